Background: an optimization exercise with open tools, aiming at small area. Do not read the settings as production practice. In this exercise RTL edits were held to simulation tests only and were not proved equivalent to the original. Runs are listed by start time; runs that overlapped did not see each other's results, and the first one shown may already differ from the original design. The series may have gaps, and a smaller design here may also do less where the tests do not look. Power and IR drop assume default switching activity. The clock port is modelled as an ideal driver; clocking choices that lean on that would not hold on a real chip.

<file path="config.mk">
export PLATFORM = sky130hd
export DESIGN_NAME = dds_spi_slave
export DESIGN_NICKNAME = dds_spi_slave
export VERILOG_FILES = /design/flow/design.v
export SDC_FILE = /design/flow/constraint.sdc
export NUM_CORES = 4
export LEC_CHECK = 0
export CAP_MARGIN = 20
export CORE_MARGIN = 2
export CORE_UTILIZATION = 60
export PLACE_DENSITY = 0.7
export SLEW_MARGIN = 20
export SYNTH_HIERARCHICAL = 1
</file>
<file path="design.v">
package dds_spi_pkg;
  localparam int unsigned ADDR_W       = 5;
  localparam int unsigned DATA_W       = 64;
  localparam int unsigned INSTR_RW_BIT = 7;
  localparam int unsigned CNT_W        = 7;
  typedef logic [2:0] state_t;
  localparam state_t IDLE    = 3'd0;
  localparam state_t INSTR   = 3'd1;
  localparam state_t DATA_WR = 3'd2;
  localparam state_t DATA_RD = 3'd3;
  localparam state_t DONE    = 3'd4;
  function automatic logic [3:0] nbytes(input logic [ADDR_W-1:0] addr,
                                        input int unsigned short_last);
    nbytes = ({27'd0, addr} <= short_last) ? 4'd4 : 4'd8;
  endfunction
endpackage
module dds_spi_sync #(
  parameter int unsigned STAGES = 2
) (
  input  logic clk,
  input  logic rst,
  input  logic d,
  output logic q,
  output logic p
);
  logic [STAGES:0] chain;
  always_ff @(posedge clk or negedge rst) begin
    if (!rst) chain <= '0;
    else      chain <= {chain[STAGES-1:0], d};
  end
  assign q = chain[STAGES-1];
  assign p = chain[STAGES];
endmodule
import dds_spi_pkg::*;
module dds_spi_slave #(
  parameter int unsigned NREG        = 23,
  parameter int unsigned SHORT_LAST  = 10,
  parameter int unsigned SYNC_STAGES = 2
) (
  input  logic              clk,
  input  logic              rst,
  input  logic              SCLK,
  input  logic              CS,
  input  logic              SDIO,
  output logic              SDO,
  input  logic              IO_UPDATE,
  input  logic [ADDR_W-1:0] rd_addr,
  output logic [DATA_W-1:0] rd_data,
  output logic              wr_strobe,
  output logic [ADDR_W-1:0] wr_addr,
  output logic              upd_pulse
);
  localparam int unsigned NLONG = NREG - SHORT_LAST - 1;   
  localparam int unsigned LBASE = SHORT_LAST + 1;          
  logic [SYNC_STAGES:0]   sclk_c, cs_c, upd_c;
  logic [SYNC_STAGES-1:0] sdio_c;
  logic sclk_q, sclk_p, sclk_rise, sclk_fall;
  logic cs_q, cs_p, cs_fall;
  logic sdio_q;
  logic upd_q, upd_p, upd_rise;
  always_ff @(posedge clk or negedge rst) begin
    if (!rst) begin
      sclk_c <= '0;
      cs_c   <= '0;
      upd_c  <= '0;
      sdio_c <= '0;
    end else begin
      sclk_c <= {sclk_c[SYNC_STAGES-1:0], SCLK};
      cs_c   <= {cs_c[SYNC_STAGES-1:0], CS};
      upd_c  <= {upd_c[SYNC_STAGES-1:0], IO_UPDATE};
      sdio_c <= {sdio_c[SYNC_STAGES-2:0], SDIO};
    end
  end
  assign sclk_q    = sclk_c[SYNC_STAGES-1];
  assign sclk_p    = sclk_c[SYNC_STAGES];
  assign cs_q      = cs_c[SYNC_STAGES-1];
  assign cs_p      = cs_c[SYNC_STAGES];
  assign upd_q     = upd_c[SYNC_STAGES-1];
  assign upd_p     = upd_c[SYNC_STAGES];
  assign sdio_q    = sdio_c[SYNC_STAGES-1];
  assign sclk_rise = sclk_q & ~sclk_p;
  assign sclk_fall = ~sclk_q & sclk_p;
  assign cs_fall   = ~cs_q & cs_p;
  assign upd_rise  = upd_q & ~upd_p;
  dds_spi_pkg::state_t state_q, state_d;
  logic [CNT_W-1:0]    bit_cnt_q, bit_cnt_d;
  logic [DATA_W-1:0]   sr_q, sr_d;
  logic [ADDR_W-1:0]   addr_q, addr_d;
  logic                commit_q, commit_d;
  logic                sdo_d;
  logic [7:0]          instr_c;
  logic [CNT_W-1:0]    nbits_c;
  logic                ld, sr_en;
  logic [31:0] sh_lo [NREG];
  logic [31:0] sh_hi [NLONG];
  logic [31:0] ac_lo [NREG];
  logic [31:0] ac_hi [NLONG];
  logic [NREG-1:0] sh_v, ac_v;
  assign instr_c = {sr_q[6:0], sdio_q};
  assign nbits_c = ({27'd0, addr_q} > SHORT_LAST) ? CNT_W'(64) : CNT_W'(32);
  assign ld = (state_q == INSTR) && !cs_q && sclk_rise && bit_cnt_q == CNT_W'(7) &&
              instr_c[INSTR_RW_BIT];
  assign sr_en = ld | ((state_q == DATA_RD) ? sclk_fall : sclk_rise);
  logic [NREG-1:0] rsel, isel;
  logic [DATA_W-1:0] rd_data_d;
  for (genvar r = 0; r < NREG; r++) begin : g_sel
    assign rsel[r] = (rd_addr == ADDR_W'(r)) & ac_v[r];
    assign isel[r] = (instr_c[ADDR_W-1:0] == ADDR_W'(r)) & ac_v[r] & ld;
  end
  for (genvar b = 0; b < 32; b++) begin : g_bit
    logic [NREG-1:0]  rlo;
    logic [NLONG-1:0] rhi;
    logic [NREG:0]    slo;    
    logic [NLONG:0]   shi;    
    logic [NREG:0]    slo_s;
    logic [NLONG:0]   shi_s;
    for (genvar r = 0; r < NREG; r++) begin : g_r
      assign rlo[r] = ac_lo[r][b];
      if (r < LBASE) assign slo[r] = ac_lo[r][b];
      else           assign slo[r] = ac_hi[r-LBASE][b];
    end
    for (genvar r = 0; r < NLONG; r++) begin : g_h
      assign rhi[r] = ac_hi[r][b];
      assign shi[r] = ac_lo[r+LBASE][b];
    end
    assign slo[NREG]    = sr_q[31+b];
    if (b == 0) begin : g_b0
      assign shi[NLONG] = sdio_q;
    end else begin : g_bn
      assign shi[NLONG] = sr_q[b-1];
    end
    assign slo_s        = {~ld, isel};
    assign shi_s        = {~ld, isel[NREG-1:LBASE]};
    dds_spi_ao23 u_rlo (.s(rsel),             .d(rlo), .y(rd_data_d[b]));
    dds_spi_ao12 u_rhi (.s(rsel[NREG-1:LBASE]), .d(rhi), .y(rd_data_d[32+b]));
    dds_spi_ao24 u_slo (.s(slo_s),            .d(slo), .y(sr_d[32+b]));
    dds_spi_ao13 u_shi (.s(shi_s),            .d(shi), .y(sr_d[b]));
  end
  always_comb begin
    state_d   = state_q;
    bit_cnt_d = bit_cnt_q;
    addr_d    = addr_q;
    commit_d  = 1'b0;
    sdo_d     = SDO;
    if (state_q != IDLE && cs_q) begin
      state_d   = IDLE;
      sdo_d     = 1'b0;
      bit_cnt_d = '0;
    end else begin
      case (state_q)
        IDLE: begin
          sdo_d     = 1'b0;
          bit_cnt_d = '0;
          if (cs_fall) state_d = INSTR;
        end
        INSTR: begin
          if (sclk_rise) begin
            bit_cnt_d = bit_cnt_q + CNT_W'(1);
            if (bit_cnt_q == CNT_W'(7)) begin
              addr_d    = instr_c[ADDR_W-1:0];
              bit_cnt_d = '0;
              state_d   = instr_c[INSTR_RW_BIT] ? DATA_RD : DATA_WR;
            end
          end
        end
        DATA_WR: begin
          if (sclk_rise) begin
            bit_cnt_d = bit_cnt_q + CNT_W'(1);
            if (bit_cnt_q == nbits_c - CNT_W'(1)) begin
              state_d  = DONE;
              commit_d = ({27'd0, addr_q} < NREG);
            end
          end
        end
        DATA_RD: begin
          if (sclk_fall) begin
            if (bit_cnt_q == nbits_c) begin
              sdo_d   = 1'b0;
              state_d = DONE;
            end else begin
              sdo_d     = sr_q[DATA_W-1];
              bit_cnt_d = bit_cnt_q + CNT_W'(1);
            end
          end
        end
        DONE: ;
        default: state_d = IDLE;
      endcase
    end
  end
  always_ff @(posedge clk or negedge rst) begin
    if (!rst) begin
      state_q   <= IDLE;
      bit_cnt_q <= '0;
      addr_q    <= '0;
      commit_q  <= 1'b0;
      SDO       <= 1'b0;
      wr_strobe <= 1'b0;
      wr_addr   <= '0;
      upd_pulse <= 1'b0;
      rd_data   <= '0;
    end else begin
      state_q   <= state_d;
      bit_cnt_q <= bit_cnt_d;
      addr_q    <= addr_d;
      commit_q  <= commit_d;
      SDO       <= sdo_d;
      wr_strobe <= commit_q;
      if (commit_q) wr_addr <= addr_q;
      upd_pulse <= upd_rise;
      rd_data   <= rd_data_d;
    end
  end
  always_ff @(posedge clk) begin
    if (sr_en) sr_q <= sr_d;
  end
  always_ff @(posedge clk or negedge rst) begin
    if (!rst) begin
      sh_v <= '0;
      ac_v <= '0;
    end else begin
      if (upd_rise) ac_v <= sh_v;
      for (int i = 0; i < NREG; i++)
        if (commit_q && addr_q == ADDR_W'(i)) sh_v[i] <= 1'b1;
    end
  end
  always_ff @(posedge clk) begin
    if (upd_rise) begin
      for (int i = 0; i < NREG; i++)  ac_lo[i] <= sh_lo[i];
      for (int i = 0; i < NLONG; i++) ac_hi[i] <= sh_hi[i];
    end
    for (int i = 0; i < NREG; i++)
      if (commit_q && addr_q == ADDR_W'(i)) sh_lo[i] <= sr_q[31:0];
    for (int i = 0; i < NLONG; i++)
      if (commit_q && addr_q == ADDR_W'(i + LBASE)) sh_hi[i] <= sr_q[63:32];
  end
endmodule
module dds_spi_aoi222 (
  input  logic [2:0] s,
  input  logic [2:0] d,
  output logic       y
);
  assign y = ~((s[0] & d[0]) | (s[1] & d[1]) | (s[2] & d[2]));
endmodule
module dds_spi_aoi22 (
  input  logic [1:0] s,
  input  logic [1:0] d,
  output logic       y
);
  assign y = ~((s[0] & d[0]) | (s[1] & d[1]));
endmodule
module dds_spi_ao12 (
  input  logic [11:0] s,
  input  logic [11:0] d,
  output logic        y
);
  logic [3:0] n;
  for (genvar k = 0; k < 4; k++) begin : g
    dds_spi_aoi222 u (.s(s[3*k +: 3]), .d(d[3*k +: 3]), .y(n[k]));
  end
  assign y = ~&n;
endmodule
module dds_spi_ao13 (
  input  logic [12:0] s,
  input  logic [12:0] d,
  output logic        y
);
  logic [4:0] n;
  for (genvar k = 0; k < 4; k++) begin : g
    dds_spi_aoi222 u (.s(s[3*k +: 3]), .d(d[3*k +: 3]), .y(n[k]));
  end
  assign n[4] = ~(s[12] & d[12]);
  assign y = ~&n;
endmodule
module dds_spi_ao23 (
  input  logic [22:0] s,
  input  logic [22:0] d,
  output logic        y
);
  logic [7:0] n;
  for (genvar k = 0; k < 7; k++) begin : g
    dds_spi_aoi222 u (.s(s[3*k +: 3]), .d(d[3*k +: 3]), .y(n[k]));
  end
  dds_spi_aoi22 u7 (.s(s[22:21]), .d(d[22:21]), .y(n[7]));
  assign y = ~&n;
endmodule
module dds_spi_ao24 (
  input  logic [23:0] s,
  input  logic [23:0] d,
  output logic        y
);
  logic [7:0] n;
  for (genvar k = 0; k < 8; k++) begin : g
    dds_spi_aoi222 u (.s(s[3*k +: 3]), .d(d[3*k +: 3]), .y(n[k]));
  end
  assign y = ~&n;
endmodule
</file>
<file path="run.sh">
#!/bin/bash
# synth_recipe.tcl (not shown) runs the flow's synth.tcl, then flattens the netlist and writes it again
# the make line also repeats each setting of config.mk as NAME=value (left out here)
make -C /OpenROAD-flow-scripts/flow DESIGN_CONFIG=/design/flow/config.mk WORK_HOME=/design/flow/orfs CLKGATE_MAP_FILE= SYNTH_SCRIPT=/design/flow/synth_recipe.tcl finish
</file>
<file path="constraint.sdc">
create_clock -name core_clock -period 5.0 [get_ports {clk}]
set_input_delay 1.0000 -clock core_clock [delete_from_list [all_inputs] [get_ports {clk}]]
set_output_delay 1.0000 -clock core_clock [all_outputs]
set_load 0.01 [all_outputs]
</file>
==> results of run 1 <==
## cells in the final DEF (no fill, tap or decap), drive strengths merged, types with 3 or more instances in the layout
| cell | n |
|---|---|
| bufinv | 30 |
| nor3 | 12 |
| o211ai | 3 |
| nor3b | 3 |
| o21ai | 7 |
| nor2b | 12 |
| nand2 | 16 |
| a22oi | 33 |
| inv | 17 |
| nand4 | 193 |
| a2111oi | 3 |
| clkdlybuf4s50 | 81 |
| clkinvlp | 3 |
| nor4 | 4 |
| nor2 | 37 |
| a21o | 33 |
| clkbuf | 288 |
| diode | 3 |
| and2 | 5 |
| a222oi | 736 |
| mux2i | 4 |
| clkinv | 92 |
| nand2b | 9 |
| edfxtp | 2304 |
| or2 | 89 |
| nand3b | 3 |
| dfrtp | 145 |
| mux2 | 33 |
| buf | 167 |
| a21oi | 8 |
| nand3 | 3 |
| and3 | 47 |
| o41ai | 3 |
## synth_stat cells (4+ instances only)
cell         n
a21o_1      33
nand2b_1     9
or2_1       64
nand4_1    193
o21ai_0      7
dfrtp_1    145
a222oi_1   736
clkbuf_1    12
and3_1      47
nor2b_1     12
edfxtp_1  2304
mux2i_1      4
nand2_1     16
nor2_1      35
nor3_1      12
a22oi_2     32
and2_1       5
inv_1        8
nor4_1       4
a21oi_1      8
mux2_2      33
or2_2       25
## flip-flops by register name, summed over array words and instances (netlist names)
| register | count |
|---|---|
| cs_c | 3 |
| SDO | 1 |
| rd_data | 64 |
| sr_q | 64 |
| ac_v | 23 |
| sh_v | 23 |
| sh_hi | 384 |
| bit_cnt_q | 7 |
| sdio_c | 2 |
| upd_pulse | 1 |
| ac_lo | 736 |
| wr_strobe | 1 |
| sclk_c | 3 |
| upd_c | 3 |
| wr_addr | 5 |
| ac_hi | 384 |
| addr_q | 5 |
| sh_lo | 736 |
| commit_q | 1 |
| state_q | 3 |
## Yosys stat by module (local to each module, per instance)
module,cells inside,times used,cell area (um^2)
dds_spi_aoi222,1,736,10.0
dds_spi_ao13,2,32,13.8
dds_spi_aoi22,1,32,12.5
dds_spi_ao24,3,32,18.8
dds_spi_slave,2733,1,74700
dds_spi_ao23,3,32,18.8
dds_spi_ao12,1,32,6.26
## power breakdown
part	internal, mW	switching (mW)
Sequential	22.5	0.208
Clock	9.93	7.40
Combinational	0.112	0.349
Total	32.5	7.95
## cell families after synthesis
family | synth area share, %
DFF | 86.4
AOI/OAI and AO/OA | 9.81
and+or+nand+nor | 3.15
muxes | 0.488
buffers and inverters | 0.120
adders and majority gates | 0.0297
## metal layers
layer  vias up  track usage (%)  wire length (um)  part of all wire (%)
met5         -                0                16                0.0060
met4         2             17.0             14800                   5.6
met3      1012             11.5             49400                    19
met2      5567             53.0            114000                    43
met1     24500             52.5             87400                    33
li1      18500                -                 -                     -
## final cells by class
type / instances / area share, %
multi-input combinational: 1317 / 12.0
antenna: 3 / 0.00773
tap: 1876 / 2.42
timing repair buffer: 249 / 2.84
clock buffer: 287 / 6.11
inverter: 8 / 0.0309
clock inverter: 134 / 1.54
sequential: 2449 / 75.0
## worst max-delay path, stage by stage, from the launching register on
cell       delay (ps)
dfrtp_1           450
or4_4             550
nand4bb_1         200
buf_4             200
nor4_1            600
and3_2            780
buf_4             500
a222oi_1          270
nand4_1           120
or2_1             100
## worst max path at each step
| stage | slack [ps] | cells after the start | from | to |
|---|---|---|---|---|
| 2_1_floorplan | 780 | 4 | commit_q | sh_hi[4][0] |
| 3_3_place_gp | 1160 | 8 | rd_addr[2] | rd_data[21] |
| 3_5_place_dp | 1100 | 8 | rd_addr[2] | rd_data[21] |
| 4_1_cts | 1310 | 10 | bit_cnt_q[5] | sr_q[32] |
| 5_1_grt | 1000 | 10 | bit_cnt_q[5] | sr_q[60] |
| 6_report | 1080 | 9 | bit_cnt_q[5] | sr_q[52] |
==> metrics.yaml, run 1 <==
multi_input_area_um2: 11700
wirelength_mm: 265
drive_above_1_share_pct: 14.8
grt_usage_pct: 37.0
clock_latency_ps: 850
synthesis.nets: 3802
layout.nets: 4264
portBuffers: 82
dominantRegCellSynth: "edfxtp_1"
dpl.cell_count: 5898
yosys-top-cells-area: "edfxtp_1 82%, a222oi_1 8.7%, dfrtp_1 4.3%"
grt_overflow: 0
numCtsBuffers: 226
start_util_pct: 60.4
num_vias: 49600
status: "finished clean"
place.detailed.hpwl_mm: 139
r2r-end: "sr_q[52]"
antenna_found_initial: 3
first_pass_iters: 14
tightest_slew_ps: 1230
detail-route-antenna-nets: 0
power_mw: 40.5
holdBufCountCts: 0
cp_max_fo: 14
seqCellArea_um2: 72800
cts_max_level: 4
drv_cap: 0
die_h_um: 379
synthArstFlopShare_pct: 5.92
die_area_um2: 143000
synth_top_area_share_pct: 82.1
rsz0062_at_grt: "no"
grt_max_degree: 141
p_per_area_nw_per_um2: 417
cts_buffer_depth: 3
ir_drop_uv: 311
io-pin-count: 83
cts.clk_slew.worst_paths_ps: 60
wire_per_inst_um: 42.0
syn2layout_area_growth_pct: 15.2
hold_viol_final: 0
crit_path_end_kind: "register"
cts_setup_buffers: 0
coreArea_um2: 140000
drcViolationCount: 0
critical_path_class: "register to register"
critical_path.startpoint_type: "register"
syn_area_per_cell_um2: 22.2
cts_resized: 0
worstReg2RegStart: "bit_cnt_q[5]"
drtIter0Drc: 13800
grt_pass1_vias: 48000
nFillCells: 8349
min_path_type: "input pin to async pin"
netlist_area_um2: 84300
design_area_um2: 97100
cts_tree: "done"
synth_warnings: 11
synth_seq_area_share_pct: 86.4
rows: 137
r2r_cells: 9
fmax_mhz: 255
synth_edf_count: 2304
rrSetupSlack_ps: 1080
yosysTopAreaCell: "edfxtp_1"
gp_congestion: 0.878
fin_skew_ps: 31.4
layout.cells.non_filler: 6323
placed_cell_area_um2: 89600
fin_hold_ws_ps: 224
slew_violations: 0
post-place-ws_ps: 1100
maxSlewHeadroom_pct: 18.2
synth-seq-cells: 2449
synth.distinct_cells: 50
final.setup.tns_ps: 0
leakage_nw: 31.5
cts_root_buffer: "clkbuf_16"
cts_sinks: 2449
crit_arrival_ps: 4640
final_util_pct: 69.6
cp.required_ps: 5720
vias_per_cell: 7.85
fin_ws_ps: 1080
grt_first_pass_wirelength_mm: 363
fin_crit_ps: 3920
syn_inst: 3789
setup_viol: 0
period_share_pct: 78.5
dieWidth_um: 379
==> run 2, diff against run 1 <==
--- a/design.v
+++ b/design.v
@@ -91,5 +91,6 @@
   logic [7:0]          instr_c;
   logic [CNT_W-1:0]    nbits_c;
-  logic                ld, sr_en;
+  logic                ld, ld_q, f_q, f_d, sr_en;
+  logic [ADDR_W-1:0]   raddr_q;
   logic [31:0] sh_lo [NREG];
   logic [31:0] sh_hi [NLONG];
@@ -101,10 +102,10 @@
   assign ld = (state_q == INSTR) && !cs_q && sclk_rise && bit_cnt_q == CNT_W'(7) &&
               instr_c[INSTR_RW_BIT];
-  assign sr_en = ld | ((state_q == DATA_RD) ? sclk_fall : sclk_rise);
+  assign f_d = ld_q ? sclk_fall : f_q;
+  assign sr_en = ld_q | ((state_q == DATA_RD) ? sclk_fall : sclk_rise);
   logic [NREG-1:0] rsel, isel;
-  logic [DATA_W-1:0] rd_data_d;
   for (genvar r = 0; r < NREG; r++) begin : g_sel
-    assign rsel[r] = (rd_addr == ADDR_W'(r)) & ac_v[r];
-    assign isel[r] = (instr_c[ADDR_W-1:0] == ADDR_W'(r)) & ac_v[r] & ld;
+    assign rsel[r] = (raddr_q == ADDR_W'(r)) & ac_v[r];
+    assign isel[r] = (addr_q == ADDR_W'(r)) & ac_v[r] & ld_q;
   end
   for (genvar b = 0; b < 32; b++) begin : g_bit
@@ -130,8 +131,8 @@
       assign shi[NLONG] = sr_q[b-1];
     end
-    assign slo_s        = {~ld, isel};
-    assign shi_s        = {~ld, isel[NREG-1:LBASE]};
-    dds_spi_ao23 u_rlo (.s(rsel),             .d(rlo), .y(rd_data_d[b]));
-    dds_spi_ao12 u_rhi (.s(rsel[NREG-1:LBASE]), .d(rhi), .y(rd_data_d[32+b]));
+    assign slo_s        = {~ld_q, isel};
+    assign shi_s        = {~ld_q, isel[NREG-1:LBASE]};
+    dds_spi_ao23 u_rlo (.s(rsel),             .d(rlo), .y(rd_data[b]));
+    dds_spi_ao12 u_rhi (.s(rsel[NREG-1:LBASE]), .d(rhi), .y(rd_data[32+b]));
     dds_spi_ao24 u_slo (.s(slo_s),            .d(slo), .y(sr_d[32+b]));
     dds_spi_ao13 u_shi (.s(shi_s),            .d(shi), .y(sr_d[b]));
@@ -179,5 +180,5 @@
               state_d = DONE;
             end else begin
-              sdo_d     = sr_q[DATA_W-1];
+              sdo_d     = ld_q ? sr_d[DATA_W-1] : f_q ? sr_q[DATA_W-2] : sr_q[DATA_W-1];
               bit_cnt_d = bit_cnt_q + CNT_W'(1);
             end
@@ -199,5 +200,7 @@
       wr_addr   <= '0;
       upd_pulse <= 1'b0;
-      rd_data   <= '0;
+      raddr_q   <= '0;
+      ld_q      <= 1'b0;
+      f_q       <= 1'b0;
     end else begin
       state_q   <= state_d;
@@ -209,5 +212,7 @@
       if (commit_q) wr_addr <= addr_q;
       upd_pulse <= upd_rise;
-      rd_data   <= rd_data_d;
+      raddr_q   <= rd_addr;
+      ld_q      <= ld;
+      f_q       <= f_d;
     end
   end
@@ -220,18 +225,18 @@
       ac_v <= '0;
     end else begin
-      if (upd_rise) ac_v <= sh_v;
+      if (upd_pulse) ac_v <= sh_v;
       for (int i = 0; i < NREG; i++)
-        if (commit_q && addr_q == ADDR_W'(i)) sh_v[i] <= 1'b1;
+        if (wr_strobe && wr_addr == ADDR_W'(i)) sh_v[i] <= 1'b1;
     end
   end
   always_ff @(posedge clk) begin
-    if (upd_rise) begin
+    if (upd_pulse) begin
       for (int i = 0; i < NREG; i++)  ac_lo[i] <= sh_lo[i];
       for (int i = 0; i < NLONG; i++) ac_hi[i] <= sh_hi[i];
     end
     for (int i = 0; i < NREG; i++)
-      if (commit_q && addr_q == ADDR_W'(i)) sh_lo[i] <= sr_q[31:0];
+      if (wr_strobe && wr_addr == ADDR_W'(i)) sh_lo[i] <= sr_q[31:0];
     for (int i = 0; i < NLONG; i++)
-      if (commit_q && addr_q == ADDR_W'(i + LBASE)) sh_hi[i] <= sr_q[63:32];
+      if (wr_strobe && wr_addr == ADDR_W'(i + LBASE)) sh_hi[i] <= sr_q[63:32];
   end
 endmodule
==> flow/run.sh (new file) <==
#!/bin/bash
# The standard layout (standard.sh, standard synthesis unchanged) with two changes:
# * the port buffers are buf_2 cells instead of the delay-cell buffer the default picks;
# * clock tree synthesis inserts no dummy loads.
# Every ORFS step writes its own log under orfs/logs/; make's output goes to flow_make.log.
set -euo pipefail
export BUFFER_PORTS_ARGS="-buffer_cell sky130_fd_sc_hd__buf_2"
export CTS_ARGS="-sink_clustering_enable -repair_clock_nets -sink_clustering_size 30 -sink_clustering_max_diameter 100 -dont_use_dummy_load"
bash standard.sh finish > flow_make.log 2>&1
==> standard.sh (new file) <==
#!/bin/bash
# synth_recipe.tcl (not shown) runs the flow's synth.tcl, then flattens the netlist and writes it again
# the make line also repeats each setting of config.mk as NAME=value (left out here)
make -C /OpenROAD-flow-scripts/flow DESIGN_CONFIG=/design/flow/config.mk WORK_HOME=/design/flow/orfs CLKGATE_MAP_FILE= SYNTH_SCRIPT=/design/flow/synth_recipe.tcl "${@:-finish}"
--- a/config.mk
+++ b/config.mk
@@ -8,6 +8,8 @@
 export CAP_MARGIN = 20
 export CORE_MARGIN = 2
-export CORE_UTILIZATION = 60
-export PLACE_DENSITY = 0.7
+export CORE_UTILIZATION = 65
+export CTS_CLUSTER_DIAMETER = 100
+export CTS_CLUSTER_SIZE = 30
+export PLACE_DENSITY = 0.75
 export SLEW_MARGIN = 20
 export SYNTH_HIERARCHICAL = 1
removed: run.sh
==> run 2 against run 1 <==
Core utilization is 1.2 points higher. Clock power is about 50% lower. Clock skew is 61 ps higher. Worst setup slack worse by 820 ps. Wire length is 7.0% lower. Critical endpoint is now rd_data[2]. Largest cell class unchanged.
==> metrics.yaml, run 2 <==
status: "finished clean"
first_pass_iters: 15  # +1
yosys-top-cells-area: "edfxtp_1 84%, a222oi_1 8.9%, dfrtp_1 2.7%"
fin_ws_ps: 260  # -816 ps
coreArea_um2: 126000  # -9.7%
rrSetupSlack_ps: 1450  # +370 ps
synthesis.nets: 3741  # -1.6%
p_clk_share_pct: 27.3  # -15 points
netlist_area_um2: 82800  # -1.7%
slew_violations: 0  # unchanged
p_int_mw: 25.6  # -21%
yosysTopAreaCell: "edfxtp_1"
rsz0062_at_grt: "no"
syn_inst: 3728  # -1.6%
final.setup.tns_ps: 0  # unchanged
fin_skew_ps: 92.0  # +60.6 ps
cp_max_fo: 41  # +27
die_h_um: 361  # -4.7%
post-place-ws_ps: 1250  # +155 ps
grt_max_degree: 182  # +29%
critical_path.startpoint_type: "register"
seq_power_share_pct: 70.8  # +15 points
grt_util_met1_pct: 51.9  # -0.64 points
swShare_pct: 19.6  # -0.067 points
fmax_mhz: 211  # -17%
cts_root_buffer: "clkbuf_16"
leakage_nw: 26.7  # -15%
place.detailed.hpwl_mm: 129  # -6.9%
holdBufCountCts: 0  # unchanged
fin_crit_ps: 4740  # +816 ps
design_area_um2: 89200  # -8.1%
met3_usage_pct: 12.3  # +0.83 points
cts_max_level: 3  # -1
start_util_pct: 65.7  # +5.3 points
wire_per_inst_um: 43.5  # +3.6%
synth_warnings: 11  # unchanged
cts_buffer_depth: 3  # unchanged
grt_usage_pct: 37.5  # +0.55 points
setup_viol: 0  # unchanged
numCtsBuffers: 90  # -60%
vias_per_cell: 8.33  # +6.1%
cts_setup_buffers: 0  # unchanged
cts_tree: "done"
critical_path_class: "register to output pin"
drtIter0Drc: 13900  # +0.86%
layout.nets: 4036  # -5.3%
ir_drop_uv: 396  # +27%
mostFrequentLayoutCells: "2,304 x edfxtp_1, 736 x a222oi_1, 192 x nand4_1"
reg_top3: "ac_lo x736, sh_lo x736"
synth_edf_count: 2304  # unchanged
placed_cell_area_um2: 87000  # -3.0%
clock_latency_ps: 760  # -90 ps
die_area_um2: 130000  # -9.2%
cp.required_ps: 4000  # -1720 ps
maxSlewHeadroom_pct: 15.7  # -2.5 points
crit_path_end_kind: "output pin"
io-pin-count: 83  # unchanged
cts_resized: 0  # unchanged
synth_top_area_share_pct: 83.5  # +1.4 points
grt_use_met2_pct: 54.1  # +1.1 points
dieWidth_um: 361  # -4.7%
period_share_pct: 94.8  # +16 points
drcViolationCount: 0  # unchanged
min_path_type: "input pin to async pin"
yosysMostFrequentCell: "edfxtp_1"
ys_top_cells_by_count: "2,304 x edfxtp_1, 736 x a222oi_1, 192 x nand4_1"
dominantRegCellSynth: "edfxtp_1"
p_per_area_nw_per_um2: 357  # -15%
hold_viol_final: 0  # unchanged
detail-route-antenna-nets: 0  # unchanged
crit_arrival_ps: 3740  # -900 ps
cts_sinks: 2392  # -2.3%
syn_area_per_cell_um2: 22.2  # -0.11%
antenna_found_initial: 10  # +7
grt_busiest_layer: "met2"
layout_commonest_cell: "edfxtp_1"
synth-seq-cells: 2392  # -2.3%
p_comb_share_pct: 1.8  # +0.7 points
p_sw_mw: 6.23  # -22%
rows: 130  # -5.1%
portBuffers: 82  # unchanged
tightest_slew_ps: 1260  # +37.9 ps
drv_cap: 0  # unchanged
gp_congestion: 0.882  # +0.43%
grt_first_pass_wirelength_mm: 336  # -7.3%
syn2layout_area_growth_pct: 7.74
cts.clk_slew.worst_paths_ps: 120  # +60 ps
wirelength_mm: 247  # -7.0%
synth_seq_area_share_pct: 86.2  # -0.21 points
grt_overflow: 0  # unchanged
num_vias: 47300  # -4.7%
drive_above_1_share_pct: 11.7  # -3.1 points
synthArstFlopShare_pct: 3.68  # -2.2 points
synth.distinct_cells: 47  # -6.0%
grt_pass1_vias: 45100  # -6.0%
run 2: changes by cell type in the layout (fill, tap and decap cells not counted), sizes merged, moves of 6 or more:
| cell | before | now |
|---|---|---|
| bufinv | 30 | 0 |
| inv | 17 | 11 |
| buf | 167 | 212 |
| clkdlybuf4s50 | 81 | 0 |
| clkinv | 92 | 0 |
| clkbuf | 288 | 90 |
| dfrtp | 145 | 88 |
run 2: final timing paths:
kind | start | endpoint | depth (start not counted)
setup / recovery | raddr_q[3] | rd_data[2] | 8
hold / removal | rst | sh_v[21] | 1
setup reg to reg | addr_q[3] | SDO | 8
hold reg to reg | upd_c[0] | upd_c[1] | 0
max in group asynchronous | rst | sh_v[16] | 2
min in group core_clock | upd_c[0] | upd_c[1] | 0
run 2: kinds of logic (layout without fill, tap and decap cells):
family | after synthesis | in the layout | share of synthesized area [%]
other | 0 | 7 | 0
adder cells (fa/ha/maj) | 2 | 2 | 0.0302
AO/OA/AOI/OAI | 828 | 828 | 9.93
flip-flops | 2392 | 2392 | 86.2
AND/OR/NAND/NOR | 448 | 448 | 3.25
multiplexers | 38 | 38 | 0.511
buffers and inverters | 20 | 313 | 0.0921
run 2: metrics by stage:
stage	hold slack, ps	cells	utilization (%)	power, mW
after CTS	298	5671	70.8	31.8
final	294	5678	70.8	31.8
after global routing	333	5673	70.8	32.5
after detailed placement	335	5581	69.0	23.6
after global placement	333	5581	69.0	23.5
after floorplan	331	3728	-	23.3
run 2: area by class of cell:
| type | instances | area, um^2 |
|---|---|---|
| Antenna cell | 7 | 17.5 |
| Fill cell | 7247 | 36800 |
| Timing Repair Buffer | 212 | 1760 |
| Tap cell | 1650 | 2060 |
| Inverter | 11 | 43.8 |
| Sequential cell | 2392 | 71400 |
| Multi-Input combinational cell | 1316 | 11700 |
| Clock buffer | 90 | 2250 |
run 2: power by group through the flow:
stage / clock, mW / combinational, mW / sequential (mW)
after floorplan: 0 / 0.251 / 23.1
after global placement: 0 / 0.548 / 23.0
after detailed placement: 0 / 0.570 / 23.0
after CTS: 8.70 / 0.570 / 22.5
after global routing: 9.28 / 0.618 / 22.6
final: 8.70 / 0.577 / 22.5
run 2: worst max-delay path, stage by stage (launching register included):
cell	delay, ps
dfrtp_1	430
nor2b_1	250
and2_1	220
and3_4	990
buf_4	500
a222oi_1	150
nand4_1	130
or2_1	150
buf_2	140
run 2: routing by layer:
metal / share of wire [%] / routed length, um
met4: 7.0 / 17400
met3: 19 / 47100
met1: 31 / 77400
met5: 0.068 / 167
met2: 42 / 105000
run 2: per-module statistics from Yosys, one instance, submodules excluded:
module          area (um^2)  times used  cells inside
dds_spi_ao13           13.8          32             2
dds_spi_aoi222         10.0         736             1
dds_spi_ao12           6.26          32             1
dds_spi_slave         73200           1          2672
dds_spi_ao23           18.8          32             3
dds_spi_ao24           18.8          32             3
dds_spi_aoi22          12.5          32             1
==> run 3, diff against run 2 <==
==> run.sh (new file) <==
#!/bin/bash
# synth_recipe.tcl (not shown) runs the flow's synth.tcl, then flattens the netlist and writes it again
# the make line also repeats each setting of config.mk as NAME=value (left out here)
make -C /OpenROAD-flow-scripts/flow DESIGN_CONFIG=/design/flow/config.mk WORK_HOME=/design/flow/orfs CLKGATE_MAP_FILE= SYNTH_SCRIPT=/design/flow/synth_recipe.tcl finish
removed: flow/run.sh
removed: standard.sh
==> run 3 against run 2 <==
Now fails the layout checks on negative setup slack. Cell count up 0.83%. Via count down 0.69%. Core utilization up 0.66 points. Non-clock buffer count up 25. Die area unchanged. Largest cell class unchanged. Largest power group unchanged.
==> metrics.yaml, run 3 <==
p_sw_mw: 6.32  # +1.4%
detail-route-antenna-nets: 0  # unchanged
crit_arrival_ps: 4040  # +300 ps
status: "finished with violations"
dominantRegCellSynth: "edfxtp_1"
clock_latency_ps: 750  # about the same
num_vias: 47000  # -0.69%
first_pass_iters: 12  # -3
start_util_pct: 65.7  # unchanged
p_clk_share_pct: 28.0  # +0.7 points
hold_viol_final: 0  # unchanged
placed_cell_area_um2: 87500  # +0.58%
synthArstFlopShare_pct: 3.68  # unchanged
leakage_nw: 26.8  # +0.36%
grt_pass1_vias: 44900  # -0.52%
layout_commonest_cell: "edfxtp_1"
drtIter0Drc: 13500  # -2.8%
dieWidth_um: 361  # unchanged
synth_top_area_share_pct: 83.5  # unchanged
grt_max_degree: 191  # +4.9%
synth_edf_count: 2304  # unchanged
die_area_um2: 130000  # unchanged
multi_input_area_um2: 11700  # +0.12%
p_per_area_nw_per_um2: 357  # about the same
cts_buffer_depth: 3  # unchanged
drive_above_1_share_pct: 10.4  # -1.3 points
holdBufCountCts: 0  # unchanged
crit_path_end_kind: "output pin"
design_area_um2: 90100  # +0.93%
drv_cap: 0  # unchanged
numCtsBuffers: 90  # unchanged
cts_max_level: 3  # unchanged
coreArea_um2: 126000  # unchanged
yosys-top-cells-area: "edfxtp_1 84%, a222oi_1 8.9%, dfrtp_1 2.7%"
seqCellArea_um2: 71400  # unchanged
final_util_pct: 71.5  # +0.66 points
synth_warnings: 11  # unchanged
fin_skew_ps: 57.8  # -34.2 ps
cp.required_ps: 4000  # about the same
cts_root_buffer: "clkbuf_16"
cts_sinks: 2392  # unchanged
slew_violations: 0  # unchanged
synth.distinct_cells: 47  # unchanged
seq_power_share_pct: 70.2  # -0.6 points
synth_seq_area_share_pct: 86.2  # unchanged
drcViolationCount: 0  # unchanged
post-place-ws_ps: 841  # -410 ps
syn_inst: 3728  # unchanged
final.setup.tns_ps: -44.2  # -44.2 ps
swShare_pct: 19.7  # +0.094 points
maxSlewHeadroom_pct: 13.1  # -2.6 points
reg_top3: "ac_lo x736, sh_lo x736"
critical_path.startpoint_type: "register"
worstReg2RegStart: "addr_q[4]"
wirelength_mm: 241  # -2.3%
antenna_found_initial: 7  # -3
netlist_area_um2: 82800  # unchanged
synth-seq-cells: 2392  # unchanged
grt_usage_pct: 36.7  # -0.85 points
cts.clk_slew.worst_paths_ps: 120  # about the same
die_h_um: 361  # unchanged
wire_per_inst_um: 42.1  # -3.2%
ir_drop_uv: 312  # -21%
fin_ws_ps: -37.2  # -297 ps
synthesis.nets: 3741  # unchanged
vias_per_cell: 8.20  # -1.5%
setup_viol: 2  # +2
portBuffers: 82  # unchanged
min_path_type: "input pin to async pin"
fin_crit_ps: 5040  # +297 ps
gp_congestion: 0.883  # about the same
nFillCells: 7140  # -1.5%
fmax_mhz: 199  # -5.9%
period_share_pct: 101  # +5.9 points
critical_path_class: "register to output pin"
io-pin-count: 83  # unchanged
syn_area_per_cell_um2: 22.2  # unchanged
p_int_mw: 25.8  # +0.80%
layout.nets: 4061  # +0.62%
yosysMostFrequentCell: "edfxtp_1"
cp-startpoint: "raddr_q[0]"
p_comb_share_pct: 1.8  # about the same
rows: 130  # unchanged
grt_overflow: 0  # unchanged
mostFrequentLayoutCells: "2,304 x edfxtp_1, 736 x a222oi_1, 192 x nand4_1"
cts_tree: "done"
failed_checks: "negative setup slack"
yosysTopAreaCell: "edfxtp_1"
syn2layout_area_growth_pct: 8.74
power_mw: 32.1  # +0.91%
ys_top_cells_by_count: "2,304 x edfxtp_1, 736 x a222oi_1, 192 x nand4_1"
place.detailed.hpwl_mm: 134  # +3.9%
grt_first_pass_wirelength_mm: 331  # -1.7%
tightest_slew_ps: 1300  # +39.4 ps
cp_max_fo: 26  # -37%
run 3: critical path: stages, from the launching register on:
cell	delay, ps
dfrtp_1	450
nor3_1	400
and3_2	1020
buf_4	360
a222oi_1	160
nand4_1	140
or2_1	180
clkdlybuf4s50_1	560
run 3: layout make-up:
cell class	count	area share, %
timing repair buffer	237	2.61
antenna	3	0.00833
sequential	2392	79.3
tap	1650	2.29
clock inverter	9	0.158
clock buffer	107	2.61
multi-input combinational	1316	13.0
inverter	11	0.0486
run 3: final timing paths:
path	end	slack [ps]	cells past startpoint
min	sclk_c[0]	320	1
min in group core_clock	cs_c[1]	350	0
max reg2reg	sr_q[48]	1510	7
max	rd_data[0]	-40	7
max in group asynchronous	ac_v[20]	3710	2
min reg2reg	cs_c[1]	350	0
run 3: kinds of logic after synthesis:
logic type	after synthesis	share of synthesized area, %
flops	2392	86.2
compound gates	828	9.93
simple gates	448	3.25
mux	38	0.511
buf+inv	20	0.0921
fa+ha+maj	2	0.0302
run 3: what timing repair did:
| action | in CTS | in global routing |
|---|---|---|
| setup buffers | 0 | 0 |
| endpoints found under the setup margin | 0 | 12 |
| resized for setup | 0 | 7 |
run 3: power by group through the flow:
stage,clock (mW),combinational (mW),sequential [mW]
after detailed placement,0,0.586,23.0
final,8.99,0.592,22.5
after global routing,9.60,0.639,22.6
after global placement,0,0.567,23.0
after floorplan,0,0.251,23.1
after CTS,8.97,0.588,22.5
run 3: per-layer routing:
| layer | GRT usage [%] | vias up | routed length (um) |
|---|---|---|---|
| met4 | 16.7 | 6 | 14200 |
| met3 | 11.3 | 885 | 44200 |
| met1 | 51.5 | 23000 | 77800 |
| met2 | 53.6 | 5234 | 105000 |
| li1 | - | 17800 | - |
| met5 | 0.481 | - | 106 |
run 3: modules after synthesis (local to each module, per instance):
module,times used,flops+latches
dds_spi_slave,1,2392
dds_spi_ao23,32,0
dds_spi_ao24,32,0
dds_spi_ao12,32,0
dds_spi_ao13,32,0
dds_spi_aoi222,736,0
dds_spi_aoi22,32,0
run 3: through the flow:
step | hold WS [ps] | cells
after floorplan | 331 | 3728
after global placement | 333 | 5602
after detailed placement | 335 | 5603
after CTS | 327 | 5719
after global routing | 351 | 5722
final | 321 | 5725
==> run 4, diff against run 3 <==
--- a/design.v
+++ b/design.v
@@ -225,7 +225,7 @@
       ac_v <= '0;
     end else begin
-      if (upd_pulse) ac_v <= sh_v;
+      ac_v <= ac_v | ({NREG{upd_pulse}} & sh_v);
       for (int i = 0; i < NREG; i++)
-        if (wr_strobe && wr_addr == ADDR_W'(i)) sh_v[i] <= 1'b1;
+        sh_v[i] <= sh_v[i] | (wr_strobe && wr_addr == ADDR_W'(i));
     end
   end
@@ -248,11 +248,4 @@
   assign y = ~((s[0] & d[0]) | (s[1] & d[1]) | (s[2] & d[2]));
 endmodule
-module dds_spi_aoi22 (
-  input  logic [1:0] s,
-  input  logic [1:0] d,
-  output logic       y
-);
-  assign y = ~((s[0] & d[0]) | (s[1] & d[1]));
-endmodule
 module dds_spi_ao12 (
   input  logic [11:0] s,
@@ -287,5 +280,5 @@
     dds_spi_aoi222 u (.s(s[3*k +: 3]), .d(d[3*k +: 3]), .y(n[k]));
   end
-  dds_spi_aoi22 u7 (.s(s[22:21]), .d(d[22:21]), .y(n[7]));
+  assign n[7] = ~((s[21] & d[21]) | (s[22] & d[22]));
   assign y = ~&n;
 endmodule
==> flow/run.sh (new file) <==
#!/bin/bash
# The standard layout (standard.sh, standard synthesis unchanged) with two changes:
# * the port buffers are buf_2 cells instead of the delay-cell buffer the default picks;
# * clock tree synthesis inserts no dummy loads.
# Every ORFS step writes its own log under orfs/logs/; make's output goes to flow_make.log.
set -euo pipefail
export BUFFER_PORTS_ARGS="-buffer_cell sky130_fd_sc_hd__buf_2"
export CTS_ARGS="-sink_clustering_enable -repair_clock_nets -sink_clustering_size 30 -sink_clustering_max_diameter 100 -dont_use_dummy_load"
bash standard.sh finish > flow_make.log 2>&1
==> standard.sh (new file) <==
#!/bin/bash
# synth_recipe.tcl (not shown) runs the flow's synth.tcl, then flattens the netlist and writes it again
# the make line also repeats each setting of config.mk as NAME=value (left out here)
make -C /OpenROAD-flow-scripts/flow DESIGN_CONFIG=/design/flow/config.mk WORK_HOME=/design/flow/orfs CLKGATE_MAP_FILE= SYNTH_SCRIPT=/design/flow/synth_recipe.tcl "${@:-finish}"
removed: run.sh
==> run 4 against run 3 <==
Now clean on timing, DRC and antenna. Synthesized cell count grew 0.11%. Wire length fell by 0.16%. Clock skew up 4.4 ps. Critical path type unchanged. Clock-buffer cell count down 17. Highest routed layer unchanged.
==> metrics.yaml, run 4 <==
place.detailed.hpwl_mm: 130  # -3.2%
cp_max_fo: 30  # +15%
synthArstFlopShare_pct: 3.68  # unchanged
critical_path_class: "register to output pin"
fin_skew_ps: 62.2  # +4.38 ps
synth_edf_count: 2304  # unchanged
cts.clk_slew.worst_paths_ps: 110  # about the same
ys_top_cells_by_count: "2,304 x edfxtp_1, 736 x a222oi_1, 161 x nand4_1"
grt_busiest_layer: "met2"
drtIter0Drc: 13500  # +0.14%
coreArea_um2: 126000  # -0.13%
rsz0062_at_grt: "no"
grt_first_pass_wirelength_mm: 331  # +0.10%
cts_sinks: 2392  # unchanged
cts_tree: "done"
slew_violations: 0  # unchanged
antenna_found_initial: 10  # +3
yosysMostFrequentCell: "edfxtp_1"
period_share_pct: 97.2  # -3.5 points
maxSlewHeadroom_pct: 11.3  # -1.8 points
crit_path_end_kind: "output pin"
gp_congestion: 0.892  # +1.1%
grt_max_degree: 191  # unchanged
drcViolationCount: 0  # unchanged
p_per_area_nw_per_um2: 362  # +1.6%
dieWidth_um: 361  # -0.11%
fmax_mhz: 206  # +3.6%
syn_inst: 3732  # +0.11%
die_area_um2: 130000  # -0.22%
max_stage_delay_ps: 890  # -130 ps
synth_seq_area_share_pct: 86.4  # +0.20 points
grt_pass1_vias: 45200  # +0.86%
portBuffers: 82  # unchanged
power_mw: 32.3  # +0.44%
synth_top_area_share_pct: 83.7  # +0.19 points
wirelength_mm: 241  # -0.16%
grt_overflow: 0  # unchanged
wire_per_inst_um: 42.3  # +0.46%
setup_viol: 0  # -2
ir_drop_uv: 310  # -0.76%
start_util_pct: 65.6  # about the same
cp.required_ps: 4000  # about the same
reg_top3: "ac_lo x736, sh_lo x736"
holdBufCountCts: 0  # unchanged
synth-seq-cells: 2392  # unchanged
io-pin-count: 83  # unchanged
crit_chain: "nor3b_1, and3_4, buf_4, a222oi_1, nand3_1, or3_1, buf_2"
yosys-top-cells-area: "edfxtp_1 84%, a222oi_1 8.9%, dfrtp_1 2.7%"
grt_util_met1_pct: 51.9  # +0.35 points
num_vias: 46800  # -0.37%
crit_buf_inv: 2  # unchanged
cts_resized: 0  # unchanged
rows: 130  # unchanged
vias_per_cell: 8.22  # +0.24%
cts_buffer_depth: 3  # unchanged
min_path_type: "input pin to async pin"
synth.distinct_cells: 58  # +23%
tightest_slew_ps: 1330  # +26.7 ps
grt_usage_pct: 36.6  # -0.060 points
critical_path.startpoint_type: "register"
yosysTopAreaCell: "edfxtp_1"
numCtsBuffers: 90  # unchanged
hold_viol_final: 0  # unchanged
crit_arrival_ps: 3860  # -180 ps
syn_area_per_cell_um2: 22.1  # -0.34%
met3_usage_pct: 12.4  # +1.1 points
layout_commonest_cell: "edfxtp_1"
first_pass_iters: 14  # +2
post-place-ws_ps: 1110  # +269 ps
drv_cap: 0  # unchanged
cts_setup_buffers: 0  # unchanged
final_util_pct: 70.7  # -0.70 points
cts_root_buffer: "clkbuf_16"
syn2layout_area_growth_pct: 7.78
synth_warnings: 11  # unchanged
drive_above_1_share_pct: 10.8  # +0.34 points
leakage_nw: 28.4  # +6.0%
fin_crit_ps: 4860  # -175 ps
fin_ws_ps: 138  # +175 ps
clock_latency_ps: 730  # -20 ps
critPathSlowestCell: "and3_4"
mostFrequentLayoutCells: "2,304 x edfxtp_1, 736 x a222oi_1, 161 x nand4_1"
status: "finished clean"
grt_use_met2_pct: 52.9  # -0.72 points
layout.nets: 4051  # -0.25%
detail-route-antenna-nets: 0  # unchanged
synthesis.nets: 3745  # +0.11%
cp_top_family: "simple AND/OR/NAND/NOR gates"
cts_max_level: 3  # unchanged
die_h_um: 361  # -0.11%
netlist_area_um2: 82600  # -0.23%
dominantRegCellSynth: "edfxtp_1"
-- run 4: cell count changes in the layout (fill, tap and decap cells not counted), sizes merged, moves of 31 or more --
cell,previous run,this run
a22oi,32,1
or3,1,35
or2,89,57
a22o,0,33
buf,156,228
nand4,192,161
nand3,7,42
clkdlybuf4s50,80,0
-- run 4: path summary, 6_finish.rpt --
path | depth (start not counted) | slack [ps] | from | to
max | 7 | 140 | raddr_q[2] | rd_data[31]
min | 1 | 250 | rst | upd_c[2]
max reg2reg | 7 | 1510 | addr_q[3] | sr_q[53]
min reg2reg | 0 | 350 | sh_hi[9][30] | ac_hi[9][30]
max in group asynchronous | 2 | 3740 | rst | ac_v[10]
min in group core_clock | 0 | 350 | sh_hi[9][30] | ac_hi[9][30]
-- run 4: report_power, final --
part	internal, mW	switching (mW)	total [mW]
combinational	0.187	0.462	0.649
sequential	22.4	0.506	22.9
clock	3.25	5.44	8.69
total	25.8	6.41	32.3
-- run 4: cell type report --
type,count,area [um^2]
Multi-Input combinational cell,1314,11500
Tap cell,1650,2060
Antenna cell,4,10.0
Fill cell,7243,36800
Clock buffer,90,2250
Inverter,12,47.5
Sequential cell,2392,71400
Timing Repair Buffer,228,1820
-- run 4: worst reg2reg max path, delay by kind of cell, from the launching register on --
kind	cells	cell delay [ps]
AOI/OAI and AO/OA	1	240
buffers and inverters	1	570
DFF	1	580
and+or+nand+nor	5	1990
-- run 4: Yosys stat by module, one instance, submodules excluded --
module	flops+latches	area (um^2)	cells inside	copies in the design
dds_spi_slave	2392	73200	2676	1
dds_spi_aoi222	0	10.0	1	736
dds_spi_ao23	0	26.3	4	32
dds_spi_ao12	0	6.26	1	32
dds_spi_ao24	0	18.8	3	32
dds_spi_ao13	0	13.8	2	32
-- run 4: metrics by stage --
step	instances	area, um^2	setup TNS, ps	hold slack, ps
after floorplan	3732	82700	-3805410	331
after global placement	5593	86700	0	332
after detailed placement	5594	86800	0	336
after CTS	5684	89000	0	246
after global routing	5686	89100	0	286
final	5690	89100	0	250
-- run 4: routing by layer --
layer,part of all wire [%],vias up
met5,0.076,-
met4,5.0,14
met3,20,872
met2,43,5255
met1,31,22800
li1,-,17800
-- run 4: cells by family (layout without fill, tap and decap cells) --
| group | after synthesis | count (layout) | share of synthesized area (%) |
|---|---|---|---|
| xor+xnor | 1 | 1 | 0.0106 |
| fa+ha+maj | 2 | 2 | 0.0303 |
| simple gates | 435 | 435 | 3.12 |
| buf+inv | 26 | 330 | 0.118 |
| compound gates | 862 | 862 | 10.2 |
| mux | 14 | 14 | 0.186 |
| other cells | 0 | 4 | 0 |
| flops | 2392 | 2392 | 86.4 |
==> run 5, diff against run 4 <==
--- a/flow/run.sh
+++ b/flow/run.sh
@@ -6,4 +6,4 @@
 set -euo pipefail
 export BUFFER_PORTS_ARGS="-buffer_cell sky130_fd_sc_hd__buf_2"
-export CTS_ARGS="-sink_clustering_enable -repair_clock_nets -sink_clustering_size 30 -sink_clustering_max_diameter 100 -dont_use_dummy_load"
+export CTS_ARGS="-sink_clustering_enable -repair_clock_nets -sink_clustering_size 26 -sink_clustering_max_diameter 90 -dont_use_dummy_load"
 bash standard.sh finish > flow_make.log 2>&1
--- a/config.mk
+++ b/config.mk
@@ -9,6 +9,6 @@
 export CORE_MARGIN = 2
 export CORE_UTILIZATION = 65
-export CTS_CLUSTER_DIAMETER = 100
-export CTS_CLUSTER_SIZE = 30
+export CTS_CLUSTER_DIAMETER = 90
+export CTS_CLUSTER_SIZE = 26
 export PLACE_DENSITY = 0.75
 export SLEW_MARGIN = 20
==> run 5 against run 4 <==
Still clean. Cell count rose by 0.18%. Critical path depth did not move. Via count rose by 0.64%. Design area rose by 0.36%. Critical path type unchanged. Highest routed layer unchanged.
==> metrics.yaml, run 5 <==
min_path_type: "input pin to async pin"
synth_warnings: 11  # unchanged
tightest_slew_ps: 1200  # -129 ps
period_share_pct: 97.3  # about the same
vias_per_cell: 8.26  # +0.46%
netlist_area_um2: 82600  # unchanged
synth_seq_area_share_pct: 86.4  # unchanged
dieWidth_um: 361  # unchanged
first_pass_iters: 14  # unchanged
seqCellArea_um2: 71400  # unchanged
placed_cell_area_um2: 86800  # unchanged
clock_latency_ps: 790  # +60 ps
nFillCells: 7220  # -0.32%
fin_hold_ws_ps: 192  # -58.2 ps
cts.clk_slew.worst_paths_ps: 110  # about the same
io-pin-count: 83  # unchanged
die_h_um: 361  # unchanged
drtIter0Drc: 13900  # +2.9%
portBuffers: 82  # unchanged
fin_crit_ps: 4860  # +2.88 ps
max_stage_delay_ps: 910  # +20 ps
cts_buffer_depth: 3  # unchanged
yosysMostFrequentCell: "edfxtp_1"
rows: 130  # unchanged
antenna_found_initial: 9  # -1
synth_top_area_share_pct: 83.7  # unchanged
final_util_pct: 71.0  # +0.26 points
coreArea_um2: 126000  # unchanged
dominantRegCellSynth: "edfxtp_1"
mostFrequentLayoutCells: "2,304 x edfxtp_1, 736 x a222oi_1, 161 x nand4_1"
p_per_area_nw_per_um2: 367  # +1.3%
gp_congestion: 0.892  # unchanged
synthArstFlopShare_pct: 3.68  # unchanged
critPathSlowestCell: "and3_4"
layout.nets: 4063  # +0.30%
syn_area_per_cell_um2: 22.1  # unchanged
design_area_um2: 89400  # +0.36%
hold_viol_final: 0  # unchanged
grt_usage_pct: 36.8  # +0.17 points
drcViolationCount: 0  # unchanged
numCtsBuffers: 102  # +13%
crit_chain: "nor3b_1, and3_4, buf_4, a222oi_1, nand3_1, or3_1, buf_2"
drive_above_1_share_pct: 11.0  # +0.26 points
cts_resized: 0  # unchanged
cts_max_level: 3  # unchanged
grt_max_degree: 191  # unchanged
cp_max_fo: 30  # unchanged
die_area_um2: 130000  # unchanged
critical_path_class: "register to output pin"
crit_arrival_ps: 3860  # about the same
syn_inst: 3732  # unchanged
fin_skew_ps: 56.2  # -5.96 ps
reg_top3: "ac_lo x736, sh_lo x736"
synthesis.nets: 3745  # unchanged
wirelength_mm: 241  # +0.29%
num_vias: 47100  # +0.64%
wire_per_inst_um: 42.3  # +0.12%
slew_violations: 0  # unchanged
yosys-top-cells-area: "edfxtp_1 84%, a222oi_1 8.9%, dfrtp_1 2.7%"
syn2layout_area_growth_pct: 8.17
start_util_pct: 65.6  # unchanged
status: "finished clean"
cts_sinks: 2392  # unchanged
cts_root_buffer: "clkbuf_16"
cts_tree: "done"
cts_setup_buffers: 0  # unchanged
grt_first_pass_wirelength_mm: 332  # +0.21%
place.detailed.hpwl_mm: 130  # unchanged
multi_input_area_um2: 11500  # about the same
fmax_mhz: 206  # about the same
ir_drop_uv: 312  # +0.90%
holdBufCountCts: 0  # unchanged
power_mw: 32.8  # +1.7%
grt_pass1_vias: 45500  # +0.46%
rsz0062_at_grt: "no"
synth_edf_count: 2304  # unchanged
ys_top_cells_by_count: "2,304 x edfxtp_1, 736 x a222oi_1, 161 x nand4_1"
cp.required_ps: 4000  # about the same
leakage_nw: 28.5  # +0.52%
layout_commonest_cell: "edfxtp_1"
grt_overflow: 0  # unchanged
drv_cap: 0  # unchanged
crit_path_end_kind: "output pin"
setup_viol: 0  # unchanged
yosysTopAreaCell: "edfxtp_1"
synth-seq-cells: 2392  # unchanged
maxSlewHeadroom_pct: 19.9  # +8.6 points
critical_path.startpoint_type: "register"
synth.distinct_cells: 58  # unchanged
detail-route-antenna-nets: 0  # unchanged
## run 5: changes by cell type in the layout (fill, tap and decap cells not counted)
cell	before	now
buf_4	123	122
clkbuf_16	90	102
diode_2	4	2
nor3_4	2	3
buf_16	1	2
nor3_2	5	4
## run 5: area by class of cell
type,count,area share [%]
Tap cell,1650,2.31
Sequential cell,2392,79.9
Clock buffer,102,2.86
Inverter,12,0.0532
Antenna cell,2,0.00560
Timing Repair Buffer,228,2.05
Multi-Input combinational cell,1314,12.9
## run 5: metal layers
metal | vias up | wire length (um) | GRT usage, %
li1 | 17800 | - | -
met1 | 23000 | 76700 | 52.1
met2 | 5346 | 104000 | 52.8
met3 | 911 | 48200 | 13.0
met4 | 14 | 12600 | 15.5
met5 | - | 182 | 0.370
## run 5: Yosys stat by module, one instance, submodules excluded
module / times used / flip-flops and latches / cells / cell area [um^2]
dds_spi_slave: 1 / 2392 / 2676 / 73200
dds_spi_ao23: 32 / 0 / 4 / 26.3
dds_spi_ao24: 32 / 0 / 3 / 18.8
dds_spi_ao13: 32 / 0 / 2 / 13.8
dds_spi_aoi222: 736 / 0 / 1 / 10.0
dds_spi_ao12: 32 / 0 / 1 / 6.26
## run 5: path summary, 6_finish.rpt
check	from	to	slack, ps	depth (start not counted)
max	raddr_q[2]	rd_data[31]	140	7
min	rst	wr_addr[3]	190	1
max reg2reg	addr_q[4]	sr_q[10]	1520	8
min reg2reg	cs_c[0]	cs_c[1]	350	0
max in group asynchronous	rst	sh_v[5]	3810	2
min in group core_clock	SDIO	sdio_c[0]	350	1
## run 5: through the flow
step / worst slack [ps] / setup TNS [ps] / instances
after global routing: 201 / 0 / 5698
after floorplan: -3600 / -3805410 / 3732
after global placement: 1250 / 0 / 5593
after detailed placement: 1110 / 0 / 5594
after CTS: 294 / 0 / 5696
final: 135 / 0 / 5700
## run 5: cells by family (layout without fill, tap and decap cells)
kind of cell               Yosys count  after routing  share of synthesized area (%)
other                                0              2                              0
adders and majority gates            2              2                         0.0303
and+or+nand+nor                    435            435                           3.12
AOI/OAI and AO/OA                  862            862                           10.2
muxes                               14             14                          0.186
xor gates and xnor gates             1              1                         0.0106
buffers and inverters               26            342                          0.118
DFF                               2392           2392                           86.4
## run 5: where the power goes
part	total (mW)	switching, mW	internal, mW
clock network	9.22	5.58	3.65
logic	0.650	0.464	0.186
registers	22.9	0.507	22.4
total	32.8	6.55	26.2
## run 5: worst max-delay path: cells and delay by family (launching register included)
| kind | cells | cell delay (ps) |
|---|---|---|
| and+or+nand+nor | 4 | 1730 |
| buffers and inverters | 2 | 640 |
| DFF | 1 | 520 |
| AOI/OAI and AO/OA | 1 | 190 |
==> run 6, diff against run 5 <==
==> flow/run.sh (replaced) <==
#!/bin/bash
# The standard layout (standard.sh, standard synthesis unchanged) with two changes:
# * the port buffers are buf_1 cells instead of the delay-cell buffer the default picks;
# * clock tree synthesis inserts no dummy loads.
# Every ORFS step writes its own log under orfs/logs/; make's output goes to flow_make.log.
set -euo pipefail
export BUFFER_PORTS_ARGS="-buffer_cell sky130_fd_sc_hd__buf_1"
export CTS_ARGS="-sink_clustering_enable -repair_clock_nets -sink_clustering_size 30 -sink_clustering_max_diameter 100 -dont_use_dummy_load"
bash standard.sh finish > flow_make.log 2>&1
--- a/config.mk
+++ b/config.mk
@@ -9,6 +9,6 @@
 export CORE_MARGIN = 2
 export CORE_UTILIZATION = 65
-export CTS_CLUSTER_DIAMETER = 90
-export CTS_CLUSTER_SIZE = 26
+export CTS_CLUSTER_DIAMETER = 100
+export CTS_CLUSTER_SIZE = 30
 export PLACE_DENSITY = 0.75
 export SLEW_MARGIN = 20
==> run 6 against run 5 <==
Non-clock buffer count decreased by 14. Worst setup slack improved by 57 ps. Combinational power decreased by 0.8%. Clock-buffer cell count decreased by 13. Highest routed layer unchanged.
==> metrics.yaml, run 6 <==
fmax_mhz: 208  # +1.2%
leakage_nw: 28.0  # -2.0%
cts_root_buffer: "clkbuf_16"
syn_inst: 3732  # unchanged
crit_arrival_ps: 3810  # -50 ps
grt_max_degree: 196  # +2.6%
rrSetupSlack_ps: 1470  # -50 ps
die_area_um2: 130000  # unchanged
die_h_um: 361  # unchanged
cts_setup_buffers: 0  # unchanged
layout.cells.non_filler: 5675  # -0.44%
numCtsBuffers: 89  # -13%
cts_resized: 0  # unchanged
drtIter0Drc: 13700  # -1.7%
grt_pass1_vias: 45600  # +0.30%
synth_seq_area_share_pct: 86.4  # unchanged
vias_per_cell: 8.28  # +0.28%
synth-seq-cells: 2392  # unchanged
grt_first_pass_wirelength_mm: 331  # -0.29%
reg_top3: "ac_lo x736, sh_lo x736"
cts.clk_slew.worst_paths_ps: 110  # about the same
placed_cell_area_um2: 86600  # -0.18%
drive_above_1_share_pct: 8.41  # -2.6 points
num_vias: 47000  # -0.16%
rows: 130  # unchanged
detail-route-antenna-nets: 0  # unchanged
cp_max_fo: 22  # -27%
synth_top_area_share_pct: 83.7  # unchanged
gp_congestion: 0.896  # +0.39%
yosysTopAreaCell: "edfxtp_1"
hold_viol_final: 0  # unchanged
layout_commonest_cell: "edfxtp_1"
clock_latency_ps: 750  # -40 ps
ys_top_cells_by_count: "2,304 x edfxtp_1, 736 x a222oi_1, 161 x nand4_1"
wirelength_mm: 240  # -0.56%
holdBufCountCts: 0  # unchanged
coreArea_um2: 126000  # unchanged
tightest_slew_ps: 1200  # -1.07 ps
critical_path_class: "register to output pin"
hold_path_depth: 1
synth_warnings: 11  # unchanged
netlist_area_um2: 82600  # unchanged
p_per_area_nw_per_um2: 362  # -1.2%
rsz0062_at_grt: "no"
final.setup.tns_ps: 0  # unchanged
cts_buffer_depth: 3  # unchanged
yosysMostFrequentCell: "edfxtp_1"
synth_edf_count: 2304  # unchanged
min_path_type: "input pin to register"
syn_area_per_cell_um2: 22.1  # unchanged
r2r-end: "SDO"
cts_tree: "done"
wire_per_inst_um: 42.3  # -0.12%
dieWidth_um: 361  # unchanged
worstHoldStart: "SDIO"
crit_path_end_kind: "output pin"
slew_violations: 0  # unchanged
synth.distinct_cells: 58  # unchanged
fin_skew_ps: 69.9  # +13.6 ps
yosys-top-cells-area: "edfxtp_1 84%, a222oi_1 8.9%, dfrtp_1 2.7%"
r2r_cells: 9  # +1
synthesis.nets: 3745  # unchanged
dominantRegCellSynth: "edfxtp_1"
ir_drop_uv: 263  # -16%
setup_viol: 0  # unchanged
cts_sinks: 2392  # unchanged
period_share_pct: 96.2  # -1.1 points
synthArstFlopShare_pct: 3.68  # unchanged
antenna_found_initial: 4  # -5
first_pass_iters: 13  # -1
start_util_pct: 65.6  # unchanged
dpl.cell_count: 5582  # -0.21%
worstReg2RegStart: "addr_q[3]"
mostFrequentLayoutCells: "2,304 x edfxtp_1, 736 x a222oi_1, 161 x nand4_1"
final_util_pct: 70.6  # -0.43 points
maxSlewHeadroom_pct: 19.8  # -0.12 points
layout.nets: 4036  # -0.66%
status: "finished clean"
place.detailed.hpwl_mm: 130  # -0.43%
design_area_um2: 88900  # -0.60%
io-pin-count: 83  # unchanged
critical_path.startpoint_type: "register"
syn2layout_area_growth_pct: 7.52
drcViolationCount: 0  # unchanged
whs_endpoint: "sdio_c[0]"
grt_usage_pct: 36.6  # -0.21 points
fin_hold_ws_ps: 345  # +154 ps
cp.required_ps: 4000  # about the same
cts_max_level: 3  # unchanged
drv_cap: 0  # unchanged
portBuffers: 82  # unchanged
grt_overflow: 0  # unchanged
fin_crit_ps: 4810  # -56.8 ps
run 6: changes by cell type in the layout (fill, tap and decap cells not counted), moves of 2 or more:
cell,change
buf_1,+81
buf_2,-81
buf_4,-16
clkbuf_16,-13
buf_12,+3
buf_16,-2
diode_2,+2
run 6: how the worst max path moves through the flow:
stage                          start          end  slack, ps  depth (start not counted)
after floorplan            upd_pulse    upd_pulse      -3600                          0
after global placement    raddr_q[2]  rd_data[12]       1190                          7
after detailed placement  raddr_q[2]  rd_data[11]       1120                          7
after CTS                 raddr_q[2]  rd_data[11]        330                          7
after global routing      raddr_q[2]   rd_data[3]        200                          7
final                     raddr_q[0]  rd_data[23]        190                          7
run 6: cells by family after synthesis:
kind of cell | synth area share, %
AOI/OAI and AO/OA | 10.2
DFF | 86.4
and+or+nand+nor | 3.12
muxes | 0.186
xor gates and xnor gates | 0.0106
buffers and inverters | 0.118
adders and majority gates | 0.0303
run 6: critical path, stage by stage (launching register included):
cell,delay [ps]
dfrtp_1,420
nor2_1,440
and3_2,940
buf_4,410
a222oi_1,150
nand4_1,130
or3_1,360
buf_1,210
run 6: routing by layer:
layer	up-vias	track usage, %	wire length [um]
li1	17800	-	-
met1	23000	51.3	75600
met2	5335	53.4	105000
met3	911	11.5	46800
met4	4	16.9	12900
met5	-	0	69
run 6: final cells by class:
| type | count | area (um^2) |
|---|---|---|
| Sequential cell | 2392 | 71400 |
| Fill cell | 7278 | 37000 |
| Multi-Input combinational cell | 1314 | 11500 |
| Clock buffer | 89 | 2230 |
| Tap cell | 1650 | 2060 |
| Timing Repair Buffer | 214 | 1630 |
| Inverter | 12 | 47.5 |
| Antenna cell | 4 | 10.0 |
run 6: Yosys stat by module, one instance, submodules excluded:
| module | flip-flops and latches | cell area [um^2] | cells | times used |
|---|---|---|---|---|
| dds_spi_slave | 2392 | 73200 | 2676 | 1 |
| dds_spi_ao24 | 0 | 18.8 | 3 | 32 |
| dds_spi_ao23 | 0 | 26.3 | 4 | 32 |
| dds_spi_ao13 | 0 | 13.8 | 2 | 32 |
| dds_spi_ao12 | 0 | 6.26 | 1 | 32 |
| dds_spi_aoi222 | 0 | 10.0 | 1 | 736 |
run 6: where the power goes:
part,leakage [nW],internal [mW],switching (mW)
registers,22.4,22.4,0.507
logic,4.51,0.183,0.462
clock network,1.10,3.22,5.41
run 6: through the flow:
stage                     total power, mW  worst slack [ps]
after floorplan                      23.7             -3600
after global placement               23.9              1190
after detailed placement             24.0              1120
after CTS                            32.2               327
after global routing                 32.9               204
final                                32.2               192
==> run 7, diff against run 6 <==
==> flow/run.sh (replaced) <==
#!/bin/bash
# The standard layout (standard.sh, standard synthesis unchanged) with two changes:
# * the port buffers are buf_2 cells instead of the delay-cell buffer the default picks;
# * clock tree synthesis inserts no dummy loads.
# Every ORFS step writes its own log under orfs/logs/; make's output goes to flow_make.log.
set -euo pipefail
export BUFFER_PORTS_ARGS="-buffer_cell sky130_fd_sc_hd__buf_2"
export CTS_ARGS="-sink_clustering_enable -repair_clock_nets -sink_clustering_size 33 -sink_clustering_max_diameter 110 -dont_use_dummy_load"
bash standard.sh finish > flow_make.log 2>&1
--- a/config.mk
+++ b/config.mk
@@ -9,6 +9,6 @@
 export CORE_MARGIN = 2
 export CORE_UTILIZATION = 65
-export CTS_CLUSTER_DIAMETER = 100
-export CTS_CLUSTER_SIZE = 30
+export CTS_CLUSTER_DIAMETER = 110
+export CTS_CLUSTER_SIZE = 33
 export PLACE_DENSITY = 0.75
 export SLEW_MARGIN = 20
==> run 7 against run 6 <==
Die area unchanged. Highest routed layer unchanged. Hold slack got worse by 130 ps. Clock-buffer cell count shrank 7. Global-route usage is essentially flat. Critical path type unchanged. Cell count barely moved. Maximum frequency shrank 1.3%. Sequential cell count stayed put. Non-clock buffer count grew 14. Synthesized area stayed put. First-iteration DRC count down 1.8%. Worst setup slack worse by 62 ps.
==> metrics.yaml, run 7 <==
tightest_slew_ps: 1180  # -23.5 ps
yosysTopAreaCell: "edfxtp_1"
layout.cells.non_filler: 5679  # +0.070%
grt_first_pass_wirelength_mm: 330  # -0.19%
synth_seq_area_share_pct: 86.4  # unchanged
final_util_pct: 70.6  # about the same
maxSlewHeadroom_pct: 21.5  # +1.8 points
wire_per_inst_um: 42.3  # about the same
crit_path_end_kind: "output pin"
rsz0062_at_grt: "no"
critical_path.startpoint_type: "register"
cts_max_level: 3  # unchanged
layout_commonest_cell: "edfxtp_1"
synth_warnings: 11  # unchanged
dominantRegCellSynth: "edfxtp_1"
drive_above_1_share_pct: 10.6  # +2.2 points
cp_max_fo: 21  # -4.5%
yosysMostFrequentCell: "edfxtp_1"
fin_ws_ps: 130  # -62.4 ps
rows: 130  # unchanged
vias_per_cell: 8.22  # -0.74%
grt_usage_pct: 36.5  # about the same
cts_resized: 0  # unchanged
slew_violations: 0  # unchanged
first_pass_iters: 14  # +1
synth-seq-cells: 2392  # unchanged
netlist_area_um2: 82600  # unchanged
cts_setup_buffers: 0  # unchanged
syn2layout_area_growth_pct: 7.56  # about the same
grt_max_degree: 191  # -2.6%
grt_overflow: 0  # unchanged
holdBufCountCts: 0  # unchanged
synthArstFlopShare_pct: 3.68  # unchanged
crit_arrival_ps: 3870  # +60 ps
coreArea_um2: 126000  # unchanged
synth.distinct_cells: 58  # unchanged
clock_latency_ps: 750  # about the same
ir_drop_uv: 253  # -3.8%
hold_viol_final: 0  # unchanged
critical_path_class: "register to output pin"
cts_sinks: 2392  # unchanged
post-place-ws_ps: 1110  # -6.40 ps
leakage_nw: 28.3  # +1.2%
drtIter0Drc: 13400  # -1.8%
drv_cap: 0  # unchanged
period_share_pct: 97.4  # +1.2 points
antenna_found_initial: 5  # +1
cts_buffer_depth: 3  # unchanged
die_area_um2: 130000  # unchanged
fmax_mhz: 205  # -1.3%
num_vias: 46700  # -0.67%
power_mw: 31.9  # -0.75%
drcViolationCount: 0  # unchanged
portBuffers: 82  # unchanged
setup_viol: 0  # unchanged
fin_crit_ps: 4870  # +62.4 ps
grt_pass1_vias: 45000  # -1.3%
dieWidth_um: 361  # unchanged
place.detailed.hpwl_mm: 130  # +0.43%
ys_top_cells_by_count: "2,304 x edfxtp_1, 736 x a222oi_1, 161 x nand4_1"
die_h_um: 361  # unchanged
numCtsBuffers: 82  # -7.9%
mostFrequentLayoutCells: "2,304 x edfxtp_1, 736 x a222oi_1, 161 x nand4_1"
gp_congestion: 0.892  # -0.39%
io-pin-count: 83  # unchanged
detail-route-antenna-nets: 0  # unchanged
synth_top_area_share_pct: 83.7  # unchanged
layout.nets: 4043  # +0.17%
cts.clk_slew.worst_paths_ps: 120  # about the same
dpl.cell_count: 5594  # +0.21%
syn_area_per_cell_um2: 22.1  # unchanged
cts_root_buffer: "clkbuf_16"
cp.required_ps: 4000  # about the same
start_util_pct: 65.6  # unchanged
yosys-top-cells-area: "edfxtp_1 84%, a222oi_1 8.9%, dfrtp_1 2.7%"
fin_skew_ps: 65.0  # -4.87 ps
p_per_area_nw_per_um2: 359  # -0.79%
syn_inst: 3732  # unchanged
reg_top3: "ac_lo x736, sh_lo x736"
synth_edf_count: 2304  # unchanged
wirelength_mm: 240  # +0.16%
min_path_type: "input pin to async pin"
cts_tree: "done"
synthesis.nets: 3745  # unchanged
status: "finished clean"
run 7: changes by cell type in the layout (fill, tap and decap cells not counted), sizes merged:
cell,delta
buf,+15
clkbuf,-8
diode,-3
run 7: cell families (layout without fill, tap and decap cells):
family	count (synthesis)	after routing	share of synthesized area, %
AO/OA/AOI/OAI	862	862	10.2
XOR/XNOR	1	1	0.0106
adder cells (fa/ha/maj)	2	2	0.0303
buffers and inverters	26	322	0.118
flip-flops	2392	2392	86.4
multiplexers	14	14	0.186
other	0	1	0
AND/OR/NAND/NOR	435	435	3.12
run 7: worst max-delay path: stages (launching register included):
cell,delay [ps]
dfrtp_1,440
nor2_1,440
and3_2,970
buf_4,450
a222oi_1,170
nand4_1,170
or3_1,280
buf_2,190
run 7: per-module statistics from Yosys, one instance, submodules excluded:
module,flip-flops and latches,cell area [um^2]
dds_spi_ao12,0,6.26
dds_spi_ao13,0,13.8
dds_spi_ao23,0,26.3
dds_spi_ao24,0,18.8
dds_spi_aoi222,0,10.0
dds_spi_slave,2392,73200
run 7: cell type report:
type | instances | area (um^2)
sequential | 2392 | 71400
inverter | 12 | 47.5
tap | 1650 | 2060
clock buffer | 82 | 2050
timing repair buffer | 228 | 1840
fill | 7282 | 37000
antenna | 1 | 2.50
multi-input combinational | 1314 | 11500
run 7: path summary, 6_finish.rpt:
kind | startpoint | slack [ps] | cells past startpoint | to
worst max-delay path | raddr_q[0] | 130 | 7 | rd_data[24]
worst min-delay path | rst | 210 | 1 | sh_v[22]
worst max register to register | addr_q[3] | 1530 | 9 | SDO
worst min register to register | upd_c[0] | 360 | 0 | upd_c[1]
max in group asynchronous | rst | 3730 | 2 | sh_v[3]
min in group core_clock | SDIO | 360 | 1 | sdio_c[0]
run 7: layer usage:
metal / part of all wire (%) / track usage (%)
met1: 31 / 51.7
met2: 43 / 53.0
met3: 20 / 12.4
met4: 5.0 / 15.2
met5: 0.079 / 0.777
run 7: power by group:
group / total (mW) / internal, mW / switching (mW)
Sequential: 22.9 / 22.4 / 0.505
Clock: 8.38 / 2.98 / 5.40
Combinational: 0.648 / 0.186 / 0.462
Total: 31.9 / 25.6 / 6.37
run 7: per-stage QoR:
stage | hold slack, ps | cell area, um^2 | TNS [ps]
floorplan | 331 | 82700 | -3805410
global placement | 332 | 86700 | 0
detailed placement | 336 | 86800 | 0
CTS | 208 | 88800 | 0
global route | 249 | 88900 | 0
finish | 212 | 88900 | 0

## separate check: timing with driven ports
The results above use ideal ports. As a check the final layouts listed here were re-extracted and re-timed, cells and wires unchanged. Step 1 (the two cells are an assumption about what drives the block):
set clk [get_ports {clk}]
set_driving_cell -lib_cell sky130_fd_sc_hd__clkbuf_16 $clk
set_driving_cell -lib_cell sky130_fd_sc_hd__buf_2 [delete_from_list [all_inputs] $clk]
Step 2, shift: input delay + t, output delay - t, t = (earliest + latest rising clock arrival at the registers) / 2. This alone moves slack from input paths to output paths. Three values: no drivers, after step 1, after step 2; two values: the first two.
| run | t, ns | setup slack, ns | worst setup path at the end | latest minus earliest clock arrival (ns) | pins driven straight from the clock port |
|---|---|---|---|---|---|
| run 1 | 0.912 | 1.076 / 1.076 / 0.915 | input to register | 0.037 / 0.038 | 1 |
| run 2 | 0.799 | 0.260 / 0.183 / 0.982 | register to output | 0.104 / 0.104 | 1 |
| run 3 | 0.802 | -0.037 / -0.123 / 0.680 | register to output | 0.058 / 0.059 | 1 |
| run 4 | 0.778 | 0.138 / 0.066 / 0.844 | register to output | 0.069 / 0.069 | 1 |
| run 5 | 0.827 | 0.135 / 0.063 / 0.890 | register to output | 0.068 / 0.068 | 1 |
| run 6 | 0.787 | 0.192 / 0.115 / 0.902 | register to output | 0.073 / 0.074 | 1 |
| run 7 | 0.799 | 0.130 / 0.047 / 0.846 | register to output | 0.070 / 0.071 | 1 |
For run 1, which loses most, drivers alone change the setup slack by 0.000 ns; drivers and shift together by -0.161 ns.
